This is an optimization exercise on Yosys and OpenROAD, whose aim is a short achievable clock period and few clock cycles per item, not a production implementation.
RTL that was checked went through simulation tests only; none was proved equivalent to the original.
Order is by start time. A run may have started before the one above it ended, and the first run may already hold edits.
The series may have gaps, and a smaller design here may also do less where the tests do not look.
The RTL of run 2 was laid out without a check of its function.
Power is estimated from default activity; no workload was simulated.

File: flow/run.sh
#!/bin/bash
# synth_recipe.tcl (not shown) runs the flow's synth.tcl, then flattens the netlist and writes it again
# the make line also repeats each setting of config.mk as NAME=value (left out here)
make -C /OpenROAD-flow-scripts/flow DESIGN_CONFIG=/design/flow/config.mk WORK_HOME=/design/flow/orfs CLKGATE_MAP_FILE= SYNTH_SCRIPT=/design/flow/synth_recipe.tcl finish
File: flow/config.mk
export PLATFORM = sky130hd
export DESIGN_NAME = simple_cpu
export DESIGN_NICKNAME = simple_cpu
export VERILOG_FILES = /design/flow/design.v
export SDC_FILE = /design/flow/constraint.sdc
export NUM_CORES = 4
export LEC_CHECK = 0
export CAP_MARGIN = 20
export CORE_MARGIN = 2
export CORE_UTILIZATION = 40
export SLEW_MARGIN = 20
File: flow/constraint.sdc
create_clock -name core_clock -period 8.0 [get_ports {clock}]
set_input_delay 1.6000 -clock core_clock [delete_from_list [all_inputs] [get_ports {clock}]]
set_output_delay 1.6000 -clock core_clock [all_outputs]
set_load 0.01 [all_outputs]
File: flow/design.v
`default_nettype none
package cpu_isa_pkg;
	typedef logic [15:0] instruction_t;   
	typedef logic [3:0] alu_op_t;         
	typedef logic [2:0] cond_t;           
	localparam logic [1:0] OP_LOAD = 2'd0;
	localparam logic [1:0] OP_STORE = 2'd1;
	localparam logic [1:0] OP_IMM = 2'd2;     
	localparam logic [1:0] OP_ARITH = 2'd3;
	localparam logic [2:0] OP2_LI = 3'd0;
	localparam logic [2:0] OP2_B = 3'd4;
	localparam logic [2:0] OP2_BCOND = 3'd7;
	localparam alu_op_t ALU_ADD = 4'd0;
	localparam alu_op_t ALU_SUB = 4'd1;
	localparam alu_op_t ALU_AND = 4'd2;
	localparam alu_op_t ALU_OR = 4'd3;
	localparam alu_op_t ALU_XOR = 4'd4;
	localparam alu_op_t ALU_CMP = 4'd5;    
	localparam alu_op_t ALU_MOV = 4'd6;
	localparam alu_op_t ALU_SLL = 4'd8;
	localparam alu_op_t ALU_SRL = 4'd10;
	localparam alu_op_t ALU_IN = 4'd12;
	localparam alu_op_t ALU_OUT = 4'd13;
	localparam alu_op_t ALU_NOP = 4'd14;
	localparam alu_op_t ALU_HLT = 4'd15;
	localparam cond_t COND_BE = 3'd0;
	localparam cond_t COND_BLT = 3'd1;
	localparam cond_t COND_BLE = 3'd2;
	localparam cond_t COND_BNE = 3'd3;
	localparam instruction_t NOP_INSTRUCTION = {OP_ARITH, 6'd0, ALU_NOP, 4'd0};
endpackage
`default_nettype wire
`default_nettype none
package cpu_machine_pkg;
	typedef logic [15:0] word_t;       
	typedef logic [2:0] reg_index_t;   
	typedef logic [3:0] flags_t;       
	localparam int FLAG_S = 3;   
	localparam int FLAG_Z = 2;   
	localparam int FLAG_C = 1;   
	localparam int FLAG_V = 0;   
endpackage
`default_nettype wire
`timescale 1ns/1ps
`default_nettype none
module fetch_unit #(
	parameter int ADDRESS_WIDTH = 8
) (
	input wire logic clock,
	input wire logic reset,
	input wire logic prog_write,
	input wire logic [ADDRESS_WIDTH-1:0] prog_address,
	input wire cpu_isa_pkg::instruction_t prog_data,
	output cpu_isa_pkg::instruction_t link_instruction,
	output cpu_machine_pkg::word_t link_next_pc,
	input wire logic link_hold,
	input wire logic link_redirect,
	input wire cpu_machine_pkg::word_t link_redirect_target
);
	cpu_isa_pkg::instruction_t memory [2**ADDRESS_WIDTH];   
	cpu_machine_pkg::word_t pc;                                  
	cpu_machine_pkg::word_t fetch_address;
	cpu_machine_pkg::word_t fetch_plus_one;
	always_ff @(posedge clock) begin
		if (prog_write)
			memory[prog_address] <= prog_data;
	end
	assign fetch_address = link_redirect ? link_redirect_target : pc;
	assign fetch_plus_one = fetch_address + 16'd1;
	always_ff @(posedge clock or negedge reset) begin
		if (!reset) begin
			pc <= '0;
			link_instruction <= cpu_isa_pkg::NOP_INSTRUCTION;
			link_next_pc <= '0;
		end else if (link_redirect || !link_hold) begin
			pc <= fetch_plus_one;
			link_instruction <= memory[fetch_address[ADDRESS_WIDTH-1:0]];   
			link_next_pc <= fetch_plus_one;
		end
	end
endmodule
`default_nettype wire
`timescale 1ns/1ps
`default_nettype none
module register_file (
	input wire logic clock,
	input wire logic reset,
	input wire cpu_machine_pkg::reg_index_t read_index_a,
	input wire cpu_machine_pkg::reg_index_t read_index_b,
	output cpu_machine_pkg::word_t read_data_a,
	output cpu_machine_pkg::word_t read_data_b,
	input wire logic write_enable,
	input wire cpu_machine_pkg::reg_index_t write_index,
	input wire cpu_machine_pkg::word_t write_data
);
	cpu_machine_pkg::word_t registers [8];
	always_ff @(posedge clock or negedge reset) begin
		if (!reset) begin
			for (int i = 0; i < 8; i++)
				registers[i] <= '0;
		end else if (write_enable) begin
			registers[write_index] <= write_data;
		end
	end
	assign read_data_a = (write_enable && write_index == read_index_a) ? write_data :
		registers[read_index_a];
	assign read_data_b = (write_enable && write_index == read_index_b) ? write_data :
		registers[read_index_b];
endmodule
`default_nettype wire
`timescale 1ns/1ps
`default_nettype none
module decode_unit (
	input wire logic clock,
	input wire logic reset,
	input wire cpu_isa_pkg::instruction_t link_instruction,
	input wire cpu_machine_pkg::word_t link_next_pc,
	output logic link_hold,
	output logic link_redirect,
	output cpu_machine_pkg::word_t link_redirect_target,
	input wire cpu_machine_pkg::flags_t flags_now,
	input wire logic wb_enable,
	input wire cpu_machine_pkg::reg_index_t wb_index,
	input wire cpu_machine_pkg::word_t wb_data,
	output logic halted,
	output cpu_isa_pkg::alu_op_t alu_op,
	output cpu_machine_pkg::word_t operand_a,
	output cpu_machine_pkg::word_t operand_b,
	output cpu_machine_pkg::word_t immediate,
	output logic [3:0] shift,
	output cpu_machine_pkg::reg_index_t source_index,
	output cpu_machine_pkg::reg_index_t dest_index,
	output logic use_immediate,
	output logic load_immediate,
	output logic is_alu,
	output logic sets_flags,
	output logic reads_memory,
	output logic writes_memory,
	output logic reg_write,
	output logic take_input,
	output logic output_en
);
	typedef enum logic {state_running, state_halted} run_state_t;
	run_state_t run_state;
	cpu_isa_pkg::instruction_t instruction;
	cpu_isa_pkg::alu_op_t func;                 
	cpu_isa_pkg::cond_t cond;                   
	cpu_machine_pkg::reg_index_t index_a;           
	cpu_machine_pkg::reg_index_t index_b;           
	cpu_machine_pkg::word_t read_a;
	cpu_machine_pkg::word_t read_b;
	cpu_machine_pkg::word_t ext_d;                  
	logic is_arith, is_load, is_store, is_li;
	logic is_jump, is_cond, is_hlt, is_in, is_out;
	logic is_calc;                 
	logic uses_a, uses_b;
	logic stall, flush, bubble;
	logic cond_true, taken;
	assign instruction = link_instruction;
	assign func = instruction[7:4];
	assign cond = instruction[10:8];
	assign is_arith = instruction[15:14] == cpu_isa_pkg::OP_ARITH;
	assign is_load = instruction[15:14] == cpu_isa_pkg::OP_LOAD;
	assign is_store = instruction[15:14] == cpu_isa_pkg::OP_STORE;
	assign is_li = instruction[15:11] == {cpu_isa_pkg::OP_IMM, cpu_isa_pkg::OP2_LI};
	assign is_jump = instruction[15:11] == {cpu_isa_pkg::OP_IMM, cpu_isa_pkg::OP2_B};
	assign is_cond = instruction[15:11] == {cpu_isa_pkg::OP_IMM, cpu_isa_pkg::OP2_BCOND};
	assign is_hlt = is_arith && func == cpu_isa_pkg::ALU_HLT;
	assign is_in = is_arith && func == cpu_isa_pkg::ALU_IN;
	assign is_out = is_arith && func == cpu_isa_pkg::ALU_OUT;
	assign is_calc = is_arith && (func <= cpu_isa_pkg::ALU_MOV || func == cpu_isa_pkg::ALU_SLL || func == cpu_isa_pkg::ALU_SRL);
	assign index_a = (is_load || is_store) ? instruction[10:8] : instruction[13:11];
	assign index_b = (is_load || is_store) ? instruction[13:11] : instruction[10:8];
	assign ext_d = {{8{instruction[7]}}, instruction[7:0]};
	register_file register_file_i (
		.clock(clock),
		.reset(reset),
		.read_index_a(index_a),
		.read_index_b(index_b),
		.read_data_a(read_a),
		.read_data_b(read_b),
		.write_enable(wb_enable),
		.write_index(wb_index),
		.write_data(wb_data)
	);
	assign uses_a = is_load || is_store || (is_arith && (func <= cpu_isa_pkg::ALU_MOV || func == cpu_isa_pkg::ALU_OUT));
	assign uses_b = is_store ||
		(is_arith && (func <= cpu_isa_pkg::ALU_CMP || func == cpu_isa_pkg::ALU_SLL || func == cpu_isa_pkg::ALU_SRL));
	assign stall = (reads_memory || take_input) &&
		((uses_a && index_a == dest_index) || (uses_b && index_b == dest_index));
	assign flush = link_redirect;   
	assign halted = run_state == state_halted;
	assign bubble = stall || flush || halted;
	assign link_hold = (stall && !flush) || halted;
	always_comb begin
		case (cond)
			cpu_isa_pkg::COND_BE: cond_true = flags_now[cpu_machine_pkg::FLAG_Z];
			cpu_isa_pkg::COND_BLT: cond_true = flags_now[cpu_machine_pkg::FLAG_S] ^ flags_now[cpu_machine_pkg::FLAG_V];
			cpu_isa_pkg::COND_BLE: cond_true = flags_now[cpu_machine_pkg::FLAG_Z] | (flags_now[cpu_machine_pkg::FLAG_S] ^ flags_now[cpu_machine_pkg::FLAG_V]);
			cpu_isa_pkg::COND_BNE: cond_true = !flags_now[cpu_machine_pkg::FLAG_Z];
			default: cond_true = 1'b0;
		endcase
	end
	assign taken = (is_jump || (is_cond && cond_true)) && !bubble;
	always_ff @(posedge clock or negedge reset) begin
		if (!reset) begin
			run_state <= state_running;
			link_redirect <= 1'b0;
		end else begin
			if (is_hlt && !bubble)
				run_state <= state_halted;   
			link_redirect <= taken;
		end
	end
	always_ff @(posedge clock) begin
		link_redirect_target <= link_next_pc + ext_d;   
	end
	always_ff @(posedge clock or negedge reset) begin
		if (!reset) begin
			use_immediate <= 1'b0;
			load_immediate <= 1'b0;
			is_alu <= 1'b0;
			sets_flags <= 1'b0;
			reads_memory <= 1'b0;
			writes_memory <= 1'b0;
			reg_write <= 1'b0;
			take_input <= 1'b0;
			output_en <= 1'b0;
		end else begin
			use_immediate <= !bubble && (is_load || is_store);
			load_immediate <= !bubble && is_li;
			is_alu <= !bubble && is_arith;
			sets_flags <= !bubble && is_calc;
			reads_memory <= !bubble && is_load;
			writes_memory <= !bubble && is_store;
			reg_write <= !bubble && (is_load || is_li || is_in || (is_calc && func != cpu_isa_pkg::ALU_CMP));
			take_input <= !bubble && is_in;
			output_en <= !bubble && is_out;
		end
	end
	always_ff @(posedge clock) begin
		alu_op <= func;
		operand_a <= read_a;
		operand_b <= read_b;
		immediate <= ext_d;
		shift <= instruction[3:0];
		source_index <= index_a;
		dest_index <= index_b;
	end
endmodule
`default_nettype wire
`timescale 1ns/1ps
`default_nettype none
module execute_unit (
	input wire logic clock,
	input wire logic reset,
	input wire cpu_isa_pkg::alu_op_t alu_op,
	input wire cpu_machine_pkg::word_t operand_a,
	input wire cpu_machine_pkg::word_t operand_b,
	input wire cpu_machine_pkg::word_t immediate,
	input wire logic [3:0] shift,
	input wire cpu_machine_pkg::reg_index_t source_index,
	input wire cpu_machine_pkg::reg_index_t dest_index,
	input wire logic use_immediate,
	input wire logic load_immediate,
	input wire logic is_alu,
	input wire logic sets_flags,
	input wire logic reads_memory,
	input wire logic writes_memory,
	input wire logic reg_write,
	input wire logic take_input,
	input wire logic output_en,
	input wire logic wb_enable,
	input wire cpu_machine_pkg::reg_index_t wb_index,
	input wire cpu_machine_pkg::word_t wb_data,
	output cpu_machine_pkg::flags_t flags_now,
	output cpu_machine_pkg::word_t out,
	output logic out_valid,
	output cpu_machine_pkg::word_t link_result,
	output cpu_machine_pkg::word_t link_store_data,
	output logic link_read_en,
	output logic link_write_en,
	output logic link_reg_write,
	output cpu_machine_pkg::reg_index_t link_write_index,
	output logic link_take_input
);
	cpu_machine_pkg::word_t forward_a;        
	cpu_machine_pkg::word_t forward_b;        
	cpu_machine_pkg::word_t alu_x;
	cpu_machine_pkg::word_t alu_y;
	cpu_machine_pkg::word_t alu_result;
	logic [16:0] sum;        
	logic [16:0] difference;   
	logic carry;
	logic overflow;
	cpu_machine_pkg::flags_t alu_flags;
	cpu_machine_pkg::flags_t flag_register;
	assign forward_a = (link_reg_write && link_write_index == source_index) ? link_result :
		(wb_enable && wb_index == source_index) ? wb_data : operand_a;
	assign forward_b = (link_reg_write && link_write_index == dest_index) ? link_result :
		(wb_enable && wb_index == dest_index) ? wb_data : operand_b;
	assign alu_x = use_immediate ? forward_a : forward_b;   
	assign alu_y = use_immediate ? immediate : forward_a;
	assign sum = {1'b0, alu_x} + {1'b0, alu_y};
	assign difference = {1'b0, alu_x} - {1'b0, alu_y};
	always_comb begin
		alu_result = sum[15:0];   
		carry = 1'b0;
		overflow = 1'b0;
		if (is_alu) begin
			case (alu_op)
				cpu_isa_pkg::ALU_ADD: begin
					carry = sum[16];
					overflow = (alu_x[15] == alu_y[15]) && (sum[15] != alu_x[15]);
				end
				cpu_isa_pkg::ALU_SUB, cpu_isa_pkg::ALU_CMP: begin
					alu_result = difference[15:0];
					carry = difference[16];
					overflow = (alu_x[15] != alu_y[15]) && (difference[15] != alu_x[15]);
				end
				cpu_isa_pkg::ALU_AND: alu_result = alu_x & alu_y;
				cpu_isa_pkg::ALU_OR: alu_result = alu_x | alu_y;
				cpu_isa_pkg::ALU_XOR: alu_result = alu_x ^ alu_y;
				cpu_isa_pkg::ALU_MOV: alu_result = alu_y;
				cpu_isa_pkg::ALU_SLL: alu_result = alu_x << shift;
				cpu_isa_pkg::ALU_SRL: alu_result = alu_x >> shift;
				default: alu_result = alu_x;   
			endcase
		end
	end
	assign alu_flags[cpu_machine_pkg::FLAG_S] = alu_result[15];
	assign alu_flags[cpu_machine_pkg::FLAG_Z] = alu_result == '0;
	assign alu_flags[cpu_machine_pkg::FLAG_C] = carry;
	assign alu_flags[cpu_machine_pkg::FLAG_V] = overflow;
	assign flags_now = sets_flags ? alu_flags : flag_register;
	always_ff @(posedge clock or negedge reset) begin
		if (!reset) begin
			link_read_en <= 1'b0;
			link_write_en <= 1'b0;
			link_reg_write <= 1'b0;
			link_take_input <= 1'b0;
			flag_register <= '0;
			out <= '0;
			out_valid <= 1'b0;
		end else begin
			link_read_en <= reads_memory;
			link_write_en <= writes_memory;
			link_reg_write <= reg_write;
			link_take_input <= take_input;
			if (sets_flags)
				flag_register <= alu_flags;
			if (output_en)
				out <= forward_a;   
			out_valid <= output_en;
		end
	end
	always_ff @(posedge clock) begin
		link_result <= load_immediate ? immediate : alu_result;
		link_store_data <= forward_b;
		link_write_index <= dest_index;
	end
endmodule
`default_nettype wire
`timescale 1ns/1ps
`default_nettype none
module memory_unit #(
	parameter int ADDRESS_WIDTH = 8
) (
	input wire logic clock,
	input wire logic reset,
	input wire cpu_machine_pkg::word_t in,
	input wire cpu_machine_pkg::word_t link_result,
	input wire cpu_machine_pkg::word_t link_store_data,
	input wire logic link_read_en,
	input wire logic link_write_en,
	input wire logic link_reg_write,
	input wire cpu_machine_pkg::reg_index_t link_write_index,
	input wire logic link_take_input,
	output logic wb_enable,
	output cpu_machine_pkg::reg_index_t wb_index,
	output cpu_machine_pkg::word_t wb_data
);
	cpu_machine_pkg::word_t memory [2**ADDRESS_WIDTH];   
	logic [ADDRESS_WIDTH-1:0] address;
	cpu_machine_pkg::word_t read_data;
	cpu_machine_pkg::word_t loaded;      
	cpu_machine_pkg::word_t result;
	logic use_loaded;
	assign address = link_result[ADDRESS_WIDTH-1:0];   
	assign read_data = memory[address];
	always_ff @(posedge clock) begin
		if (link_write_en)
			memory[address] <= link_store_data;
	end
	always_ff @(posedge clock or negedge reset) begin
		if (!reset) begin
			wb_enable <= 1'b0;
			use_loaded <= 1'b0;
		end else begin
			wb_enable <= link_reg_write;
			use_loaded <= link_read_en || link_take_input;
		end
	end
	always_ff @(posedge clock) begin
		loaded <= link_take_input ? in : read_data;
		result <= link_result;
		wb_index <= link_write_index;
	end
	assign wb_data = use_loaded ? loaded : result;   
endmodule
`default_nettype wire
`timescale 1ns/1ps
`default_nettype none
module simple_cpu #(
	parameter int ADDRESS_WIDTH = 6
) (
	input wire logic clock,
	input wire logic reset,
	input wire logic prog_write,
	input wire logic [ADDRESS_WIDTH-1:0] prog_address,
	input wire cpu_isa_pkg::instruction_t prog_data,
	input wire cpu_machine_pkg::word_t in,
	output cpu_machine_pkg::word_t out,
	output logic out_valid,
	output logic halted
);
	cpu_isa_pkg::alu_op_t alu_op;
	cpu_machine_pkg::word_t operand_a;
	cpu_machine_pkg::word_t operand_b;
	cpu_machine_pkg::word_t immediate;
	logic [3:0] shift;
	cpu_machine_pkg::reg_index_t source_index;
	cpu_machine_pkg::reg_index_t dest_index;
	logic use_immediate, load_immediate, is_alu, sets_flags;        
	logic reads_memory, writes_memory, reg_write, take_input, output_en;
	cpu_machine_pkg::flags_t flags_now;    
	logic wb_enable;
	cpu_machine_pkg::reg_index_t wb_index;
	cpu_machine_pkg::word_t wb_data;
	cpu_isa_pkg::instruction_t fetch_instruction;
	cpu_machine_pkg::word_t fetch_next_pc;
	logic fetch_hold;
	logic fetch_redirect;
	cpu_machine_pkg::word_t fetch_redirect_target;
	cpu_machine_pkg::word_t mem_result;
	cpu_machine_pkg::word_t mem_store_data;
	logic mem_read_en;
	logic mem_write_en;
	logic mem_reg_write;
	cpu_machine_pkg::reg_index_t mem_write_index;
	logic mem_take_input;
	fetch_unit #(.ADDRESS_WIDTH(ADDRESS_WIDTH)) fetch_unit_i (
		.clock(clock), .reset(reset),
		.prog_write(prog_write), .prog_address(prog_address), .prog_data(prog_data),
		.link_instruction(fetch_instruction), .link_next_pc(fetch_next_pc),
		.link_hold(fetch_hold), .link_redirect(fetch_redirect),
		.link_redirect_target(fetch_redirect_target)
	);
	decode_unit decode_unit_i (
		.clock(clock), .reset(reset),
		.link_instruction(fetch_instruction), .link_next_pc(fetch_next_pc),
		.link_hold(fetch_hold), .link_redirect(fetch_redirect),
		.link_redirect_target(fetch_redirect_target),
		.flags_now(flags_now),
		.wb_enable(wb_enable), .wb_index(wb_index), .wb_data(wb_data),
		.halted(halted),
		.alu_op(alu_op), .operand_a(operand_a), .operand_b(operand_b),
		.immediate(immediate), .shift(shift),
		.source_index(source_index), .dest_index(dest_index),
		.use_immediate(use_immediate), .load_immediate(load_immediate),
		.is_alu(is_alu), .sets_flags(sets_flags),
		.reads_memory(reads_memory), .writes_memory(writes_memory),
		.reg_write(reg_write), .take_input(take_input), .output_en(output_en)
	);
	execute_unit execute_unit_i (
		.clock(clock), .reset(reset),
		.alu_op(alu_op), .operand_a(operand_a), .operand_b(operand_b),
		.immediate(immediate), .shift(shift),
		.source_index(source_index), .dest_index(dest_index),
		.use_immediate(use_immediate), .load_immediate(load_immediate),
		.is_alu(is_alu), .sets_flags(sets_flags),
		.reads_memory(reads_memory), .writes_memory(writes_memory),
		.reg_write(reg_write), .take_input(take_input), .output_en(output_en),
		.wb_enable(wb_enable), .wb_index(wb_index), .wb_data(wb_data),
		.flags_now(flags_now),
		.out(out), .out_valid(out_valid),
		.link_result(mem_result), .link_store_data(mem_store_data),
		.link_read_en(mem_read_en), .link_write_en(mem_write_en),
		.link_reg_write(mem_reg_write), .link_write_index(mem_write_index),
		.link_take_input(mem_take_input)
	);
	memory_unit #(.ADDRESS_WIDTH(ADDRESS_WIDTH)) memory_unit_i (
		.clock(clock), .reset(reset),
		.in(in),
		.link_result(mem_result), .link_store_data(mem_store_data),
		.link_read_en(mem_read_en), .link_write_en(mem_write_en),
		.link_reg_write(mem_reg_write), .link_write_index(mem_write_index),
		.link_take_input(mem_take_input),
		.wb_enable(wb_enable), .wb_index(wb_index), .wb_data(wb_data)
	);
endmodule
`default_nettype wire
==> flow_metrics.env, run 1 <==
export IMPL_end_kind="flop"
export IMPL_min_period_over_period_pct=89.0
export IMPL_ys_seq_elements=2357
export IMPL_cts_resized=0
export IMPL_grt_antenna_before_repair=5
export IMPL_dr_pass1_iters=6
export IMPL_setup_tns_ns=0
export IMPL_setup_viol=0
export IMPL_fp_row_count=181
export IMPL_synth_net_count=7567
export IMPL_clock_power_share_pct=23.3
export IMPL_n_fill_cell=21354
export IMPL_die_width_um=497
export IMPL_worstSetupStartpointType="flop"
export IMPL_drc=0
export IMPL_fin_skew_ns=0.0898
export IMPL_path_cells="inv_2, nor4_4, mux2i_1, o21ai_0, mux2_2, inv_1, ha_1, and3_1, a22oi_1, a31oi_1, xnor2_1, a221o_1, a221oi_1, nand4_1, o221ai_1, nand4_1, nor4b_2, a41oi_1, o311a_1, a31oi_1"
export IMPL_crit_fanout=28
export IMPL_max_freq_mhz=140
export IMPL_io_pins=59
export IMPL_ir_drop_mv=0.251
export IMPL_cp_arrival_ns=7.85
export IMPL_crit_family="compound AO/OA/AOI/OAI gates"
export IMPL_required_ns=8.73
export IMPL_synth_avg_cell_area_sq_um=13.0
export IMPL_viasPerCell=5.95
export IMPL_crit_buf_inv=2
export IMPL_hold_buffers=0
export IMPL_track_usage_pct=23.4
export IMPL_syn2layout_area_growth_pct=13.3
export IMPL_r2r_cells=20
export IMPL_slowest_stage="dfrtp_1"
export IMPL_rrSetupSlack_ns=0.88
export IMPL_drv_slew=0
export IMPL_nNetsFinal=7613
export IMPL_p_per_area_nw_per_um2=430
export IMPL_p_switching_w=0.0200
export IMPL_wl_mm=298
export IMPL_cts_tree="done"
export IMPL_syn_cell_area_sq_um=97300
export IMPL_grt_setup_unrepaired="false"
export IMPL_max_stage_delay_ns=0.70
export IMPL_dr_first_iter_drc_count=7625
export IMPL_start_util_pct=40.1
export IMPL_p_sw_share_pct=42.1
export IMPL_fin_util_pct=45.5
export IMPL_min_path_type="reg -> reg"
export IMPL_ant_nets=0
export IMPL_netlist_cell_type_count=100
export IMPL_drive_gt1_share_pct=10.7
export IMPL_status="complete, no violations"
export IMPL_cp_depth=20
export IMPL_die_area_sq_um=247000
export IMPL_htree_levels=4
export IMPL_regArea_sq_um=68700
export IMPL_grt_pass1_wl_mm=435
export IMPL_power_w=0.0474
export IMPL_hpwl_mm=175
export IMPL_worst_pin_slew_ns=1.14
export IMPL_cts_root_buf="clkbuf_16"
export IMPL_die_h_um=497
export IMPL_multi_input_area_sq_um=26400
export IMPL_cp_startpoint="memory_unit_i.wb_enable"
export IMPL_hold_viol=0
export IMPL_portBuffers=58
export IMPL_coreArea_sq_um=243000
export IMPL_synthFlopType="edfxtp_1"
export IMPL_grt_ovfl_total=0
export IMPL_clkTransAtPathRegs_ns=0.06
export IMPL_p_leak_nw=37.1
export IMPL_cts_buffers=237
export IMPL_p_int_w=0.0274
export IMPL_rr_startpoint="memory_unit_i.wb_enable"
export IMPL_maxCapViolCount=0
export IMPL_wl_per_cell_um=27.3
export IMPL_synth_edf_count=2048
export IMPL_endpoint="decode_unit_i.link_redirect"
export IMPL_reg2reg_to="decode_unit_i.link_redirect"
export IMPL_grt_max_degree=142
export IMPL_clkSinkCount=2357
export IMPL_synth_warnings=6
export IMPL_dr_total_vias=65009
export IMPL_grt_pass1_vias=61927
export IMPL_synthCells=7470
export IMPL_p_seq_share_pct=33.7
export IMPL_async_reset_ff_share_pct=7.93
export IMPL_cts_setup_buffers=0
export IMPL_fin_crit_ns=7.12
export IMPL_relSlewSlack_pct=23.6
export IMPL_clk_latency_ns=0.89
export IMPL_clockBufferDepth=3
export IMPL_yosysSeqAreaShare_pct=70.5
export IMPL_setup_worst_path_class="reg -> reg"
export IMPL_gp_congestion=0.930
export IMPL_p_comb_share_pct=42.9
==> cells in the final DEF (no fill, tap or decap), types with 100 or more instances in the layout <==
master	n
a21oi_1	257
a221oi_1	100
and3_1	146
nor2_1	352
dfrtp_1	182
dfxtp_1	102
nand3_1	367
edfxtp_1	2048
a311oi_1	218
a22oi_1	375
o21ai_0	220
nand2_1	1394
clkbuf_16	240
buf_4	287
==> power by group through the flow <==
stage	Combinational (W)	Sequential [W]	Clock (W)
final	0.0203	0.0160	0.0111
after global routing	0.0217	0.0161	0.0117
after CTS	0.0201	0.0160	0.0112
after detailed placement	0.0200	0.0162	0
after global placement	0.0199	0.0162	0
after floorplan	0.0120	0.0161	0
==> layout make-up <==
type | instances | share of cell area (%)
repair buffers | 363 | 2.75
multi-input cells | 4472 | 24.0
diodes | 2 | 0.00454
clock buffers | 298 | 5.68
flip-flops and latches | 2357 | 62.3
clock inverters | 146 | 1.39
inverters | 85 | 0.303
well taps | 3202 | 3.63
==> registers in the layout, summed over array words and instances, names as in the netlist, 3 cells and up <==
name / flops
decode_unit_i.register_file_i.registers: 128
fetch_unit_i.memory: 1024
memory_unit_i.result: 16
decode_unit_i.operand_a: 16
execute_unit_i.flag_register: 3
memory_unit_i.memory: 1024
execute_unit_i.out: 16
memory_unit_i.loaded: 16
execute_unit_i.link_result: 16
decode_unit_i.immediate: 4
execute_unit_i.link_write_index: 3
decode_unit_i.alu_op: 4
decode_unit_i.operand_b: 16
fetch_unit_i.link_instruction: 16
decode_unit_i.source_index: 3
memory_unit_i.wb_index: 3
decode_unit_i.dest_index: 3
execute_unit_i.link_store_data: 16
decode_unit_i.link_redirect_target: 6
fetch_unit_i.link_next_pc: 6
==> metal layers <==
layer	global-route usage, %	vias up	share of wire, %
met3	3.62	440	7.6
met1	33.1	33075	42
met4	6.63	2	2.9
li1	-	28667	-
met2	37.6	2825	47
met5	0	-	0.0034
==> worst register-to-register path, cell delays in order, from the launching register on <==
cell and delay [ns]:
dfrtp_1 0.70, inv_2 0.43, nor4_4 0.63, mux2i_1 0.51
o21ai_0 0.28, mux2_2 0.40, inv_1 0.09, ha_1 0.32
and3_1 0.24, a22oi_1 0.65, a31oi_1 0.21, xnor2_1 0.20
a221o_1 0.31, a221oi_1 0.21, nand4_1 0.11, o221ai_1 0.36
nand4_1 0.28, nor4b_2 0.54, a41oi_1 0.18, o311a_1 0.17
a31oi_1 0.18
==> how the worst min path moves through the flow <==
| stage | from | to | slack (ns) | cells past startpoint |
|---|---|---|---|---|
| global route | decode_unit_i.writes_memory | execute_unit_i.link_write_en | 0.36 | 0 |
| finish | decode_unit_i.writes_memory | execute_unit_i.link_write_en | 0.35 | 0 |
| detailed placement | decode_unit_i.writes_memory | execute_unit_i.link_write_en | 0.34 | 0 |
| floorplan | execute_unit_i.link_result[5] | memory_unit_i.result[5] | 0.33 | 0 |
| global placement | decode_unit_i.writes_memory | execute_unit_i.link_write_en | 0.34 | 0 |
| CTS | decode_unit_i.writes_memory | execute_unit_i.link_write_en | 0.36 | 0 |
==> Yosys cell counts, types with 30 or more instances <==
cell type	instances	area, sq um
mux2i_1	58	581
dfxtp_1	122	2440
edfxtp_1	2048	61500
a21o_1	30	225
nor2_1	354	1330
xnor2_1	51	447
ha_1	53	663
a31oi_1	88	551
nor3_1	35	175
nand3_1	367	1840
a311oi_1	218	1910
nand4_1	94	588
a211oi_1	41	308
buf_1	76	285
a21oi_1	257	1290
o21ai_0	220	1100
a22oi_1	375	2820
mux2_2	38	428
a22o_1	82	718
a221oi_1	100	876
nand2_1	1394	5230
o22ai_1	40	250
inv_1	73	274
and3_1	147	920
o211ai_1	35	263
dfrtp_1	182	4550
clkbuf_1	449	1690
==> logic make-up (layout without fill, tap and decap cells) <==
kind of cell	after synthesis	after routing	synth area share [%]
flip-flops	2357	2357	70.5
other	0	2	0
multiplexers	108	108	1.29
AO/OA/AOI/OAI	1707	1707	12.7
buffers and inverters	641	892	2.58
XOR/XNOR	66	66	0.664
adder cells (fa/ha/maj)	56	56	0.743
AND/OR/NAND/NOR	2535	2535	11.5
==> per-stage QoR <==
stage	hold WS, ns	setup WS (ns)	instances	area [sq um]
after floorplan	0.329	3.15	7470	97300
after global placement	0.339	1.31	10478	102000
after detailed placement	0.340	1.26	10478	102000
after CTS	0.355	1.16	10922	110000
after global routing	0.359	0.605	10924	110000
final	0.353	0.880	10925	110000
Testbench counts, summed over its fixed seeds: cycles 362,779, programs 2,400.
==> run 2: changes to the inputs <==
==> flow/design.v (replaced) <==
`default_nettype none
package cpu_isa_pkg;
	typedef logic [15:0] instruction_t;   
	typedef logic [3:0] alu_op_t;         
	typedef logic [2:0] cond_t;           
	localparam logic [1:0] OP_LOAD = 2'd0;
	localparam logic [1:0] OP_STORE = 2'd1;
	localparam logic [1:0] OP_IMM = 2'd2;     
	localparam logic [1:0] OP_ARITH = 2'd3;
	localparam logic [2:0] OP2_LI = 3'd0;
	localparam logic [2:0] OP2_B = 3'd4;
	localparam logic [2:0] OP2_BCOND = 3'd7;
	localparam alu_op_t ALU_ADD = 4'd0;
	localparam alu_op_t ALU_SUB = 4'd1;
	localparam alu_op_t ALU_AND = 4'd2;
	localparam alu_op_t ALU_OR = 4'd3;
	localparam alu_op_t ALU_XOR = 4'd4;
	localparam alu_op_t ALU_CMP = 4'd5;    
	localparam alu_op_t ALU_MOV = 4'd6;
	localparam alu_op_t ALU_SLL = 4'd8;
	localparam alu_op_t ALU_SRL = 4'd10;
	localparam alu_op_t ALU_IN = 4'd12;
	localparam alu_op_t ALU_OUT = 4'd13;
	localparam alu_op_t ALU_NOP = 4'd14;
	localparam alu_op_t ALU_HLT = 4'd15;
	localparam cond_t COND_BE = 3'd0;
	localparam cond_t COND_BLT = 3'd1;
	localparam cond_t COND_BLE = 3'd2;
	localparam cond_t COND_BNE = 3'd3;
	localparam instruction_t NOP_INSTRUCTION = {OP_ARITH, 6'd0, ALU_NOP, 4'd0};
endpackage
`default_nettype wire
`default_nettype none
package cpu_machine_pkg;
	typedef logic [15:0] word_t;       
	typedef logic [2:0] reg_index_t;   
	typedef logic [3:0] flags_t;       
	localparam int FLAG_S = 3;   
	localparam int FLAG_Z = 2;   
	localparam int FLAG_C = 1;   
	localparam int FLAG_V = 0;   
endpackage
`default_nettype wire
`timescale 1ns/1ps
`default_nettype none
module simple_cpu #(
	parameter int ADDRESS_WIDTH = 6
) (
	input wire logic clock,
	input wire logic reset,
	input wire logic prog_write,
	input wire logic [ADDRESS_WIDTH-1:0] prog_address,
	input wire logic [15:0] prog_data,
	input wire logic [15:0] in,
	output logic [15:0] out,
	output logic out_valid,
	output logic halted
);
	logic [15:0] imem [64];
	logic [4:0] okd [64];
	logic [5:0] otg [64];
	logic [4:0] rbk [64];
	logic rbw [64];
	logic [5:0] rtg [64];
	logic rfold [64];
	logic [15:0] dmem [64];    
	logic [4:0] w_kind;
	logic [5:0] w_tgt;
	assign w_kind = {prog_data[15:11] == 5'b10100,
		prog_data[15:8] == 8'b10111000, prog_data[15:8] == 8'b10111001,
		prog_data[15:8] == 8'b10111010, prog_data[15:8] == 8'b10111011};
	assign w_tgt = prog_address + 6'd1 + prog_data[5:0];
	always_ff @(posedge clock) begin
		for (int i = 0; i < 64; i++) begin
			if (prog_write && prog_address == 6'(i)) begin
				imem[i] <= prog_data;
				okd[i] <= w_kind;
				otg[i] <= w_tgt;
				if (|w_kind) begin
					rbk[i] <= w_kind;
					rbw[i] <= prog_data[7];
					rtg[i] <= w_tgt;
					rfold[i] <= 1'b0;
				end else begin
					rbk[i] <= okd[(i + 1) % 64];
					rbw[i] <= imem[(i + 1) % 64][7];
					rtg[i] <= otg[(i + 1) % 64];
					rfold[i] <= |okd[(i + 1) % 64];
				end
			end else if (prog_write && prog_address == 6'((i + 1) % 64) && okd[i] == 5'd0) begin
				rbk[i] <= w_kind;
				rbw[i] <= prog_data[7];
				rtg[i] <= w_tgt;
				rfold[i] <= |w_kind;
			end
		end
	end
	logic a_valid;                     
	logic [15:0] ins_a, ins_b, ins_l;
	logic [4:0] bk_a, bk_b, bk_l;      
	logic bw_a, bw_b, bw_l;            
	logic [5:0] tg_a, tg_b, tg_l;      
	logic [5:0] sq_a, sq_b, sq_l;      
	logic [15:0] ins_la, ins_lb;
	logic [4:0] bk_la, bk_lb;
	logic bw_la, bw_lb;
	logic [5:0] tg_la, tg_lb, sq_la, sq_lb;
	logic e_ld, e_st, e_jmp, e_be, e_blt, e_ble, e_bne, e_spec, e_hlt;
	logic e_add, e_sub, e_lan, e_lor, e_lxor, e_mov, e_sll, e_srl, e_inp, e_li, e_mem;
	logic e_outp, e_flags, e_wr, e_bw;
	logic [2:0] e_dest;
	logic [15:0] e_x, e_y, e_imm;
	logic [3:0] e_sh;
	logic squash;                      
	logic f_z, f_lt;
	logic m_wr, m_ld, m_st;
	logic [2:0] m_dest;
	logic [15:0] m_res, m_sdata;
	logic [63:0] m_aoh;                
	logic [15:0] rf [8];
	logic [7:0] rf_valid;
	logic [15:0] in_q;
	logic [15:0] x, y, bb, res, shl, shr;
	logic [16:0] s17;
	logic z_now, lt_now, taken_reg, taken_now, spec, miss;
	logic k_wr, k_ld, k_st, k_flags, k_outp;    
	assign x = e_x;
	assign y = e_y;
	assign bb = e_sub ? ~y : (e_mem ? e_imm : y);
	assign shl = x << e_sh;
	assign shr = x >> e_sh;
	always_comb begin
		logic [16:0] xa, ya, g, p, gg, pp;
		logic [17:0] c;
		xa = {x[15], x};
		ya = {bb[15], bb};
		g = xa & ya;
		p = xa ^ ya;
		gg = g;
		pp = p;
		gg[0] = g[0] | (p[0] & e_sub);
		for (int d = 1; d < 17; d = d * 2)
			for (int i = 16; i >= d; i--) begin
				gg[i] = gg[i] | (pp[i] & gg[i - d]);
				pp[i] = pp[i] & pp[i - d];
			end
		c = {gg, e_sub};
		s17 = p ^ c[16:0];
	end
	logic e_sum;
	assign e_sum = e_add || e_sub || e_mem;
	assign res = ({16{e_sum}} & s17[15:0]) | ({16{e_lan}} & (x & y)) |
		({16{e_lor}} & (x | y)) | ({16{e_lxor}} & (x ^ y)) | ({16{e_mov}} & y) |
		({16{e_sll}} & shl) | ({16{e_srl}} & shr) | ({16{e_inp}} & in_q) |
		({16{e_li}} & e_imm);
	logic z_add, xeqy;
	assign z_add = &((x ^ y) ~^ {x[14:0] | y[14:0], 1'b0});   
	assign xeqy = x == y;
	assign z_now = (e_add && z_add) || ((e_sub || e_lxor) && xeqy) ||
		(e_lan && (x & y) == 16'd0) || (e_lor && (x | y) == 16'd0) ||
		(e_mov && y == 16'd0) || (e_sll && shl == 16'd0) || (e_srl && shr == 16'd0);
	assign lt_now = ((e_add || e_sub) && s17[16]) || (e_lan && x[15] && y[15]) ||
		(e_lor && (x[15] || y[15])) || (e_lxor && (x[15] ^ y[15])) || (e_mov && y[15]) ||
		(e_sll && shl[15]) || (e_srl && shr[15]);
	assign taken_reg = e_jmp || (e_be && f_z) || (e_blt && f_lt) ||
		(e_ble && (f_z || f_lt)) || (e_bne && !f_z);
	assign taken_now = (e_be && z_now) || (e_blt && lt_now) ||
		(e_ble && (z_now || lt_now)) || (e_bne && !z_now);
	assign spec = e_spec && !squash;
	assign miss = spec && (taken_now != e_bw);
	assign k_wr = e_wr && !squash;
	assign k_ld = e_ld && !squash;
	assign k_st = e_st && !squash;
	assign k_flags = e_flags && !squash;
	assign k_outp = e_outp && !squash;
	logic [15:0] wb_data, ld_data;
	always_comb begin
		ld_data = 16'd0;
		for (int i = 0; i < 64; i++)
			ld_data = ld_data | ({16{m_aoh[i]}} & dmem[i]);
	end
	assign wb_data = m_ld ? ld_data : m_res;
	logic [15:0] ins_c [2];
	logic [4:0] bk_c [2];
	logic bw_c [2];
	logic [5:0] tg_c [2], sq_c [2];
	logic v_c [2];
	assign ins_c[0] = squash ? ins_l : ins_a;
	assign bk_c[0] = squash ? bk_l : bk_a;
	assign bw_c[0] = squash ? bw_l : bw_a;
	assign tg_c[0] = squash ? tg_l : tg_a;
	assign sq_c[0] = squash ? sq_l : sq_a;
	assign v_c[0] = squash || a_valid;
	assign ins_c[1] = ins_b;
	assign bk_c[1] = bk_b;
	assign bw_c[1] = bw_b;
	assign tg_c[1] = tg_b;
	assign sq_c[1] = sq_b;
	assign v_c[1] = 1'b1;
	logic [15:0] rf_r [8];
	always_comb begin
		for (int i = 0; i < 8; i++)
			rf_r[i] = rf_valid[i] ? rf[i] : 16'd0;
	end
	logic c_ld [2], c_st [2], c_li [2], c_bc [2];
	logic c_add [2], c_sub [2], c_lan [2], c_lor [2], c_lxor [2], c_mov [2], c_sll [2], c_srl [2];
	logic c_inp [2], c_outp [2], c_hlt [2], c_flags [2], c_wr [2], c_dep [2];
	logic c_fx [2], c_fy [2], c_mx [2], c_my [2];
	logic [2:0] c_dest [2];
	logic [15:0] c_x [2], c_y [2];
	always_comb begin
		for (int c = 0; c < 2; c++) begin
			logic [15:0] ir;
			logic ar, use_x, use_y;
			logic [3:0] f;
			ir = ins_c[c];
			ar = ir[15:14] == 2'b11;
			f = ir[7:4];
			c_ld[c] = ir[15:14] == 2'b00;
			c_st[c] = ir[15:14] == 2'b01;
			c_li[c] = ir[15:11] == 5'b10000;
			c_bc[c] = |bk_c[c][3:0];
			c_add[c] = ar && f == 4'd0;
			c_sub[c] = ar && (f == 4'd1 || f == 4'd5);
			c_lan[c] = ar && f == 4'd2;
			c_lor[c] = ar && f == 4'd3;
			c_lxor[c] = ar && f == 4'd4;
			c_mov[c] = ar && f == 4'd6;
			c_sll[c] = ar && f == 4'd8;
			c_srl[c] = ar && f == 4'd10;
			c_inp[c] = ar && f == 4'd12;
			c_outp[c] = ar && f == 4'd13;
			c_hlt[c] = ar && f == 4'd15;
			c_flags[c] = ar && (f <= 4'd6 || f == 4'd8 || f == 4'd10);
			c_wr[c] = c_ld[c] || c_li[c] ||
				(ar && (f <= 4'd4 || f == 4'd6 || f == 4'd8 || f == 4'd10 || f == 4'd12));
			c_dest[c] = c_ld[c] ? ir[13:11] : ir[10:8];
			use_x = c_ld[c] || c_st[c] || (ar && (f <= 4'd5 || f == 4'd8 || f == 4'd10));
			use_y = c_st[c] || (ar && (f <= 4'd6 || f == 4'd13));
			c_dep[c] = k_ld && ((use_x && ir[10:8] == e_dest) || (use_y && ir[13:11] == e_dest));
			c_x[c] = rf_r[ir[10:8]];
			c_y[c] = rf_r[ir[13:11]];
			c_fx[c] = k_wr && ir[10:8] == e_dest;
			c_fy[c] = k_wr && ir[13:11] == e_dest;
			c_mx[c] = m_wr && ir[10:8] == m_dest;
			c_my[c] = m_wr && ir[13:11] == m_dest;
		end
	end
	logic s;    
	logic stall, bubble, hlt_now;
	assign s = !squash && (e_spec ? e_bw : taken_reg);
	assign stall = c_dep[s];
	assign bubble = halted || stall || !v_c[s] || (e_hlt && !squash);
	assign hlt_now = !bubble && c_hlt[s] && !spec;
	logic [5:0] ad [4];
	logic [15:0] r_ins [4];
	logic [4:0] r_bk [4];
	logic r_bw [4];
	logic [5:0] r_tg [4], r_sq [4];
	assign ad[0] = sq_a;
	assign ad[1] = tg_a;
	assign ad[2] = sq_b;
	assign ad[3] = tg_b;
	always_comb begin
		for (int k = 0; k < 4; k++) begin
			r_ins[k] = imem[ad[k]];
			r_bk[k] = rbk[ad[k]];
			r_bw[k] = rbw[ad[k]];
			r_tg[k] = rtg[ad[k]];
			r_sq[k] = rfold[ad[k]] ? ad[k] + 6'd2 : ad[k] + 6'd1;
		end
	end
	always_ff @(posedge clock) begin
		in_q <= in;
	end
	logic [15:0] n_ins_a, n_ins_b;
	logic [4:0] n_bk_a, n_bk_b;
	logic n_bw_a, n_bw_b;
	logic [5:0] n_tg_a, n_tg_b, n_sq_a, n_sq_b;
	always_comb begin
		if (squash) begin
			n_ins_a = ins_la; n_bk_a = bk_la; n_bw_a = bw_la; n_tg_a = tg_la; n_sq_a = sq_la;
			n_ins_b = ins_lb; n_bk_b = bk_lb; n_bw_b = bw_lb; n_tg_b = tg_lb; n_sq_b = sq_lb;
		end else begin
			n_ins_a = s ? r_ins[2] : r_ins[0];
			n_bk_a = s ? r_bk[2] : r_bk[0];
			n_bw_a = s ? r_bw[2] : r_bw[0];
			n_tg_a = s ? r_tg[2] : r_tg[0];
			n_sq_a = s ? r_sq[2] : r_sq[0];
			n_ins_b = s ? r_ins[3] : r_ins[1];
			n_bk_b = s ? r_bk[3] : r_bk[1];
			n_bw_b = s ? r_bw[3] : r_bw[1];
			n_tg_b = s ? r_tg[3] : r_tg[1];
			n_sq_b = s ? r_sq[3] : r_sq[1];
		end
	end
	always_ff @(posedge clock or negedge reset) begin
		if (!reset) begin
			a_valid <= 1'b0;
			sq_a <= 6'd0;
		end else if (!halted) begin
			a_valid <= 1'b1;
			sq_a <= stall ? sq_c[s] : n_sq_a;
		end
	end
	always_ff @(posedge clock) begin
		if (!halted) begin
			if (stall) begin
				ins_a <= ins_c[s];
				bk_a <= bk_c[s];
				bw_a <= bw_c[s];
				tg_a <= tg_c[s];
			end else begin
				ins_a <= n_ins_a;
				bk_a <= n_bk_a;
				bw_a <= n_bw_a;
				tg_a <= n_tg_a;
				ins_b <= n_ins_b;
				bk_b <= n_bk_b;
				bw_b <= n_bw_b;
				tg_b <= n_tg_b;
				sq_b <= n_sq_b;
				ins_l <= ins_c[!s];
				bk_l <= bk_c[!s];
				bw_l <= bw_c[!s];
				tg_l <= tg_c[!s];
				sq_l <= sq_c[!s];
				ins_la <= s ? r_ins[0] : r_ins[2];
				bk_la <= s ? r_bk[0] : r_bk[2];
				bw_la <= s ? r_bw[0] : r_bw[2];
				tg_la <= s ? r_tg[0] : r_tg[2];
				sq_la <= s ? r_sq[0] : r_sq[2];
				ins_lb <= s ? r_ins[1] : r_ins[3];
				bk_lb <= s ? r_bk[1] : r_bk[3];
				bw_lb <= s ? r_bw[1] : r_bw[3];
				tg_lb <= s ? r_tg[1] : r_tg[3];
				sq_lb <= s ? r_sq[1] : r_sq[3];
			end
		end
	end
	always_ff @(posedge clock or negedge reset) begin
		if (!reset) begin
			{e_ld, e_st, e_jmp, e_be, e_blt, e_ble, e_bne, e_spec, e_hlt} <= '0;
			{e_outp, e_flags, e_wr} <= '0;
			squash <= 1'b0;
			halted <= 1'b0;
		end else begin
			e_ld <= !bubble && c_ld[s];
			e_st <= !bubble && c_st[s];
			e_jmp <= !bubble && bk_c[s][4];
			e_be <= !bubble && bk_c[s][3];
			e_blt <= !bubble && bk_c[s][2];
			e_ble <= !bubble && bk_c[s][1];
			e_bne <= !bubble && bk_c[s][0];
			e_spec <= !bubble && c_flags[s] && c_bc[s];
			e_hlt <= !bubble && c_hlt[s] && spec;
			e_outp <= !bubble && c_outp[s];
			e_flags <= !bubble && c_flags[s];
			e_wr <= !bubble && c_wr[s];
			squash <= miss;
			if (hlt_now || (e_hlt && !squash))
				halted <= 1'b1;
		end
	end
	always_ff @(posedge clock) begin
		e_add <= c_add[s];
		e_sub <= c_sub[s];
		e_lan <= c_lan[s];
		e_lor <= c_lor[s];
		e_lxor <= c_lxor[s];
		e_mov <= c_mov[s];
		e_sll <= c_sll[s];
		e_srl <= c_srl[s];
		e_inp <= c_inp[s];
		e_li <= c_li[s];
		e_mem <= c_ld[s] || c_st[s];
		e_bw <= bw_c[s];
		e_dest <= c_dest[s];
		e_x <= c_fx[s] ? res : c_mx[s] ? wb_data : c_x[s];
		e_y <= c_fy[s] ? res : c_my[s] ? wb_data : c_y[s];
		e_imm <= {{8{ins_c[s][7]}}, ins_c[s][7:0]};
		e_sh <= ins_c[s][3:0];
	end
	always_ff @(posedge clock or negedge reset) begin
		if (!reset) begin
			m_wr <= 1'b0;
			m_ld <= 1'b0;
			m_st <= 1'b0;
			f_z <= 1'b0;
			f_lt <= 1'b0;
			out <= 16'd0;
			out_valid <= 1'b0;
		end else begin
			m_wr <= k_wr;
			m_ld <= k_ld;
			m_st <= k_st;
			if (k_flags) begin
				f_z <= z_now;
				f_lt <= lt_now;
			end
			if (k_outp)
				out <= y;
			out_valid <= k_outp;
		end
	end
	always_ff @(posedge clock) begin
		m_dest <= e_dest;
		m_res <= res;
		m_sdata <= y;
		m_aoh <= 64'd1 << s17[5:0];
	end
	always_ff @(posedge clock) begin
		for (int i = 0; i < 64; i++)
			if (m_st && m_aoh[i])
				dmem[i] <= m_sdata;
	end
	always_ff @(posedge clock or negedge reset) begin
		if (!reset)
			rf_valid <= '0;
		else if (m_wr)
			rf_valid[m_dest] <= 1'b1;
	end
	always_ff @(posedge clock) begin
		if (m_wr)
			rf[m_dest] <= wb_data;
	end
endmodule
`default_nettype wire
--- a/flow/config.mk
+++ b/flow/config.mk
@@ -7,2 +7,3 @@
 export LEC_CHECK = 0
+export ABC_CLOCK_PERIOD_IN_PS = 2500
 export CAP_MARGIN = 20
@@ -10,2 +11,3 @@
 export CORE_UTILIZATION = 40
+export SETUP_SLACK_MARGIN = 5
 export SLEW_MARGIN = 20
==> flow_metrics.env, run 2 <==
export IMPL_grt_max_degree=129
export IMPL_place_inst=22823
export IMPL_synth_top_area_share_pct=59.1
export IMPL_yosysTopAreaCell="edfxtp_1"
export IMPL_yosysMostFrequentCell="edfxtp_1"
export IMPL_track_usage_pct=88.8
export IMPL_grt_pass1_wl_mm=2950
export IMPL_io_pins=59
export IMPL_synth_warnings=47
export IMPL_async_reset_ff_share_pct=1.25
export IMPL_fp_row_count=257
export IMPL_synth_net_count=16512
export IMPL_cts_buffers=430
export IMPL_haltStage="global routing"
export IMPL_grt_ovfl_total=2220
export IMPL_die_h_um=706
export IMPL_portBuffers=58
export IMPL_hold_buffers=0
export IMPL_synthFlopType="edfxtp_1"
export IMPL_synth_area_top_cells="edfxtp_1 (59%), a22oi_1 (11%), nand2_1 (2.9%)"
export IMPL_synthCells=16392
export IMPL_synth_avg_cell_area_sq_um=12.0
export IMPL_grt_pass1_vias=246756
export IMPL_yosys_top_cells_count="edfxtp_1 (3873), a22oi_1 (2863), nand2_1 (1525)"
export IMPL_htree_levels=5
export IMPL_gp_congestion=1.28
export IMPL_netlist_cell_type_count=111
export IMPL_cts_root_buf="clkbuf_16"
export IMPL_yosysSeqAreaShare_pct=61.4
export IMPL_error="[ERROR GRT-0116] Global routing finished with congestion. Check the congestion regions in the DRC Viewer."
export IMPL_die_width_um=706
export IMPL_syn_cell_area_sq_um=197000
export IMPL_dp_slack_ns=2.06
export IMPL_hpwl_mm=1350
export IMPL_clkSinkCount=4094
export IMPL_status="stopped before the end"
export IMPL_clockBufferDepth=4
export IMPL_start_util_pct=40.2
export IMPL_synth_edf_count=3873
export IMPL_ys_seq_elements=4094
==> run 2: changes by cell type after synthesis, sizes merged, moves of 314 or more <==
cell	delta
clkbuf	+615
a221oi	+501
nor2	+547
o21ai	+361
a22oi	+2488
nand4	+542
a22o	+445
edfxtp	+1825
a21o	+314
==> run 2: per-stage QoR <==
step	util [%]	instance area, sq um	total power, W	hold WS, ns
after floorplan	-	202000	0.0473	0.388
after global placement	44.3	217000	0.0690	0.445
after detailed placement	44.4	218000	0.0693	0.438
after CTS	52.7	258000	0.103	0.323
==> run 2: cell families after synthesis <==
kind of cell | Yosys count | share of synthesized area (%)
buffers and inverters | 1504 | 3.01
AO/OA/AOI/OAI | 5947 | 22.4
multiplexers | 299 | 1.71
XOR/XNOR | 78 | 0.347
adder cells (fa/ha/maj) | 79 | 0.513
AND/OR/NAND/NOR | 4391 | 10.5
flip-flops | 4094 | 61.4
==> run 2: timing repair <==
item / CTS
gates cloned: 92
setup endpoints to repair: 4604
pin swaps: 620
setup buffers: 1299
gates resized for setup: 2382
endpoints found under the hold margin: 0
==> run 2: how the worst max path moves through the flow <==
stage,start,to,slack (ns)
2_1_floorplan,squash,halted,3.73
3_3_place_gp,tg_a[2],tg_b[0],1.15
3_5_place_dp,prog_address[2],imem[20][14],2.06
4_1_cts,sq_b[2],tg_a[5],4.10
==> run 2: routing by layer <==
layer / overflow / GRT usage, %
met1: 278 / 89.7
met3: 325 / 83.6
met2: 852 / 95.4
met4: 721 / 85.5
met5: 44 / 69.9
==> run 2: power by group through the flow <==
stage	combinational [W]	clock, W	sequential [W]
after detailed placement	0.0399	0	0.0293
after CTS	0.0533	0.0213	0.0287
after floorplan	0.0192	0	0.0281
after global placement	0.0398	0	0.0293
==> run 3: changes to the inputs <==
==> flow/design.v (replaced) <==
`default_nettype none
package cpu_isa_pkg;
	typedef logic [15:0] instruction_t;   
	typedef logic [3:0] alu_op_t;         
	typedef logic [2:0] cond_t;           
	localparam logic [1:0] OP_LOAD = 2'd0;
	localparam logic [1:0] OP_STORE = 2'd1;
	localparam logic [1:0] OP_IMM = 2'd2;     
	localparam logic [1:0] OP_ARITH = 2'd3;
	localparam logic [2:0] OP2_LI = 3'd0;
	localparam logic [2:0] OP2_B = 3'd4;
	localparam logic [2:0] OP2_BCOND = 3'd7;
	localparam alu_op_t ALU_ADD = 4'd0;
	localparam alu_op_t ALU_SUB = 4'd1;
	localparam alu_op_t ALU_AND = 4'd2;
	localparam alu_op_t ALU_OR = 4'd3;
	localparam alu_op_t ALU_XOR = 4'd4;
	localparam alu_op_t ALU_CMP = 4'd5;    
	localparam alu_op_t ALU_MOV = 4'd6;
	localparam alu_op_t ALU_SLL = 4'd8;
	localparam alu_op_t ALU_SRL = 4'd10;
	localparam alu_op_t ALU_IN = 4'd12;
	localparam alu_op_t ALU_OUT = 4'd13;
	localparam alu_op_t ALU_NOP = 4'd14;
	localparam alu_op_t ALU_HLT = 4'd15;
	localparam cond_t COND_BE = 3'd0;
	localparam cond_t COND_BLT = 3'd1;
	localparam cond_t COND_BLE = 3'd2;
	localparam cond_t COND_BNE = 3'd3;
	localparam instruction_t NOP_INSTRUCTION = {OP_ARITH, 6'd0, ALU_NOP, 4'd0};
endpackage
`default_nettype wire
`default_nettype none
package cpu_machine_pkg;
	typedef logic [15:0] word_t;       
	typedef logic [2:0] reg_index_t;   
	typedef logic [3:0] flags_t;       
	localparam int FLAG_S = 3;   
	localparam int FLAG_Z = 2;   
	localparam int FLAG_C = 1;   
	localparam int FLAG_V = 0;   
endpackage
`default_nettype wire
`timescale 1ns/1ps
`default_nettype none
module simple_cpu #(
	parameter int ADDRESS_WIDTH = 6
) (
	input wire logic clock,
	input wire logic reset,
	input wire logic prog_write,
	input wire logic [ADDRESS_WIDTH-1:0] prog_address,
	input wire logic [15:0] prog_data,
	input wire logic [15:0] in,
	output logic [15:0] out,
	output logic out_valid,
	output logic halted
);
	logic [15:0] imem [64];    
	logic [5:0] itgt [64];     
	logic [15:0] dmem [64];    
	always_ff @(posedge clock) begin
		if (prog_write) begin
			imem[prog_address] <= prog_data;
			itgt[prog_address] <= prog_address + 6'd1 + prog_data[5:0];
		end
	end
	typedef struct packed {
		logic ld, st, li, jmp, be, blt, ble, bne;
		logic add, sub, lan, lor, lxor, mov, sll, srl, inp, outp, hlt;
		logic flags;    
		logic wr;       
		logic [2:0] dest;
		logic use_x;    
		logic use_y;    
	} dec_t;
	function automatic dec_t decode(input logic [15:0] ir);
		dec_t d;
		logic ar;
		logic [3:0] f;
		ar = ir[15:14] == 2'b11;
		f = ir[7:4];
		d.ld = ir[15:14] == 2'b00;
		d.st = ir[15:14] == 2'b01;
		d.li = ir[15:11] == 5'b10000;
		d.jmp = ir[15:11] == 5'b10100;
		d.be = ir[15:8] == 8'b10111000;
		d.blt = ir[15:8] == 8'b10111001;
		d.ble = ir[15:8] == 8'b10111010;
		d.bne = ir[15:8] == 8'b10111011;
		d.add = ar && f == 4'd0;
		d.sub = ar && (f == 4'd1 || f == 4'd5);
		d.lan = ar && f == 4'd2;
		d.lor = ar && f == 4'd3;
		d.lxor = ar && f == 4'd4;
		d.mov = ar && f == 4'd6;
		d.sll = ar && f == 4'd8;
		d.srl = ar && f == 4'd10;
		d.inp = ar && f == 4'd12;
		d.outp = ar && f == 4'd13;
		d.hlt = ar && f == 4'd15;
		d.flags = ar && (f <= 4'd6 || f == 4'd8 || f == 4'd10);
		d.wr = d.ld || d.li || (ar && (f <= 4'd4 || f == 4'd6 || f == 4'd8 || f == 4'd10 || f == 4'd12));
		d.dest = d.ld ? ir[13:11] : ir[10:8];
		d.use_x = d.ld || d.st || (ar && (f <= 4'd5 || f == 4'd8 || f == 4'd10));
		d.use_y = d.st || (ar && (f <= 4'd6 || f == 4'd13));
		decode = d;
	endfunction
	logic a_valid;              
	logic [15:0] ir_a, ir_b;
	logic [5:0] tg_a, tg_b;     
	logic [5:0] nx_a, nx_b;     
	logic e_ld, e_st, e_jmp, e_be, e_blt, e_ble, e_bne;
	logic e_add, e_sub, e_lan, e_lor, e_lxor, e_mov, e_sll, e_srl, e_inp, e_li, e_mem;
	logic e_outp, e_flags, e_wr;
	logic [2:0] e_dest;
	logic [15:0] e_x, e_y, e_imm;
	logic [3:0] e_sh;
	logic e_fx, e_fy;           
	logic f_z, f_lt;
	logic m_wr, m_ld, m_st;
	logic [2:0] m_dest;
	logic [15:0] m_res, m_sdata;
	logic [15:0] rf [8];
	logic [7:0] rf_valid;
	logic [15:0] in_q;
	logic taken;
	logic [15:0] x, y, bb, alu, res;
	logic [16:0] s17;
	logic lt_now, z_now;
	assign taken = e_jmp || (e_be && f_z) || (e_blt && f_lt) || (e_ble && (f_z || f_lt)) ||
		(e_bne && !f_z);
	assign x = e_fx ? m_res : e_x;
	assign y = e_fy ? m_res : e_y;
	assign bb = e_sub ? ~y : (e_mem ? e_imm : y);
	assign s17 = {x[15], x} + {bb[15], bb} + {16'd0, e_sub};
	always_comb begin
		alu = s17[15:0];
		if (e_lan) alu = x & y;
		if (e_lor) alu = x | y;
		if (e_lxor) alu = x ^ y;
		if (e_mov) alu = y;
		if (e_sll) alu = x << e_sh;
		if (e_srl) alu = x >> e_sh;
		if (e_inp) alu = in_q;
		if (e_li) alu = e_imm;
	end
	assign res = alu;
	assign z_now = res == 16'd0;
	assign lt_now = (e_add || e_sub) ? s17[16] : res[15];
	logic [15:0] wb_data;
	assign wb_data = m_ld ? dmem[m_res[5:0]] : m_res;
	dec_t da, db, ds;
	logic [15:0] ir_s;
	logic [15:0] xa, ya, xb, yb;
	logic stall, bubble;
	function automatic logic [15:0] rf_read(input logic [2:0] i);
		if (m_wr && m_dest == i) rf_read = wb_data;
		else rf_read = rf_valid[i] ? rf[i] : 16'd0;
	endfunction
	assign da = decode(ir_a);
	assign db = decode(ir_b);
	assign xa = rf_read(ir_a[10:8]);
	assign ya = rf_read(ir_a[13:11]);
	assign xb = rf_read(ir_b[10:8]);
	assign yb = rf_read(ir_b[13:11]);
	assign ds = taken ? db : da;
	assign ir_s = taken ? ir_b : ir_a;
	assign stall = e_ld && ((da.use_x && ir_a[10:8] == e_dest) || (da.use_y && ir_a[13:11] == e_dest));
	assign bubble = halted || stall || (!taken && !a_valid);
	always_ff @(posedge clock) begin
		in_q <= in;
	end
	always_ff @(posedge clock or negedge reset) begin
		if (!reset) begin
			a_valid <= 1'b0;
			nx_a <= 6'd0;
		end else if (!(halted || stall)) begin
			a_valid <= 1'b1;
			nx_a <= (taken ? nx_b : nx_a) + 6'd1;
		end
	end
	always_ff @(posedge clock) begin
		if (!(halted || stall)) begin
			ir_a <= taken ? imem[nx_b] : imem[nx_a];
			tg_a <= taken ? itgt[nx_b] : itgt[nx_a];
			ir_b <= taken ? imem[tg_b] : imem[tg_a];
			tg_b <= taken ? itgt[tg_b] : itgt[tg_a];
			nx_b <= (taken ? tg_b : tg_a) + 6'd1;
		end
	end
	always_ff @(posedge clock or negedge reset) begin
		if (!reset) begin
			{e_ld, e_st, e_jmp, e_be, e_blt, e_ble, e_bne} <= '0;
			{e_outp, e_flags, e_wr} <= '0;
			halted <= 1'b0;
		end else begin
			e_ld <= !bubble && ds.ld;
			e_st <= !bubble && ds.st;
			e_jmp <= !bubble && ds.jmp;
			e_be <= !bubble && ds.be;
			e_blt <= !bubble && ds.blt;
			e_ble <= !bubble && ds.ble;
			e_bne <= !bubble && ds.bne;
			e_outp <= !bubble && ds.outp;
			e_flags <= !bubble && ds.flags;
			e_wr <= !bubble && ds.wr;
			if (!bubble && ds.hlt)
				halted <= 1'b1;
		end
	end
	always_ff @(posedge clock) begin
		e_add <= ds.add;
		e_sub <= ds.sub;
		e_lan <= ds.lan;
		e_lor <= ds.lor;
		e_lxor <= ds.lxor;
		e_mov <= ds.mov;
		e_sll <= ds.sll;
		e_srl <= ds.srl;
		e_inp <= ds.inp;
		e_li <= ds.li;
		e_mem <= ds.ld || ds.st;
		e_dest <= ds.dest;
		e_x <= taken ? xb : xa;
		e_y <= taken ? yb : ya;
		e_imm <= {{8{ir_s[7]}}, ir_s[7:0]};
		e_sh <= ir_s[3:0];
		e_fx <= e_wr && e_dest == ir_s[10:8];
		e_fy <= e_wr && e_dest == ir_s[13:11];
	end
	always_ff @(posedge clock or negedge reset) begin
		if (!reset) begin
			m_wr <= 1'b0;
			m_ld <= 1'b0;
			m_st <= 1'b0;
			f_z <= 1'b0;
			f_lt <= 1'b0;
			out <= 16'd0;
			out_valid <= 1'b0;
		end else begin
			m_wr <= e_wr;
			m_ld <= e_ld;
			m_st <= e_st;
			if (e_flags) begin
				f_z <= z_now;
				f_lt <= lt_now;
			end
			if (e_outp)
				out <= y;
			out_valid <= e_outp;
		end
	end
	always_ff @(posedge clock) begin
		m_dest <= e_dest;
		m_res <= res;
		m_sdata <= y;
	end
	always_ff @(posedge clock) begin
		if (m_st)
			dmem[m_res[5:0]] <= m_sdata;
	end
	always_ff @(posedge clock or negedge reset) begin
		if (!reset)
			rf_valid <= '0;
		else if (m_wr)
			rf_valid[m_dest] <= 1'b1;
	end
	always_ff @(posedge clock) begin
		if (m_wr)
			rf[m_dest] <= wb_data;
	end
endmodule
`default_nettype wire
==> flow_metrics.env, run 3 <==
export IMPL_hold_viol=0
export IMPL_portBuffers=58
export IMPL_setup_viol=0
export IMPL_wl_mm=582
export IMPL_coreArea_sq_um=362000
export IMPL_synth_warnings=1
export IMPL_required_ns=8.83
export IMPL_min_path_type="reg -> reg"
export IMPL_hold_start="e_st"
export IMPL_cp_startpoint="e_fy"
export IMPL_async_reset_ff_share_pct=1.72
export IMPL_maxCapViolCount=0
export IMPL_clkSinkCount=2795
export IMPL_n_fill_cell=28918
export IMPL_r2r_cells=17
export IMPL_track_usage_pct=30.8
export IMPL_multi_input_area_sq_um=63700
export IMPL_cts_tree="done"
export IMPL_yosysTopAreaCell="edfxtp_1"
export IMPL_clk_latency_ns=0.97
export IMPL_grt_pass1_vias=92616
export IMPL_grt_max_degree=91
export IMPL_end_kind="flop"
export IMPL_fp_row_count=221
export IMPL_setup_worst_path_class="reg -> reg"
export IMPL_syn2layout_area_growth_pct=21.9
export IMPL_worst_pin_slew_ns=1.19
export IMPL_max_freq_mhz=235
export IMPL_relSlewSlack_pct=20.5
export IMPL_crit_fanout=4
export IMPL_clockBufferDepth=4
export IMPL_p_per_area_nw_per_um2=437
export IMPL_final_setup_worst_slack_ns=3.74
export IMPL_synthFlopType="edfxtp_1"
export IMPL_final_cell_mix="edfxtp_1 (2610), mux4_2 (1996), buf_4 (373), clkbuf_16 (354), a22oi_1 (339)"
export IMPL_cts_buffers=307
export IMPL_fin_crit_ns=4.26
export IMPL_ir_drop_mv=0.279
export IMPL_start_util_pct=40.1
export IMPL_hold_depth=0
export IMPL_nNetsFinal=8507
export IMPL_cts_root_buf="clkbuf_16"
export IMPL_max_stage_delay_ns=0.53
export IMPL_dp_slack_ns=2.88
export IMPL_fin_util_pct=48.9
export IMPL_worstSetupStartpointType="flop"
export IMPL_min_period_over_period_pct=53.3
export IMPL_synth_net_count=7983
export IMPL_synth_top_area_share_pct=54.0
export IMPL_syn_cell_area_sq_um=145000
export IMPL_crit_buf_inv=2
export IMPL_synth_area_top_cells="edfxtp_1 (54%), mux4_2 (31%), a22oi_1 (1.9%)"
export IMPL_critPathMostFrequentCell="fa_2"
export IMPL_yosysSeqAreaShare_pct=56.7
export IMPL_hpwl_mm=293
export IMPL_grt_pass1_wl_mm=780
export IMPL_setup_tns_ns=0
export IMPL_yosysMostFrequentCell="edfxtp_1"
export IMPL_regArea_sq_um=82500
export IMPL_crit_family="simple AND/OR/NAND/NOR gates"
export IMPL_gp_congestion=0.925
export IMPL_die_h_um=607
export IMPL_wl_per_cell_um=43.2
export IMPL_synth_avg_cell_area_sq_um=18.4
export IMPL_synthCells=7881
export IMPL_dr_total_vias=97332
export IMPL_p_leak_nw=56.6
export IMPL_synth_edf_count=2610
export IMPL_ys_seq_elements=2795
export IMPL_grt_setup_unrepaired="true"
export IMPL_htree_levels=5
export IMPL_ant_nets=0
export IMPL_netlist_cell_type_count=89
export IMPL_cp_depth=17
export IMPL_drive_gt1_share_pct=46.2
export IMPL_status="complete, no violations"
export IMPL_grt_ovfl_total=0
export IMPL_viasPerCell=7.22
export IMPL_io_pins=59
export IMPL_path_cells="buf_12, mux2i_4, nand2_1, o21ai_1, fa_2, inv_2, fa_2, nor2b_4, o22ai_2, xor2_1, nor2_1, o21a_1, o31a_1, or4_4, or4b_1, and4bb_1, a41o_1"
export IMPL_die_width_um=607
export IMPL_yosys_top_cells_count="edfxtp_1 (2610), mux4_2 (1996), clkbuf_1 (504)"
export IMPL_fin_skew_ns=0.0971
export IMPL_final_common_cell="edfxtp_1"
export IMPL_drv_slew=0
export IMPL_dr_first_iter_drc_count=17446
export IMPL_die_area_sq_um=368000
export IMPL_cp_arrival_ns=5.09
export IMPL_slowest_stage="or4_4"
export IMPL_grt_antenna_before_repair=30
export IMPL_clkTransAtPathRegs_ns=0.06
export IMPL_rr_startpoint="e_fy"
export IMPL_drc=0
export IMPL_dr_pass1_iters=6
[run 3: cell types whose count changed after synthesis, sizes merged, moves of 447 or more]
cell and delta:
a22o -447, nand3 -477, clkbuf -559, nand4 -590
edfxtp -1263, a221oi -515, mux4 +1971, a22oi -2486
nor2 -644, nand2 -1188
[run 3: worst reg2reg max path, stage by stage (launching register included)]
cell	delay (ns)
dfxtp_4	0.38
buf_12	0.12
mux2i_4	0.28
nand2_1	0.12
o21ai_1	0.14
fa_2	0.26
inv_2	0.06
fa_2	0.44
nor2b_4	0.19
o22ai_2	0.09
xor2_1	0.16
nor2_1	0.06
o21a_1	0.19
o31a_1	0.29
or4_4	0.53
or4b_1	0.49
and4bb_1	0.26
a41o_1	0.15
[run 3: final timing paths]
check	slack, ns	to
max	3.74	f_z
min	0.38	m_st
max reg2reg	3.74	f_z
min reg2reg	0.38	m_st
max in group asynchronous	6.39	nx_a[5]
min in group asynchronous	0.88	out[4]
[run 3: per-layer routing]
layer | wire length, um | track usage (%) | vias up
met3 | 87000 | 10.0 | 1700
met2 | 259000 | 46.1 | 8560
met1 | 201000 | 40.8 | 51203
met5 | 182 | 0 | -
met4 | 34700 | 14.7 | 24
li1 | - | - | 35845
[run 3: power breakdown]
part           switching (W)  internal, W  total [W]
clock network        0.00619      0.00873     0.0149
logic                 0.0229       0.0199     0.0428
registers            0.00178       0.0179     0.0197
[run 3: layout make-up]
class | count | share of cell area (%)
Sequential cell | 2795 | 46.6
Multi-Input combinational cell | 4280 | 36.0
Inverter | 89 | 0.211
Clock buffer | 381 | 4.62
Timing Repair inverter | 1 | 0.00424
Tap cell | 4794 | 3.39
Timing Repair Buffer | 931 | 7.96
Antenna cell | 23 | 0.0325
Clock inverter | 179 | 1.24
[run 3: metrics by stage]
step / std cells / instance area, sq um / power [W] / hold slack (ns)
after floorplan: 7881 / 147000 / 0.0408 / 0.331
after global placement: 12296 / 153000 / 0.0519 / 0.370
after detailed placement: 12296 / 153000 / 0.0520 / 0.372
after CTS: 13308 / 174000 / 0.0743 / 0.385
after global routing: 13451 / 177000 / 0.0788 / 0.390
final: 13473 / 177000 / 0.0774 / 0.376
[run 3: repair_timing]
item                                    4_1_cts  5_1_grt
hold buffers                                  0        0
resized for setup                           944      266
endpoints found under the setup margin     2462     1254
cloned                                      156       44
setup buffers                               296       97
pin swaps                                   174      128
[run 3: kinds of logic after synthesis]
| logic type | share of synthesized area (%) |
|---|---|
| AOI/OAI and AO/OA | 5.60 |
| xor gates and xnor gates | 0.265 |
| adders and majority gates | 0.548 |
| buffers and inverters | 2.15 |
| DFF | 56.7 |
| muxes | 32.1 |
| and+or+nand+nor | 2.66 |
Testbench counts for the RTL of run 3, summed over its fixed seeds: cycles 319,005, programs 2,400.
==> run 4: changes to the inputs <==
==> flow/design.v (replaced) <==
`default_nettype none
package cpu_isa_pkg;
	typedef logic [15:0] instruction_t;   
	typedef logic [3:0] alu_op_t;         
	typedef logic [2:0] cond_t;           
	localparam logic [1:0] OP_LOAD = 2'd0;
	localparam logic [1:0] OP_STORE = 2'd1;
	localparam logic [1:0] OP_IMM = 2'd2;     
	localparam logic [1:0] OP_ARITH = 2'd3;
	localparam logic [2:0] OP2_LI = 3'd0;
	localparam logic [2:0] OP2_B = 3'd4;
	localparam logic [2:0] OP2_BCOND = 3'd7;
	localparam alu_op_t ALU_ADD = 4'd0;
	localparam alu_op_t ALU_SUB = 4'd1;
	localparam alu_op_t ALU_AND = 4'd2;
	localparam alu_op_t ALU_OR = 4'd3;
	localparam alu_op_t ALU_XOR = 4'd4;
	localparam alu_op_t ALU_CMP = 4'd5;    
	localparam alu_op_t ALU_MOV = 4'd6;
	localparam alu_op_t ALU_SLL = 4'd8;
	localparam alu_op_t ALU_SRL = 4'd10;
	localparam alu_op_t ALU_IN = 4'd12;
	localparam alu_op_t ALU_OUT = 4'd13;
	localparam alu_op_t ALU_NOP = 4'd14;
	localparam alu_op_t ALU_HLT = 4'd15;
	localparam cond_t COND_BE = 3'd0;
	localparam cond_t COND_BLT = 3'd1;
	localparam cond_t COND_BLE = 3'd2;
	localparam cond_t COND_BNE = 3'd3;
	localparam instruction_t NOP_INSTRUCTION = {OP_ARITH, 6'd0, ALU_NOP, 4'd0};
endpackage
`default_nettype wire
`default_nettype none
package cpu_machine_pkg;
	typedef logic [15:0] word_t;       
	typedef logic [2:0] reg_index_t;   
	typedef logic [3:0] flags_t;       
	localparam int FLAG_S = 3;   
	localparam int FLAG_Z = 2;   
	localparam int FLAG_C = 1;   
	localparam int FLAG_V = 0;   
endpackage
`default_nettype wire
`timescale 1ns/1ps
`default_nettype none
module simple_cpu #(
	parameter int ADDRESS_WIDTH = 6
) (
	input wire logic clock,
	input wire logic reset,
	input wire logic prog_write,
	input wire logic [ADDRESS_WIDTH-1:0] prog_address,
	input wire logic [15:0] prog_data,
	input wire logic [15:0] in,
	output logic [15:0] out,
	output logic out_valid,
	output logic halted
);
	logic [15:0] imem [64];
	logic [4:0] okd [64];
	logic [5:0] otg [64];
	logic [4:0] rbk [64];
	logic rbw [64];
	logic [5:0] rtg [64];
	logic rfold [64];
	logic [15:0] dmem [64];    
	logic [4:0] w_kind;
	logic [5:0] w_tgt;
	assign w_kind = {prog_data[15:11] == 5'b10100,
		prog_data[15:8] == 8'b10111000, prog_data[15:8] == 8'b10111001,
		prog_data[15:8] == 8'b10111010, prog_data[15:8] == 8'b10111011};
	assign w_tgt = prog_address + 6'd1 + prog_data[5:0];
	always_ff @(posedge clock) begin
		for (int i = 0; i < 64; i++) begin
			if (prog_write && prog_address == 6'(i)) begin
				imem[i] <= prog_data;
				okd[i] <= w_kind;
				otg[i] <= w_tgt;
				if (|w_kind) begin
					rbk[i] <= w_kind;
					rbw[i] <= prog_data[7];
					rtg[i] <= w_tgt;
					rfold[i] <= 1'b0;
				end else begin
					rbk[i] <= okd[(i + 1) % 64];
					rbw[i] <= imem[(i + 1) % 64][7];
					rtg[i] <= otg[(i + 1) % 64];
					rfold[i] <= |okd[(i + 1) % 64];
				end
			end else if (prog_write && prog_address == 6'((i + 1) % 64) && okd[i] == 5'd0) begin
				rbk[i] <= w_kind;
				rbw[i] <= prog_data[7];
				rtg[i] <= w_tgt;
				rfold[i] <= |w_kind;
			end
		end
	end
	logic a_valid;                     
	logic [15:0] ins_a, ins_b, ins_l;
	logic [4:0] bk_a, bk_b, bk_l;      
	logic bw_a, bw_b, bw_l;            
	logic [15:0] tg_a, tg_b, tg_l;     
	logic [15:0] sq_a, sq_b, sq_l;     
	logic [15:0] ins_la, ins_lb;
	logic [4:0] bk_la, bk_lb;
	logic bw_la, bw_lb;
	logic [15:0] tg_la, tg_lb, sq_la, sq_lb;
	logic e_ld, e_st, e_jmp, e_be, e_blt, e_ble, e_bne, e_spec, e_hlt;
	logic e_add, e_sub, e_lan, e_lor, e_lxor, e_mov, e_sll, e_srl, e_inp, e_li, e_mem;
	logic e_outp, e_flags, e_wr, e_bw;
	logic [2:0] e_dest;
	logic [15:0] e_x, e_y, e_imm;
	logic [15:0] e_b;                  
	logic [3:0] e_sh;
	logic squash;                      
	logic squash_d, squash_f;          
	logic f_z, f_lt;
	logic m_wr, m_ld, m_st;
	logic [2:0] m_dest;
	logic [15:0] m_res, m_sdata;
	logic [63:0] m_aoh;                
	logic [15:0] rf [8];
	logic [7:0] rf_valid;
	logic [15:0] in_q;
	logic [15:0] x, y, bb, res, shl, shr;
	logic [16:0] s17;
	logic z_now, lt_now, taken_reg, taken_now, spec, miss;
	logic k_wr, k_ld, k_st, k_flags, k_outp;    
	assign x = e_x;
	assign y = e_y;
	assign bb = e_b;
	assign shl = x << e_sh;
	assign shr = x >> e_sh;
	always_comb begin
		logic [16:0] xa, ya, g, p, gg, pp;
		logic [17:0] c;
		xa = {x[15], x};
		ya = {bb[15], bb};
		g = xa & ya;
		p = xa ^ ya;
		gg = g;
		pp = p;
		gg[0] = g[0] | (p[0] & e_sub);
		for (int d = 1; d < 17; d = d * 2)
			for (int i = 16; i >= d; i--) begin
				gg[i] = gg[i] | (pp[i] & gg[i - d]);
				pp[i] = pp[i] & pp[i - d];
			end
		c = {gg, e_sub};
		s17 = p ^ c[16:0];
	end
	logic e_sum;
	assign e_sum = e_add || e_sub || e_mem;
	assign res = ({16{e_sum}} & s17[15:0]) | ({16{e_lan}} & (x & y)) |
		({16{e_lor}} & (x | y)) | ({16{e_lxor}} & (x ^ y)) | ({16{e_mov}} & y) |
		({16{e_sll}} & shl) | ({16{e_srl}} & shr) | ({16{e_inp}} & in_q) |
		({16{e_li}} & e_imm);
	logic z_add, xeqy;
	assign z_add = &((x ^ y) ~^ {x[14:0] | y[14:0], 1'b0});   
	assign xeqy = x == y;
	assign z_now = (e_add && z_add) || ((e_sub || e_lxor) && xeqy) ||
		(e_lan && (x & y) == 16'd0) || (e_lor && (x | y) == 16'd0) ||
		(e_mov && y == 16'd0) || (e_sll && shl == 16'd0) || (e_srl && shr == 16'd0);
	assign lt_now = ((e_add || e_sub) && s17[16]) || (e_lan && x[15] && y[15]) ||
		(e_lor && (x[15] || y[15])) || (e_lxor && (x[15] ^ y[15])) || (e_mov && y[15]) ||
		(e_sll && shl[15]) || (e_srl && shr[15]);
	assign taken_reg = e_jmp || (e_be && f_z) || (e_blt && f_lt) ||
		(e_ble && (f_z || f_lt)) || (e_bne && !f_z);
	assign taken_now = (e_be && z_now) || (e_blt && lt_now) ||
		(e_ble && (z_now || lt_now)) || (e_bne && !z_now);
	assign spec = e_spec && !squash;
	assign miss = spec && (taken_now != e_bw);
	assign k_wr = e_wr && !squash;
	assign k_ld = e_ld && !squash;
	assign k_st = e_st && !squash;
	assign k_flags = e_flags && !squash;
	assign k_outp = e_outp && !squash;
	logic [15:0] wb_data, ld_data;
	always_comb begin
		ld_data = 16'd0;
		for (int i = 0; i < 64; i++)
			ld_data = ld_data | ({16{m_aoh[i]}} & dmem[i]);
	end
	assign wb_data = m_ld ? ld_data : m_res;
	logic [15:0] ins_c [2];
	logic [4:0] bk_c [2];
	logic bw_c [2];
	logic [15:0] tg_c [2], sq_c [2];
	logic v_c [2];
	assign ins_c[0] = squash_d ? ins_l : ins_a;
	assign bk_c[0] = squash_d ? bk_l : bk_a;
	assign bw_c[0] = squash_d ? bw_l : bw_a;
	assign tg_c[0] = squash_d ? tg_l : tg_a;
	assign sq_c[0] = squash_d ? sq_l : sq_a;
	assign v_c[0] = squash_d || a_valid;
	assign ins_c[1] = ins_b;
	assign bk_c[1] = bk_b;
	assign bw_c[1] = bw_b;
	assign tg_c[1] = tg_b;
	assign sq_c[1] = sq_b;
	assign v_c[1] = 1'b1;
	logic [15:0] rf_r [8];
	always_comb begin
		for (int i = 0; i < 8; i++)
			rf_r[i] = rf_valid[i] ? rf[i] : 16'd0;
	end
	logic c_ld [2], c_st [2], c_li [2], c_bc [2];
	logic c_add [2], c_sub [2], c_lan [2], c_lor [2], c_lxor [2], c_mov [2], c_sll [2], c_srl [2];
	logic c_inp [2], c_outp [2], c_hlt [2], c_flags [2], c_wr [2], c_dep [2];
	logic c_fx [2], c_fy [2], c_mx [2], c_my [2];
	logic [2:0] c_dest [2];
	logic [15:0] c_x [2], c_y [2];
	always_comb begin
		for (int c = 0; c < 2; c++) begin
			logic [15:0] ir;
			logic ar, use_x, use_y;
			logic [3:0] f;
			ir = ins_c[c];
			ar = ir[15:14] == 2'b11;
			f = ir[7:4];
			c_ld[c] = ir[15:14] == 2'b00;
			c_st[c] = ir[15:14] == 2'b01;
			c_li[c] = ir[15:11] == 5'b10000;
			c_bc[c] = |bk_c[c][3:0];
			c_add[c] = ar && f == 4'd0;
			c_sub[c] = ar && (f == 4'd1 || f == 4'd5);
			c_lan[c] = ar && f == 4'd2;
			c_lor[c] = ar && f == 4'd3;
			c_lxor[c] = ar && f == 4'd4;
			c_mov[c] = ar && f == 4'd6;
			c_sll[c] = ar && f == 4'd8;
			c_srl[c] = ar && f == 4'd10;
			c_inp[c] = ar && f == 4'd12;
			c_outp[c] = ar && f == 4'd13;
			c_hlt[c] = ar && f == 4'd15;
			c_flags[c] = ar && (f <= 4'd6 || f == 4'd8 || f == 4'd10);
			c_wr[c] = c_ld[c] || c_li[c] ||
				(ar && (f <= 4'd4 || f == 4'd6 || f == 4'd8 || f == 4'd10 || f == 4'd12));
			c_dest[c] = c_ld[c] ? ir[13:11] : ir[10:8];
			use_x = c_ld[c] || c_st[c] || (ar && (f <= 4'd5 || f == 4'd8 || f == 4'd10));
			use_y = c_st[c] || (ar && (f <= 4'd6 || f == 4'd13));
			c_dep[c] = k_ld && ((use_x && ir[10:8] == e_dest) || (use_y && ir[13:11] == e_dest));
			c_x[c] = rf_r[ir[10:8]];
			c_y[c] = rf_r[ir[13:11]];
			c_fx[c] = k_wr && ir[10:8] == e_dest;
			c_fy[c] = k_wr && ir[13:11] == e_dest;
			c_mx[c] = m_wr && ir[10:8] == m_dest;
			c_my[c] = m_wr && ir[13:11] == m_dest;
		end
	end
	logic s;    
	logic stall, bubble, hlt_now;
	assign s = !squash && (e_spec ? e_bw : taken_reg);
	assign stall = c_dep[s];
	assign bubble = halted || stall || !v_c[s] || (e_hlt && !squash);
	assign hlt_now = !bubble && c_hlt[s] && !spec;
	function automatic logic [15:0] pdec(input logic [5:0] a);
		pdec = {8'd1 << a[5:3], 8'd1 << a[2:0]};
	endfunction
	function automatic logic [15:0] pinc1(input logic [15:0] a);
		pinc1 = {a[7] ? {a[14:8], a[15]} : a[15:8], {a[6:0], a[7]}};
	endfunction
	function automatic logic [15:0] pinc2(input logic [15:0] a);
		pinc2 = {(a[7] | a[6]) ? {a[14:8], a[15]} : a[15:8], {a[5:0], a[7:6]}};
	endfunction
	logic [15:0] ad [4];
	logic [15:0] r_ins [4];
	logic [4:0] r_bk [4];
	logic r_bw [4];
	logic [15:0] r_tg [4], r_sq [4];
	assign ad[0] = sq_a;
	assign ad[1] = tg_a;
	assign ad[2] = sq_b;
	assign ad[3] = tg_b;
	always_comb begin
		for (int k = 0; k < 4; k++) begin
			logic [15:0] ins;
			logic [4:0] bk;
			logic bw, fold;
			logic [5:0] tg;
			ins = 16'd0;
			bk = 5'd0;
			bw = 1'b0;
			fold = 1'b0;
			tg = 6'd0;
			for (int i = 0; i < 64; i++)
				if (ad[k][8 + i / 8] && ad[k][i % 8]) begin
					ins = ins | imem[i];
					bk = bk | rbk[i];
					bw = bw | rbw[i];
					fold = fold | rfold[i];
					tg = tg | rtg[i];
				end
			r_ins[k] = ins;
			r_bk[k] = bk;
			r_bw[k] = bw;
			r_tg[k] = pdec(tg);
			r_sq[k] = fold ? pinc2(ad[k]) : pinc1(ad[k]);
		end
	end
	always_ff @(posedge clock) begin
		in_q <= in;
	end
	localparam int CW = 54;
	logic [CW-1:0] q_a, q_b, q_l, q_la, q_lb;
	logic [CW-1:0] r_c [4];
	assign q_a = {ins_a, bk_a, bw_a, tg_a, sq_a};
	assign q_b = {ins_b, bk_b, bw_b, tg_b, sq_b};
	assign q_l = {ins_l, bk_l, bw_l, tg_l, sq_l};
	assign q_la = {ins_la, bk_la, bw_la, tg_la, sq_la};
	assign q_lb = {ins_lb, bk_lb, bw_lb, tg_lb, sq_lb};
	always_comb
		for (int k = 0; k < 4; k++)
			r_c[k] = {r_ins[k], r_bk[k], r_bw[k], r_tg[k], r_sq[k]};
	logic go0, go1;    
	logic s_f;    
	assign s_f = !squash_f && (e_spec ? e_bw : taken_reg);
	assign go0 = !squash_f && !stall && !s_f;
	assign go1 = !squash_f && !stall && s_f;
	logic [CW-1:0] n_a, n_b, n_l, n_la, n_lb;
	assign n_a = ({CW{squash_f}} & q_la) | ({CW{go0}} & r_c[0]) | ({CW{go1}} & r_c[2]) |
		({CW{stall && !s_f}} & q_a) | ({CW{stall && s_f}} & q_b);
	assign n_b = ({CW{squash_f}} & q_lb) | ({CW{go0}} & r_c[1]) | ({CW{go1}} & r_c[3]) |
		({CW{stall}} & q_b);
	assign n_l = ({CW{stall}} & q_l) | ({CW{go1}} & q_a) |
		({CW{!s_f && !stall}} & q_b);
	assign n_la = ({CW{stall}} & q_la) | ({CW{!stall && s_f}} & r_c[0]) | ({CW{!stall && !s_f}} & r_c[2]);
	assign n_lb = ({CW{stall}} & q_lb) | ({CW{!stall && s_f}} & r_c[1]) | ({CW{!stall && !s_f}} & r_c[3]);
	always_ff @(posedge clock or negedge reset) begin
		if (!reset) begin
			a_valid <= 1'b0;
			sq_a <= 16'h0101;   
		end else begin
			a_valid <= a_valid || !halted;
			sq_a <= n_a[15:0];
		end
	end
	always_ff @(posedge clock) begin
		{ins_a, bk_a, bw_a, tg_a} <= n_a[CW-1:16];
		{ins_b, bk_b, bw_b, tg_b, sq_b} <= n_b;
		{ins_l, bk_l, bw_l, tg_l, sq_l} <= n_l;
		{ins_la, bk_la, bw_la, tg_la, sq_la} <= n_la;
		{ins_lb, bk_lb, bw_lb, tg_lb, sq_lb} <= n_lb;
	end
	always_ff @(posedge clock or negedge reset) begin
		if (!reset) begin
			{e_ld, e_st, e_jmp, e_be, e_blt, e_ble, e_bne, e_spec, e_hlt} <= '0;
			{e_outp, e_flags, e_wr} <= '0;
			squash <= 1'b0;
			squash_d <= 1'b0;
			squash_f <= 1'b0;
			halted <= 1'b0;
		end else begin
			e_ld <= !bubble && c_ld[s];
			e_st <= !bubble && c_st[s];
			e_jmp <= !bubble && bk_c[s][4];
			e_be <= !bubble && bk_c[s][3];
			e_blt <= !bubble && bk_c[s][2];
			e_ble <= !bubble && bk_c[s][1];
			e_bne <= !bubble && bk_c[s][0];
			e_spec <= !bubble && c_flags[s] && c_bc[s];
			e_hlt <= !bubble && c_hlt[s] && spec;
			e_outp <= !bubble && c_outp[s];
			e_flags <= !bubble && c_flags[s];
			e_wr <= !bubble && c_wr[s];
			squash <= miss;
			squash_d <= e_spec && !squash_d && (taken_now != e_bw);
			squash_f <= e_spec && !squash_f && (taken_now != e_bw);
			if (hlt_now || (e_hlt && !squash))
				halted <= 1'b1;
		end
	end
	always_ff @(posedge clock) begin
		e_add <= c_add[s];
		e_sub <= c_sub[s];
		e_lan <= c_lan[s];
		e_lor <= c_lor[s];
		e_lxor <= c_lxor[s];
		e_mov <= c_mov[s];
		e_sll <= c_sll[s];
		e_srl <= c_srl[s];
		e_inp <= c_inp[s];
		e_li <= c_li[s];
		e_mem <= c_ld[s] || c_st[s];
		e_bw <= bw_c[s];
		e_dest <= c_dest[s];
		e_x <= c_fx[s] ? res : c_mx[s] ? wb_data : c_x[s];
		e_y <= c_fy[s] ? res : c_my[s] ? wb_data : c_y[s];
		e_b <= (c_ld[s] || c_st[s]) ? {{8{ins_c[s][7]}}, ins_c[s][7:0]} :
			{16{c_sub[s]}} ^ (c_fy[s] ? res : c_my[s] ? wb_data : c_y[s]);
		e_imm <= {{8{ins_c[s][7]}}, ins_c[s][7:0]};
		e_sh <= ins_c[s][3:0];
	end
	always_ff @(posedge clock or negedge reset) begin
		if (!reset) begin
			m_wr <= 1'b0;
			m_ld <= 1'b0;
			m_st <= 1'b0;
			f_z <= 1'b0;
			f_lt <= 1'b0;
			out <= 16'd0;
			out_valid <= 1'b0;
		end else begin
			m_wr <= k_wr;
			m_ld <= k_ld;
			m_st <= k_st;
			if (k_flags) begin
				f_z <= z_now;
				f_lt <= lt_now;
			end
			if (k_outp)
				out <= y;
			out_valid <= k_outp;
		end
	end
	always_ff @(posedge clock) begin
		m_dest <= e_dest;
		m_res <= res;
		m_sdata <= y;
		m_aoh <= 64'd1 << s17[5:0];
	end
	always_ff @(posedge clock) begin
		for (int i = 0; i < 64; i++)
			if (m_st && m_aoh[i])
				dmem[i] <= m_sdata;
	end
	always_ff @(posedge clock or negedge reset) begin
		if (!reset)
			rf_valid <= '0;
		else if (m_wr)
			rf_valid[m_dest] <= 1'b1;
	end
	always_ff @(posedge clock) begin
		if (m_wr)
			rf[m_dest] <= wb_data;
	end
endmodule
`default_nettype wire
--- a/flow/config.mk
+++ b/flow/config.mk
@@ -10,3 +10,4 @@
 export CORE_MARGIN = 2
-export CORE_UTILIZATION = 40
+export CORE_UTILIZATION = 35
+export PLACE_DENSITY = 0.5
 export SETUP_SLACK_MARGIN = 5
==> flow_metrics.env, run 4 <==
export IMPL_status="stopped before the end"
export IMPL_haltStage="global routing"
export IMPL_error="[ERROR GRT-0116] Global routing finished with congestion. Check the congestion regions in the DRC Viewer."
export IMPL_synthCells=16390
export IMPL_yosysSeqAreaShare_pct=60.8
export IMPL_portBuffers=58
export IMPL_track_usage_pct=91.4
export IMPL_clkSinkCount=4183
export IMPL_hpwl_mm=1540
export IMPL_grt_ovfl_total=7685
export IMPL_netlist_cell_type_count=103
export IMPL_ys_seq_elements=4183
export IMPL_place_area_sq_um=219000
export IMPL_syn_cell_area_sq_um=199000
export IMPL_clockBufferDepth=4
export IMPL_synth_avg_cell_area_sq_um=12.2
export IMPL_io_pins=59
export IMPL_start_util_pct=35.1
export IMPL_place_inst=23754
export IMPL_dp_slack_ns=2.17
export IMPL_gp_congestion=1.26
export IMPL_yosys_top_cells_count="edfxtp_1 (3712), a22o_1 (1394), a22oi_1 (1353)"
export IMPL_die_width_um=759
export IMPL_grt_pass1_vias=273509
export IMPL_yosysTopAreaCell="edfxtp_1"
export IMPL_synth_edf_count=3712
export IMPL_synth_net_count=16490
export IMPL_synth_top_area_share_pct=55.9
export IMPL_synth_area_top_cells="edfxtp_1 (56%), a22o_1 (6.1%), a221oi_1 (5.5%)"
export IMPL_grt_pass1_wl_mm=3550
export IMPL_synth_warnings=48
export IMPL_hold_buffers=0
export IMPL_synthFlopType="edfxtp_1"
export IMPL_cts_root_buf="clkbuf_16"
export IMPL_yosysMostFrequentCell="edfxtp_1"
export IMPL_async_reset_ff_share_pct=1.51
export IMPL_htree_levels=5
export IMPL_cts_buffers=446
export IMPL_fp_row_count=277
export IMPL_grt_max_degree=96
export IMPL_die_h_um=759
[run 4: changes by cell type after synthesis, sizes merged, moves of 332 or more]
| cell | change |
|---|---|
| a21oi | +332 |
| a221oi | +1169 |
| a22o | +1314 |
| a22oi | +976 |
| clkbuf | +800 |
| edfxtp | +1102 |
| mux4 | -1956 |
| nand2 | +977 |
| nand4 | +454 |
| nor2 | +537 |
| o21ai | +429 |
[run 4: cells by family after synthesis]
| group | Yosys count | share of synthesized area, % |
|---|---|---|
| AO/OA/AOI/OAI | 6320 | 24.6 |
| XOR/XNOR | 57 | 0.250 |
| adder cells (fa/ha/maj) | 59 | 0.381 |
| buffers and inverters | 1749 | 3.34 |
| flip-flops | 4183 | 60.8 |
| multiplexers | 256 | 1.58 |
| AND/OR/NAND/NOR | 3766 | 9.04 |
[run 4: timing repair]
item / CTS
gates resized for setup: 3420
endpoints found under the setup margin: 4538
cloned: 86
pin swaps: 788
endpoints found under the hold margin: 0
setup buffers: 1710
[run 4: worst max path at each step]
| stage | from | end | slack, ns | cells past startpoint |
|---|---|---|---|---|
| after floorplan | prog_data[0] | otg[0][4] | 4.19 | 10 |
| after global placement | prog_address[1] | rfold[18] | 2.18 | 8 |
| after detailed placement | prog_address[1] | rfold[18] | 2.17 | 8 |
| after CTS | rfold[7] | sq_a[12] | 3.91 | 11 |
[run 4: power groups by stage]
stage,sequential (W),combinational (W),clock (W)
detailed placement,0.0245,0.00117,0
floorplan,0.0244,0.000562,0
CTS,0.0240,0.00140,0.0217
global placement,0.0245,0.00117,0
[run 4: layer usage]
metal | overflow | global-route usage (%)
met3 | 779 | 86.3
met1 | 780 | 90.3
met4 | 2320 | 91.7
met2 | 3692 | 98.5
met5 | 114 | 70.7
[run 4: per-stage QoR]
step,utilization (%),total power [W]
floorplan,-,0.0249
global placement,38.5,0.0256
detailed placement,38.6,0.0256
CTS,47.3,0.0470
Testbench counts for the RTL of run 4, summed over its fixed seeds: cycles 274,967, programs 2,400.
==> run 5: changes to the inputs <==
--- a/flow/design.v
+++ b/flow/design.v
@@ -251,6 +251,6 @@
 	logic s;    
-	logic stall, bubble, hlt_now;
+	logic replay, bubble, hlt_now;
 	assign s = !squash && (e_spec ? e_bw : taken_reg);
-	assign stall = c_dep[s];
-	assign bubble = halted || stall || !v_c[s] || (e_hlt && !squash);
+	assign replay = c_dep[s];
+	assign bubble = halted || !v_c[s] || (e_hlt && !squash);
 	assign hlt_now = !bubble && c_hlt[s] && !spec;
@@ -316,14 +316,14 @@
 	logic s_f;    
+	logic kb;     
 	assign s_f = !squash_f && (e_spec ? e_bw : taken_reg);
-	assign go0 = !squash_f && !stall && !s_f;
-	assign go1 = !squash_f && !stall && s_f;
+	assign go0 = !squash_f && !s_f;
+	assign go1 = !squash_f && s_f;
+	assign kb = s_f == replay;
 	logic [CW-1:0] n_a, n_b, n_l, n_la, n_lb;
-	assign n_a = ({CW{squash_f}} & q_la) | ({CW{go0}} & r_c[0]) | ({CW{go1}} & r_c[2]) |
-		({CW{stall && !s_f}} & q_a) | ({CW{stall && s_f}} & q_b);
-	assign n_b = ({CW{squash_f}} & q_lb) | ({CW{go0}} & r_c[1]) | ({CW{go1}} & r_c[3]) |
-		({CW{stall}} & q_b);
-	assign n_l = ({CW{stall}} & q_l) | ({CW{go1}} & q_a) |
-		({CW{!s_f && !stall}} & q_b);
-	assign n_la = ({CW{stall}} & q_la) | ({CW{!stall && s_f}} & r_c[0]) | ({CW{!stall && !s_f}} & r_c[2]);
-	assign n_lb = ({CW{stall}} & q_lb) | ({CW{!stall && s_f}} & r_c[1]) | ({CW{!stall && !s_f}} & r_c[3]);
+	assign n_a = ({CW{squash_f}} & q_la) | ({CW{go0}} & r_c[0]) | ({CW{go1}} & r_c[2]);
+	assign n_b = ({CW{squash_f}} & q_lb) | ({CW{go0}} & r_c[1]) | ({CW{go1}} & r_c[3]);
+	assign n_l = replay ? {ins_c[s], bk_c[s], bw_c[s], tg_c[s], sq_c[s]} :
+		{ins_c[!s], bk_c[!s], bw_c[!s], tg_c[!s], sq_c[!s]};
+	assign n_la = kb ? r_c[2] : r_c[0];
+	assign n_lb = kb ? r_c[3] : r_c[1];
 	always_ff @(posedge clock or negedge reset) begin
@@ -365,5 +365,5 @@
 			e_wr <= !bubble && c_wr[s];
-			squash <= miss;
-			squash_d <= e_spec && !squash_d && (taken_now != e_bw);
-			squash_f <= e_spec && !squash_f && (taken_now != e_bw);
+			squash <= miss || replay;
+			squash_d <= (e_spec && !squash_d && (taken_now != e_bw)) || replay;
+			squash_f <= (e_spec && !squash_f && (taken_now != e_bw)) || replay;
 			if (hlt_now || (e_hlt && !squash))
--- a/flow/config.mk
+++ b/flow/config.mk
@@ -7,7 +7,6 @@
 export LEC_CHECK = 0
-export ABC_CLOCK_PERIOD_IN_PS = 2500
 export CAP_MARGIN = 20
 export CORE_MARGIN = 2
-export CORE_UTILIZATION = 35
-export PLACE_DENSITY = 0.5
+export CORE_UTILIZATION = 30
+export PLACE_DENSITY = 0.45
 export SETUP_SLACK_MARGIN = 5
==> flow_metrics.env, run 5 <==
export IMPL_clkSinkCount=4183
export IMPL_yosysMostFrequentCell="edfxtp_1"
export IMPL_synth_area_top_cells="edfxtp_1 (57%), a22o_1 (7.3%), a221oi_1 (7.0%)"
export IMPL_htree_levels=5
export IMPL_yosysSeqAreaShare_pct=61.5
export IMPL_synth_avg_cell_area_sq_um=12.4
export IMPL_synthFlopType="edfxtp_1"
export IMPL_io_pins=59
export IMPL_place_inst=24181
export IMPL_error="[ERROR GRT-0116] Global routing finished with congestion. Check the congestion regions in the DRC Viewer."
export IMPL_yosysTopAreaCell="edfxtp_1"
export IMPL_ys_seq_elements=4183
export IMPL_track_usage_pct=72.7
export IMPL_synth_warnings=48
export IMPL_synth_edf_count=3712
export IMPL_gp_congestion=1.15
export IMPL_grt_max_degree=96
export IMPL_die_h_um=814
export IMPL_cts_buffers=477
export IMPL_synthCells=15875
export IMPL_fp_row_count=297
export IMPL_grt_ovfl_total=3
export IMPL_synth_top_area_share_pct=56.6
export IMPL_status="stopped before the end"
export IMPL_cts_root_buf="clkbuf_16"
export IMPL_grt_pass1_vias=210753
export IMPL_dp_slack_ns=2.37
export IMPL_portBuffers=58
export IMPL_async_reset_ff_share_pct=1.51
export IMPL_start_util_pct=30.1
export IMPL_netlist_cell_type_count=91
export IMPL_hpwl_mm=1430
export IMPL_yosys_top_cells_count="edfxtp_1 (3712), a22o_1 (1631), a221oi_1 (1572)"
export IMPL_hold_buffers=0
export IMPL_haltStage="global routing"
export IMPL_die_width_um=814
export IMPL_grt_pass1_wl_mm=3010
export IMPL_clockBufferDepth=4
export IMPL_synth_net_count=15975
export IMPL_syn_cell_area_sq_um=197000
run 5: power groups by stage:
| stage | Sequential, W | Combinational, W | Clock, W |
|---|---|---|---|
| detailed placement | 0.0245 | 0.00121 | 0 |
| CTS | 0.0240 | 0.00162 | 0.0234 |
| global placement | 0.0245 | 0.00120 | 0 |
| floorplan | 0.0244 | 0.000564 | 0 |
run 5: worst min path at each step:
stage / startpoint / end / slack (ns) / cells past startpoint
3_5_place_dp: sq_la[8] / sq_a[8] / 0.40 / 2
3_3_place_gp: sq_la[8] / sq_a[8] / 0.39 / 2
4_1_cts: reset / sq_a[3] / 0.33 / 1
2_1_floorplan: e_y[9] / m_sdata[9] / 0.38 / 0
run 5: cell families after synthesis:
family                   count (synthesis)  synth area share (%)
multiplexers                           299                  1.82
buffers and inverters                 1667                  3.20
AO/OA/AOI/OAI                         5985                  24.0
adder cells (fa/ha/maj)                 59                 0.386
AND/OR/NAND/NOR                       3632                  8.84
flip-flops                            4183                  61.5
XOR/XNOR                                50                 0.222
run 5: metrics by stage:
| stage | power, W | instance area (sq um) |
|---|---|---|
| after floorplan | 0.0249 | 202000 |
| after global placement | 0.0257 | 217000 |
| after detailed placement | 0.0257 | 217000 |
| after CTS | 0.0489 | 270000 |
run 5: per-layer routing:
layer  global-route usage, %  overflow
met3                    60.8         0
met4                    66.9         1
met2                    84.6         2
met1                    75.0         0
met5                    44.1         0
run 5: repair_timing:
item / CTS
gates resized for setup: 3645
pin swaps: 815
setup buffers: 1703
endpoints found under the setup margin: 4533
cloned: 128
Testbench counts for the RTL of run 5, summed over its fixed seeds: cycles 274,967, programs 2,400.
==> run 6: changes to the inputs <==
==> flow/design.v (replaced) <==
`default_nettype none
package cpu_isa_pkg;
	typedef logic [15:0] instruction_t;   
	typedef logic [3:0] alu_op_t;         
	typedef logic [2:0] cond_t;           
	localparam logic [1:0] OP_LOAD = 2'd0;
	localparam logic [1:0] OP_STORE = 2'd1;
	localparam logic [1:0] OP_IMM = 2'd2;     
	localparam logic [1:0] OP_ARITH = 2'd3;
	localparam logic [2:0] OP2_LI = 3'd0;
	localparam logic [2:0] OP2_B = 3'd4;
	localparam logic [2:0] OP2_BCOND = 3'd7;
	localparam alu_op_t ALU_ADD = 4'd0;
	localparam alu_op_t ALU_SUB = 4'd1;
	localparam alu_op_t ALU_AND = 4'd2;
	localparam alu_op_t ALU_OR = 4'd3;
	localparam alu_op_t ALU_XOR = 4'd4;
	localparam alu_op_t ALU_CMP = 4'd5;    
	localparam alu_op_t ALU_MOV = 4'd6;
	localparam alu_op_t ALU_SLL = 4'd8;
	localparam alu_op_t ALU_SRL = 4'd10;
	localparam alu_op_t ALU_IN = 4'd12;
	localparam alu_op_t ALU_OUT = 4'd13;
	localparam alu_op_t ALU_NOP = 4'd14;
	localparam alu_op_t ALU_HLT = 4'd15;
	localparam cond_t COND_BE = 3'd0;
	localparam cond_t COND_BLT = 3'd1;
	localparam cond_t COND_BLE = 3'd2;
	localparam cond_t COND_BNE = 3'd3;
	localparam instruction_t NOP_INSTRUCTION = {OP_ARITH, 6'd0, ALU_NOP, 4'd0};
endpackage
`default_nettype wire
`default_nettype none
package cpu_machine_pkg;
	typedef logic [15:0] word_t;       
	typedef logic [2:0] reg_index_t;   
	typedef logic [3:0] flags_t;       
	localparam int FLAG_S = 3;   
	localparam int FLAG_Z = 2;   
	localparam int FLAG_C = 1;   
	localparam int FLAG_V = 0;   
endpackage
`default_nettype wire
`timescale 1ns/1ps
`default_nettype none
module simple_cpu #(
	parameter int ADDRESS_WIDTH = 6
) (
	input wire logic clock,
	input wire logic reset,
	input wire logic prog_write,
	input wire logic [ADDRESS_WIDTH-1:0] prog_address,
	input wire logic [15:0] prog_data,
	input wire logic [15:0] in,
	output logic [15:0] out,
	output logic out_valid,
	output logic halted
);
	logic [15:0] imem [64];    
	logic [5:0] itgt [64];     
	logic [15:0] dmem [64];    
	always_ff @(posedge clock) begin
		if (prog_write) begin
			imem[prog_address] <= prog_data;
			itgt[prog_address] <= prog_address + 6'd1 + prog_data[5:0];
		end
	end
	typedef struct packed {
		logic ld, st, li, jmp, be, blt, ble, bne;
		logic add, sub, lan, lor, lxor, mov, sll, srl, inp, outp, hlt;
		logic flags;    
		logic wr;       
		logic [2:0] dest;
		logic use_x;    
		logic use_y;    
	} dec_t;
	function automatic dec_t decode(input logic [15:0] ir);
		dec_t d;
		logic ar;
		logic [3:0] f;
		ar = ir[15:14] == 2'b11;
		f = ir[7:4];
		d.ld = ir[15:14] == 2'b00;
		d.st = ir[15:14] == 2'b01;
		d.li = ir[15:11] == 5'b10000;
		d.jmp = ir[15:11] == 5'b10100;
		d.be = ir[15:8] == 8'b10111000;
		d.blt = ir[15:8] == 8'b10111001;
		d.ble = ir[15:8] == 8'b10111010;
		d.bne = ir[15:8] == 8'b10111011;
		d.add = ar && f == 4'd0;
		d.sub = ar && (f == 4'd1 || f == 4'd5);
		d.lan = ar && f == 4'd2;
		d.lor = ar && f == 4'd3;
		d.lxor = ar && f == 4'd4;
		d.mov = ar && f == 4'd6;
		d.sll = ar && f == 4'd8;
		d.srl = ar && f == 4'd10;
		d.inp = ar && f == 4'd12;
		d.outp = ar && f == 4'd13;
		d.hlt = ar && f == 4'd15;
		d.flags = ar && (f <= 4'd6 || f == 4'd8 || f == 4'd10);
		d.wr = d.ld || d.li || (ar && (f <= 4'd4 || f == 4'd6 || f == 4'd8 || f == 4'd10 || f == 4'd12));
		d.dest = d.ld ? ir[13:11] : ir[10:8];
		d.use_x = d.ld || d.st || (ar && (f <= 4'd5 || f == 4'd8 || f == 4'd10));
		d.use_y = d.st || (ar && (f <= 4'd6 || f == 4'd13));
		decode = d;
	endfunction
	logic a_valid;              
	logic [15:0] ir_a, ir_b;
	logic [5:0] tg_a, tg_b;     
	logic [5:0] nx_a, nx_b;     
	logic e_ld, e_st, e_jmp, e_be, e_blt, e_ble, e_bne;
	logic e_add, e_sub, e_lan, e_lor, e_lxor, e_mov, e_sll, e_srl, e_inp, e_li, e_mem;
	logic e_outp, e_flags, e_wr;
	logic [2:0] e_dest;
	logic [15:0] e_x, e_y, e_imm;
	logic [3:0] e_sh;
	logic e_fx, e_fy;           
	logic f_z, f_lt;
	logic m_wr, m_ld, m_st;
	logic [2:0] m_dest;
	logic [15:0] m_res, m_sdata;
	logic [15:0] rf [8];
	logic [7:0] rf_valid;
	logic [15:0] in_q;
	logic taken;
	logic [15:0] x, y, bb, res, shl, shr;
	logic [16:0] s17;
	logic lt_now, z_now;
	assign taken = e_jmp || (e_be && f_z) || (e_blt && f_lt) || (e_ble && (f_z || f_lt)) ||
		(e_bne && !f_z);
	assign x = e_fx ? m_res : e_x;
	assign y = e_fy ? m_res : e_y;
	assign bb = e_sub ? ~y : (e_mem ? e_imm : y);
	assign shl = x << e_sh;
	assign shr = x >> e_sh;
	always_comb begin
		logic [16:0] xa, ya, g, p, gg, pp;
		logic [17:0] c;
		xa = {x[15], x};
		ya = {bb[15], bb};
		g = xa & ya;
		p = xa ^ ya;
		gg = g;
		pp = p;
		gg[0] = g[0] | (p[0] & e_sub);
		for (int d = 1; d < 17; d = d * 2)
			for (int i = 16; i >= d; i--) begin
				gg[i] = gg[i] | (pp[i] & gg[i - d]);
				pp[i] = pp[i] & pp[i - d];
			end
		c = {gg, e_sub};
		s17 = p ^ c[16:0];
	end
	logic e_sum;
	assign e_sum = !(e_lan || e_lor || e_lxor || e_mov || e_sll || e_srl || e_inp || e_li);
	assign res = ({16{e_sum}} & s17[15:0]) | ({16{e_lan}} & (x & y)) |
		({16{e_lor}} & (x | y)) | ({16{e_lxor}} & (x ^ y)) | ({16{e_mov}} & y) |
		({16{e_sll}} & shl) | ({16{e_srl}} & shr) | ({16{e_inp}} & in_q) |
		({16{e_li}} & e_imm);
	logic z_add, xeqy;
	assign z_add = &((x ^ y) ~^ {x[14:0] | y[14:0], 1'b0});   
	assign xeqy = x == y;
	assign z_now = (e_add && z_add) || ((e_sub || e_lxor) && xeqy) ||
		(e_lan && (x & y) == 16'd0) || (e_lor && (x | y) == 16'd0) ||
		(e_mov && y == 16'd0) || (e_sll && shl == 16'd0) || (e_srl && shr == 16'd0);
	assign lt_now = ((e_add || e_sub) && s17[16]) || (e_lan && x[15] && y[15]) ||
		(e_lor && (x[15] || y[15])) || (e_lxor && (x[15] ^ y[15])) || (e_mov && y[15]) ||
		(e_sll && shl[15]) || (e_srl && shr[15]);
	logic [15:0] wb_data;
	assign wb_data = m_ld ? dmem[m_res[5:0]] : m_res;
	dec_t da, db, ds;
	logic [15:0] ir_s;
	logic [15:0] xa, ya, xb, yb;
	logic stall, bubble;
	function automatic logic [15:0] rf_read(input logic [2:0] i);
		if (m_wr && m_dest == i) rf_read = wb_data;
		else rf_read = rf_valid[i] ? rf[i] : 16'd0;
	endfunction
	assign da = decode(ir_a);
	assign db = decode(ir_b);
	assign xa = rf_read(ir_a[10:8]);
	assign ya = rf_read(ir_a[13:11]);
	assign xb = rf_read(ir_b[10:8]);
	assign yb = rf_read(ir_b[13:11]);
	assign ds = taken ? db : da;
	assign ir_s = taken ? ir_b : ir_a;
	assign stall = e_ld && ((da.use_x && ir_a[10:8] == e_dest) || (da.use_y && ir_a[13:11] == e_dest));
	assign bubble = halted || stall || (!taken && !a_valid);
	always_ff @(posedge clock) begin
		in_q <= in;
	end
	always_ff @(posedge clock or negedge reset) begin
		if (!reset) begin
			a_valid <= 1'b0;
			nx_a <= 6'd0;
		end else if (!(halted || stall)) begin
			a_valid <= 1'b1;
			nx_a <= (taken ? nx_b : nx_a) + 6'd1;
		end
	end
	always_ff @(posedge clock) begin
		if (!(halted || stall)) begin
			ir_a <= taken ? imem[nx_b] : imem[nx_a];
			tg_a <= taken ? itgt[nx_b] : itgt[nx_a];
			ir_b <= taken ? imem[tg_b] : imem[tg_a];
			tg_b <= taken ? itgt[tg_b] : itgt[tg_a];
			nx_b <= (taken ? tg_b : tg_a) + 6'd1;
		end
	end
	always_ff @(posedge clock or negedge reset) begin
		if (!reset) begin
			{e_ld, e_st, e_jmp, e_be, e_blt, e_ble, e_bne} <= '0;
			{e_outp, e_flags, e_wr} <= '0;
			halted <= 1'b0;
		end else begin
			e_ld <= !bubble && ds.ld;
			e_st <= !bubble && ds.st;
			e_jmp <= !bubble && ds.jmp;
			e_be <= !bubble && ds.be;
			e_blt <= !bubble && ds.blt;
			e_ble <= !bubble && ds.ble;
			e_bne <= !bubble && ds.bne;
			e_outp <= !bubble && ds.outp;
			e_flags <= !bubble && ds.flags;
			e_wr <= !bubble && ds.wr;
			if (!bubble && ds.hlt)
				halted <= 1'b1;
		end
	end
	always_ff @(posedge clock) begin
		e_add <= ds.add;
		e_sub <= ds.sub;
		e_lan <= ds.lan;
		e_lor <= ds.lor;
		e_lxor <= ds.lxor;
		e_mov <= ds.mov;
		e_sll <= ds.sll;
		e_srl <= ds.srl;
		e_inp <= ds.inp;
		e_li <= ds.li;
		e_mem <= ds.ld || ds.st;
		e_dest <= ds.dest;
		e_x <= taken ? xb : xa;
		e_y <= taken ? yb : ya;
		e_imm <= {{8{ir_s[7]}}, ir_s[7:0]};
		e_sh <= ir_s[3:0];
		e_fx <= e_wr && e_dest == ir_s[10:8];
		e_fy <= e_wr && e_dest == ir_s[13:11];
	end
	always_ff @(posedge clock or negedge reset) begin
		if (!reset) begin
			m_wr <= 1'b0;
			m_ld <= 1'b0;
			m_st <= 1'b0;
			f_z <= 1'b0;
			f_lt <= 1'b0;
			out <= 16'd0;
			out_valid <= 1'b0;
		end else begin
			m_wr <= e_wr;
			m_ld <= e_ld;
			m_st <= e_st;
			if (e_flags) begin
				f_z <= z_now;
				f_lt <= lt_now;
			end
			if (e_outp)
				out <= y;
			out_valid <= e_outp;
		end
	end
	always_ff @(posedge clock) begin
		m_dest <= e_dest;
		m_res <= res;
		m_sdata <= y;
	end
	always_ff @(posedge clock) begin
		if (m_st)
			dmem[m_res[5:0]] <= m_sdata;
	end
	always_ff @(posedge clock or negedge reset) begin
		if (!reset)
			rf_valid <= '0;
		else if (m_wr)
			rf_valid[m_dest] <= 1'b1;
	end
	always_ff @(posedge clock) begin
		if (m_wr)
			rf[m_dest] <= wb_data;
	end
endmodule
`default_nettype wire
--- a/flow/config.mk
+++ b/flow/config.mk
@@ -7,6 +7,6 @@
 export LEC_CHECK = 0
+export ABC_CLOCK_PERIOD_IN_PS = 2500
 export CAP_MARGIN = 20
 export CORE_MARGIN = 2
-export CORE_UTILIZATION = 30
-export PLACE_DENSITY = 0.45
+export CORE_UTILIZATION = 40
 export SETUP_SLACK_MARGIN = 5
==> flow_metrics.env, run 6 <==
export IMPL_status="complete, no violations"
export IMPL_yosysSeqAreaShare_pct=56.3
export IMPL_place_inst=12392
export IMPL_synth_area_top_cells="edfxtp_1 (54%), mux4_2 (30%), a22oi_1 (2.2%)"
export IMPL_setup_tns_ns=0
export IMPL_io_pins=59
export IMPL_clk_latency_ns=0.97
export IMPL_final_common_cell="edfxtp_1"
export IMPL_ys_seq_elements=2795
export IMPL_yosysMostFrequentCell="edfxtp_1"
export IMPL_fin_skew_ns=0.0854
export IMPL_worstSetupStartpointType="flop"
export IMPL_die_width_um=609
export IMPL_clkTransAtPathRegs_ns=0.07
export IMPL_cts_buffers=312
export IMPL_grt_ovfl_total=0
export IMPL_min_period_over_period_pct=42.9
export IMPL_finish_instance_area_sq_um=178000
export IMPL_die_area_sq_um=371000
export IMPL_dr_pass1_iters=7
export IMPL_async_reset_ff_share_pct=1.72
export IMPL_synth_warnings=1
export IMPL_grt_antenna_before_repair=37
export IMPL_synthFlopType="edfxtp_1"
export IMPL_start_util_pct=40.1
export IMPL_relSlewSlack_pct=14.9
export IMPL_end_kind="flop"
export IMPL_netlist_cell_type_count=78
export IMPL_max_freq_mhz=291
export IMPL_synth_edf_count=2610
export IMPL_max_stage_delay_ns=0.55
export IMPL_grt_setup_unrepaired="true"
export IMPL_rrSetupSlack_ns=4.57
export IMPL_drv_slew=0
export IMPL_coreArea_sq_um=365000
export IMPL_setup_viol=0
export IMPL_maxCapViolCount=0
export IMPL_path_cells="buf_16, buf_6, buf_12, buf_16, mux4_2, mux4_2, mux2_4, a311o_2, mux2_4"
export IMPL_clockBufferDepth=4
export IMPL_grt_pass1_wl_mm=789
export IMPL_portBuffers=58
export IMPL_yosys_top_cells_count="edfxtp_1 (2610), mux4_2 (1965), clkbuf_1 (441)"
export IMPL_place_area_sq_um=154000
export IMPL_min_path_type="reg -> reg"
export IMPL_nNetsFinal=8653
export IMPL_hpwl_mm=315
export IMPL_ir_drop_mv=0.351
export IMPL_yosysTopAreaCell="edfxtp_1"
export IMPL_wl_mm=585
export IMPL_required_ns=8.79
export IMPL_cts_tree="done"
export IMPL_synth_top_area_share_pct=53.6
export IMPL_synthCells=7940
export IMPL_synth_net_count=8042
export IMPL_syn2layout_area_growth_pct=21.5
export IMPL_syn_cell_area_sq_um=146000
export IMPL_clkSinkCount=2795
export IMPL_hold_viol=0
export IMPL_dr_total_vias=98490
export IMPL_fin_cells=13650
export IMPL_cp_arrival_ns=4.22
export IMPL_ant_nets=0
export IMPL_gp_congestion=0.925
export IMPL_fp_row_count=222
export IMPL_track_usage_pct=30.6
export IMPL_drc=0
export IMPL_slowest_stage="mux4_2"
export IMPL_dr_first_iter_drc_count=16624
export IMPL_viasPerCell=7.22
export IMPL_grt_pass1_vias=93375
export IMPL_fin_crit_ns=3.43
export IMPL_drive_gt1_share_pct=46.3
export IMPL_worst_pin_slew_ns=1.28
export IMPL_synth_avg_cell_area_sq_um=18.4
export IMPL_p_leak_nw=56.7
export IMPL_crit_family="multiplexers"
export IMPL_htree_levels=5
export IMPL_wl_per_cell_um=42.9
export IMPL_p_per_area_nw_per_um2=446
export IMPL_crit_buf_inv=4
export IMPL_final_cell_mix="edfxtp_1 (2610), mux4_2 (1965), buf_4 (468), a22oi_1 (385), clkbuf_16 (349)"
export IMPL_die_h_um=609
export IMPL_cts_root_buf="clkbuf_16"
export IMPL_crit_fanout=5
export IMPL_setup_worst_path_class="reg -> reg"
export IMPL_grt_max_degree=79
-- run 6: path summary, 6_finish.rpt --
check,to,start,depth (start not counted)
min reg2reg,m_st,e_st,0
min in group asynchronous,out_valid,reset,2
max,flop,nx_a[0],9
max in group asynchronous,nx_a[4],reset,2
min,m_st,e_st,0
max reg2reg,flop,nx_a[0],9
-- run 6: final cells by class --
cell class / count / area (sq um)
flip-flops and latches: 2795 / 82500
clock buffers: 414 / 8540
fillers: 29292 / 187000
well taps: 4816 / 6030
clock inverters: 157 / 1570
multi-input cells: 4353 / 64300
inverters: 80 / 392
diodes: 26 / 65.1
repair buffers: 1009 / 14300
-- run 6: stage by stage --
| step | power, W | hold slack [ns] | setup slack (ns) | util [%] |
|---|---|---|---|---|
| after floorplan | 0.0419 | 0.331 | 4.64 | - |
| after global placement | 0.0539 | 0.338 | 2.69 | 42.1 |
| final | 0.0792 | 0.347 | 4.57 | 48.7 |
| after global routing | 0.0806 | 0.351 | 4.56 | 48.7 |
| after CTS | 0.0757 | 0.349 | 4.57 | 47.8 |
| after detailed placement | 0.0541 | 0.335 | 2.68 | 42.2 |
-- run 6: cells by family (layout without fill, tap and decap cells) --
logic type,after synthesis,count (layout),synth area share (%)
other,0,26,0
muxes,2242,2242,32.2
and+or+nand+nor,834,848,2.70
xor gates and xnor gates,57,57,0.341
buffers and inverters,807,1660,2.28
DFF,2795,2795,56.3
adders and majority gates,62,62,0.544
AOI/OAI and AO/OA,1143,1144,5.62
-- run 6: repair_timing --
| item | 4_1_cts | 5_1_grt |
|---|---|---|
| hold buffers | 0 | 0 |
| setup buffers | 345 | 156 |
| gates cloned | 135 | 25 |
| gates resized for setup | 784 | 290 |
| pin swaps | 145 | 147 |
| endpoints found under the setup margin | 2922 | 1104 |
-- run 6: power by group --
part,leakage (nW),total [W],switching (W),internal (W)
clock,4.92,0.0145,0.00618,0.00831
sequential,25.4,0.0196,0.00158,0.0180
combinational,26.4,0.0451,0.0246,0.0205
total,56.7,0.0792,0.0324,0.0468
-- run 6: per-layer routing --
| layer | part of all wire [%] | vias up | global-route usage, % |
|---|---|---|---|
| li1 | - | 36264 | - |
| met1 | 34 | 51604 | 39.6 |
| met2 | 45 | 8775 | 45.8 |
| met3 | 15 | 1825 | 10.6 |
| met4 | 6.3 | 22 | 15.9 |
| met5 | 0.045 | - | 0.0904 |
Testbench counts for the RTL of run 6, summed over its fixed seeds: cycles 319,005, programs 2,400.

re-timing with driven ports:
How much do the figures lean on ideal ports? The routed layouts below were timed once more, with nothing changed but the port constraints.
Step 1 sets driving cells, clkbuf_16 on the clock port and buf_2 on the other inputs (assumed; they add their load-dependent delay and slew).
Step 2 also shifts input and output timing later by t, the mid clock arrival at the registers, as if the neighbouring blocks saw the same clock.
a / b / c = no drivers / after step 1 / after step 2; a / b = the first two.
| run | t, ns | setup WS [ns] | hold WS [ns] | clock arrival spread, ns |
|---|---|---|---|---|
| run 1 | 0.943 | 0.880 / 0.880 / 0.880 | 0.353 / 0.353 / 0.353 | 0.102 / 0.102 |
| run 3 | 1.044 | 3.737 / 3.737 / 3.737 | 0.376 / 0.376 / 0.376 | 0.099 / 0.100 |
| run 6 | 1.036 | 4.567 / 4.567 / 4.124 | 0.347 / 0.347 / 0.347 | 0.089 / 0.089 |
After both steps every run listed still meets setup and hold. For run 6, which loses most, drivers alone change the setup slack by 0.000 ns; drivers and shift together by -0.443 ns.
